This design comes from an exercise in tuning for a short achievable clock period and few clock cycles per item on the open sky130 flow, not from production work. In this exercise RTL edits were held to simulation tests only and were not proved equivalent to the original. Runs are listed by start time; runs that overlapped did not see each other's results, and the first one shown may already differ from the original design. Some runs may be left out. An edit can pass the tests and still lose a function that they never use. The clock port is modelled as an ideal driver; clocking choices that lean on that would not hold on a real chip. No activity file was given, so power comes from the tool's default toggle rates.

### flow/run.sh
#!/bin/bash
# synth_recipe.tcl (not shown) runs the flow's synth.tcl, then flattens the netlist and writes it again
# the make line also repeats each setting of config.mk as NAME=value (left out here)
make -C /OpenROAD-flow-scripts/flow DESIGN_CONFIG=/design/flow/config.mk WORK_HOME=/design/flow/orfs CLKGATE_MAP_FILE= SYNTH_SCRIPT=/design/flow/synth_recipe.tcl finish
### flow/config.mk
export PLATFORM = sky130hd
export DESIGN_NAME = binary_max_heap_insert_top
export DESIGN_NICKNAME = binary_max_heap_insert_top
export VERILOG_FILES = /design/flow/design.v
export SDC_FILE = /design/flow/constraint.sdc
export NUM_CORES = 4
export LEC_CHECK = 0
export CAP_MARGIN = 20
export CORE_MARGIN = 2
export CORE_UTILIZATION = 40
export SLEW_MARGIN = 20
### flow/constraint.sdc
create_clock -name core_clock -period 6.0 [get_ports {clk}]
set_input_delay 1.2000 -clock core_clock [delete_from_list [all_inputs] [get_ports {clk}]]
set_output_delay 1.2000 -clock core_clock [all_outputs]
set_load 0.01 [all_outputs]
### flow/design.v
`default_nettype none
package bmhi_pkg;
  localparam int KEY_W         = 32;
  localparam int TAG_W         = 16;
  localparam int IDX_W         = 4;
  localparam int CNT_W         = 5;
  localparam int OP_W          = 2;
  localparam int DEPTH_DEFAULT = 16;
  localparam int IN_DATA_W     = 56;
  localparam int OUT_DATA_W    = 56;
  localparam int OUT_PAD_W     = OUT_DATA_W - KEY_W - TAG_W - CNT_W;
  localparam int ENT_W         = KEY_W + TAG_W;
  localparam int RES_W         = OUT_DATA_W + 1;    
  localparam logic [CNT_W-1:0] CAP_RESET = 5'd16;
  localparam logic [OP_W-1:0] OP_INSERT = 2'd0;
  localparam logic [OP_W-1:0] OP_READ   = 2'd1;
  localparam logic [OP_W-1:0] OP_CLEAR  = 2'd2;
  localparam logic [OP_W-1:0] OP_NOP    = 2'd3;
endpackage
`default_nettype wire
`default_nettype none
module bmhi_ctrl (
  input  wire        clk,
  input  wire        rst,
  input  wire        in_valid,
  output logic       in_ready,
  input  wire        out_ready,
  output logic       req_v,       
  output logic       take,        
  output logic       pop,         
  output logic [2:0] q_v          
);
  logic [1:0] n, n_next;
  assign take = in_valid & in_ready;
  assign pop  = q_v[0] & out_ready;
  always_comb begin
    n = 2'(q_v[0]) + 2'(q_v[1]) + 2'(q_v[2]);
    n_next = n - 2'(pop) + 2'(req_v);
  end
  always_ff @(posedge clk) begin
    if (rst) begin
      req_v    <= 1'b0;
      q_v      <= 3'b000;
      in_ready <= 1'b1;
    end else begin
      req_v    <= take;
      q_v      <= (n_next == 2'd0) ? 3'b000 :
                  (n_next == 2'd1) ? 3'b001 :
                  (n_next == 2'd2) ? 3'b011 : 3'b111;
      in_ready <= (3'(take) + 3'(n_next)) <= 3'd2;
    end
  end
endmodule
`default_nettype wire
`default_nettype none
module bmhi_dpath (
  input  wire                                clk,
  input  wire                                rst,
  input  wire                                take,
  input  wire  [bmhi_pkg::IN_DATA_W-1:0]     in_data,
  input  wire  [bmhi_pkg::OP_W-1:0]          in_user,
  input  wire                                cfg_valid,
  input  wire  [bmhi_pkg::CNT_W-1:0]         cfg_data,
  input  wire                                req_v,
  input  wire                                pop,
  input  wire  [2:0]                         q_v,
  output logic [bmhi_pkg::OUT_DATA_W-1:0]    out_data,
  output logic                               out_user
);
  localparam int N  = bmhi_pkg::DEPTH_DEFAULT;
  localparam int KW = bmhi_pkg::KEY_W;
  localparam int EW = bmhi_pkg::ENT_W;
  localparam int CW = bmhi_pkg::CNT_W;
  localparam int RW = bmhi_pkg::RES_W;
  logic [bmhi_pkg::OP_W-1:0]  r_op;
  logic [EW-1:0]              r_ent;      
  logic [bmhi_pkg::IDX_W-1:0] r_idx;
  always_ff @(posedge clk) begin
    if (take) begin
      r_op  <= in_user;
      r_ent <= in_data[EW-1:0];
      r_idx <= in_data[EW +: bmhi_pkg::IDX_W];
    end
  end
  logic [EW-1:0] mem [N];
  logic [CW-1:0] count;
  logic [CW-1:0] capacity;
  logic is_ins, is_read, is_clr;
  assign is_ins  = req_v && (r_op == bmhi_pkg::OP_INSERT);
  assign is_read = req_v && (r_op == bmhi_pkg::OP_READ);
  assign is_clr  = req_v && (r_op == bmhi_pkg::OP_CLEAR);
  logic ins_ok;
  assign ins_ok = is_ins && (count < capacity) && !count[CW-1];
  logic signed [KW-1:0] new_key;
  logic signed [KW-1:0] slot_key [N];
  logic [N-1:0]         lt;
  assign new_key = r_ent[KW-1:0];
  always_comb begin
    for (int s = 0; s < N; s++) begin
      slot_key[s] = mem[s][KW-1:0];
      lt[s]       = slot_key[s] < new_key;
    end
  end
  logic [N-1:0] wr, from_par;
  always_comb begin
    for (int s = 0; s < N; s++) begin
      logic anc;
      anc = 1'b0;
      for (int d = s + 1; d < N; d++) begin
        int a;
        a = d;
        for (int k = 0; k < 4; k++) if (a > s) a = (a - 1) / 2;
        if (a == s && count[3:0] == 4'(d)) anc = 1'b1;
      end
      wr[s]       = ins_ok && ((count[3:0] == 4'(s)) || (anc && lt[s]));
      from_par[s] = (s != 0) ? lt[(s - 1) / 2] : 1'b0;
    end
  end
  always_ff @(posedge clk) begin
    for (int s = 0; s < N; s++) begin
      if (wr[s]) mem[s] <= from_par[s] ? mem[(s - 1) / 2] : r_ent;
    end
  end
  logic [CW-1:0] count_new;
  always_comb begin
    if (is_clr)      count_new = '0;
    else if (ins_ok) count_new = count + CW'(1);
    else             count_new = count;
  end
  always_ff @(posedge clk) begin
    if (rst) count <= '0;
    else     count <= count_new;
  end
  always_ff @(posedge clk) begin
    if (rst)            capacity <= bmhi_pkg::CAP_RESET;
    else if (cfg_valid) capacity <= cfg_data;
  end
  logic          rd_ok;
  logic [EW-1:0] rd_ent;
  logic [RW-1:0] res;
  assign rd_ok  = is_read && ({1'b0, r_idx} < count);
  assign rd_ent = rd_ok ? mem[r_idx] : '0;
  assign res    = {ins_ok | rd_ok, {bmhi_pkg::OUT_PAD_W{1'b0}}, count_new, rd_ent};
  logic [RW-1:0] q0, q1, q2;
  always_ff @(posedge clk) begin
    if (pop) begin
      q0 <= q_v[1] ? q1 : res;
      q1 <= q_v[2] ? q2 : res;
      q2 <= res;
    end else begin
      if (!q_v[0]) q0 <= res;
      if (!q_v[1]) q1 <= res;
      if (!q_v[2]) q2 <= res;
    end
  end
  assign out_user = q0[RW-1];
  assign out_data = q0[bmhi_pkg::OUT_DATA_W-1:0];
endmodule
`default_nettype wire
`default_nettype none
module binary_max_heap_insert_top #(
  parameter int DEPTH = bmhi_pkg::DEPTH_DEFAULT
) (
  input  wire                              clk,
  input  wire                              rst,
  input  wire                              s_axis_tvalid,
  output logic                             s_axis_tready,
  input  wire  [bmhi_pkg::IN_DATA_W-1:0]   s_axis_tdata,
  input  wire  [bmhi_pkg::OP_W-1:0]        s_axis_tuser,
  output logic                             m_axis_tvalid,
  input  wire                              m_axis_tready,
  output logic [bmhi_pkg::OUT_DATA_W-1:0]  m_axis_tdata,
  output logic                             m_axis_tuser,
  input  wire                              cfg_valid,
  output logic                             cfg_ready,
  input  wire  [bmhi_pkg::CNT_W-1:0]       cfg_data
);
  logic       req_v;
  logic       take;
  logic       pop;
  logic [2:0] q_v;
  assign cfg_ready     = 1'b1;
  assign m_axis_tvalid = q_v[0];
  bmhi_ctrl u_ctrl (
    .clk       (clk),
    .rst       (rst),
    .in_valid  (s_axis_tvalid),
    .in_ready  (s_axis_tready),
    .out_ready (m_axis_tready),
    .req_v     (req_v),
    .take      (take),
    .pop       (pop),
    .q_v       (q_v)
  );
  bmhi_dpath u_dpath (
    .clk       (clk),
    .rst       (rst),
    .take      (take),
    .in_data   (s_axis_tdata),
    .in_user   (s_axis_tuser),
    .cfg_valid (cfg_valid),
    .cfg_data  (cfg_data),
    .req_v     (req_v),
    .pop       (pop),
    .q_v       (q_v),
    .out_data  (m_axis_tdata),
    .out_user  (m_axis_tuser)
  );
endmodule
`default_nettype wire
==> results of run 1 <==
## worst max-delay path by stage
stage	start	end	cells past startpoint
after CTS	u_dpath.r_ent[31]	u_dpath.mem[2][0]	9
after global placement	u_dpath.r_ent[31]	u_dpath.mem[2][3]	9
after detailed placement	u_dpath.r_ent[31]	u_dpath.mem[1][0]	9
final	u_dpath.r_ent[11]	u_dpath.mem[15][12]	10
after floorplan	u_dpath.capacity[2]	u_dpath.mem[1][0]	8
after global routing	u_dpath.r_ent[11]	u_dpath.mem[15][12]	10
## metal layers
layer	wire (µm)	global-route usage (%)
met1	75200	41.0
met2	81300	43.7
met3	26800	9.63
met4	13100	16.9
met5	43	0
## cells in the mapped netlist, types with 40 or more instances
cell / instances / area (µm²)
a21oi_1: 211 / 1060
a22o_1: 41 / 359
a22oi_1: 144 / 1080
and2_1: 56 / 350
clkbuf_1: 162 / 608
dfxtp_1: 129 / 2580
edfxtp_1: 879 / 26400
ha_1: 264 / 3300
inv_1: 61 / 229
mux2_2: 385 / 4340
mux2_4: 40 / 601
mux2i_1: 52 / 521
nand2_1: 221 / 830
nand3_1: 46 / 230
nor2_1: 102 / 383
o211ai_1: 52 / 390
o21ai_0: 281 / 1410
o22ai_1: 42 / 263
## worst max-delay path, cell delays in order, from the launching register on
cell and delay (ps):
edfxtp_1 530, inv_1 340, ha_1 330, a21oi_1 150, o21ai_0 210, a2111oi_0 970, a211oi_1 480, o21ai_0 510
mux2i_4 520, buf_4 590, mux2_2 400
## cell families after synthesis
kind of cell	count (synthesis)	synth area share [%]
and+or+nand+nor	625	6.42
buffers and inverters	291	2.41
other	1	0.00765
adders and majority gates	265	6.78
muxes	480	11.3
xor gates and xnor gates	8	0.181
DFF	1008	59.2
AOI/OAI and AO/OA	1027	13.8
## layout by cell type (no fill, tap or decap), types with 39 or more instances in the layout
master and instances:
clkbuf_16 109, mux2i_1 50, a22oi_1 144, nand4_1 39, mux2_4 40, mux2_2 385, a21oi_1 210, ha_1 264
nand2_1 219, nor2_1 85, and2_1 51, buf_4 124, dfxtp_1 127, nand3_1 46, a22o_1 41, clkdlybuf4s50_1 122
edfxtp_1 879, o21ai_0 281, o22ai_1 42, inv_1 60, o211ai_1 52
## area by class of cell
class	count	share of cell area, %
well taps	1625	3.58
clock buffers	128	4.99
inverters	63	0.417
multi-input cells	2406	34.0
repair buffers	266	4.48
diodes	7	0.0309
clock inverters	74	1.37
flip-flops and latches	1008	51.1
## power by group
group          leakage (nW)  switching [mW]  internal (mW)
Sequential             9.13           0.283           8.13
Combinational          8.78            2.50           1.52
Clock                  1.75            2.98           3.87
Total                  19.7            5.76           13.5
## state kept, by name, summed over array words and instances (netlist names), 2 cells and up
name and count:
u_dpath.capacity 5, u_dpath.q1 57, u_dpath.r_idx 4, u_dpath.r_op 2, u_dpath.count 5, u_dpath.mem 768
u_dpath.q2 57, u_dpath.q0 57, u_dpath.r_ent 48, u_ctrl.q_v 3
==> results.tsv, run 1 <==
stage	metric	value	unit
hold_path	min_path_type	flop to flop	
cts	cts_resized	0	
routing	drtIter0Drc	6060	
floorplan	die_h	354	µm
worst_setup_path	r2r_setup_slack	650	ps
cts	ctsHoldBuffers	0	
global_routing	grt_pass1_wl	270000	µm
hold_path	hold_depth	2	
logic_synthesis	ys_warn_count	4	
floorplan	num_rows	128	
floorplan	io_pins	128	
placement	placed_area	53000	µm²
logic_synthesis	async_flop_share	0	%
routing	vias_per_cell	6.56	
timing	hold_viol	0	
logic_synthesis	synth.avg_cell_area	13.2	µm²
final_layout	layout-drive-gt1-share	20.8	%
routing	via_count	36600	
final_layout	multi_input_area	19300	µm²
logic_synthesis	synth-edff-count	879	
timing	fin_worst_skew	63.2	ps
hold_path	min_from	u_dpath.q2[39]	
global_routing	antenna_found_initial	9	
worst_setup_path	critPathKind	flop to flop	
logic_synthesis	ys_seq_elements	1008	
worst_setup_path	worstPathArrival	5810	ps
routing	detail-route-antenna-nets	0	
global_routing	overflow	0	
pwr	ir_drop	0.273	mV
final_layout	finalNonFillerCells	5577	
placement	dp_cells	5364	
logic_synthesis	synth_seq_area_share	59.2	%
timing	setup_viol	0	
worst_setup_path	r2r_end	u_dpath.mem[15][12]	
worst_setup_path	cp-end-kind	flop	
timing	drv_slew	0	
logic_synthesis	synth_flop_cell	edfxtp_1	
logic_synthesis	syn_area	49000	µm²
hold_path	min_to	u_dpath.q2[39]	
placement	place.gp.congestion	0.980	
pwr	p_total	19.3	mW
floorplan	start_util	40.2	%
timing	fmax	187	MHz
cts	clock_path_buffers	3	
worst_setup_path	required	6460	ps
routing	firstDrtPassIters	7	
timing	setup_slack	652	ps
cts	clock-sinks	1008	
timing	whs	453	ps
job	drv_cap	0	
routing	wl	196000	µm
final_layout	fill_cells	10800	
worst_setup_path	startpoint_type	flop	
floorplan	fp.dieW	354	µm
timing	worst_pin_slew	1290	ps
placement	io_buffers	122	
worst_setup_path	r2r-start	u_dpath.r_ent[11]	
cts	cts_made_buffers	108	
placement	pre_cts_ws	762	ps
placement	dp_hpwl	129000	µm
pwr	p_per_area	340	nW/µm²
timing	rsz0062_at_grt	no	
global_routing	grt.total_usage	30.5	%
cts	h-tree-depth	3	
timing	relSlewSlack	13.6	%
global_routing	grt_pass1_vias	34000	
cts	clk_pin_slew	60	ps
floorplan	die_area	125000	µm²
final_layout	finish.utilization	46.6	%
timing	fin_crit_sh	89.1	%
timing	tns	0	ps
logic_synthesis	synth_cells	3705	
global_routing	grt_max_degree	115	
routing	avgRoutedWirePerCell	35.2	µm
worst_setup_path	crit_fanout	22	
floorplan	core_area	122000	µm²
cts	ctsRootBufferMaster	clkbuf_16	
final_layout	nets	4186	
final_layout	syn2layout_area_growth	15.8	%
logic_synthesis	synth.distinct_cells	82	
cts	tritoncts	done	
worst_setup_path	reg2reg_depth	10	
timing	layout_min_cycle_time	5350	ps
status	outcome	complete, no violations	
routing	drc	0	
cts	post-cts-setup-buffers	0	
pwr	cellLeakagePower	19.7	nW
cts	clk-insertion-delay-late	760	ps
final_layout	stdcell_area	56700	µm²
final_layout	area.sequential	29000	µm²
Testbench counts, summed over its fixed seeds: cycles 4,816, items 4,800.
==> run 2, diff against run 1 <==
==> flow/design.v (replaced) <==
`default_nettype none
package bmhi_pkg;
  localparam int KEY_W         = 32;
  localparam int TAG_W         = 16;
  localparam int IDX_W         = 4;
  localparam int CNT_W         = 5;
  localparam int OP_W          = 2;
  localparam int DEPTH_DEFAULT = 16;
  localparam int IN_DATA_W     = 56;
  localparam int OUT_DATA_W    = 56;
  localparam int OUT_PAD_W     = OUT_DATA_W - KEY_W - TAG_W - CNT_W;
  localparam int ENT_W         = KEY_W + TAG_W;
  localparam int RES_W         = OUT_DATA_W + 1;    
  localparam logic [CNT_W-1:0] CAP_RESET = 5'd16;
  localparam logic [OP_W-1:0] OP_INSERT = 2'd0;
  localparam logic [OP_W-1:0] OP_READ   = 2'd1;
  localparam logic [OP_W-1:0] OP_CLEAR  = 2'd2;
  localparam logic [OP_W-1:0] OP_NOP    = 2'd3;
endpackage
`default_nettype wire
`default_nettype none
module bmhi_ctrl (
  input  wire        clk,
  input  wire        rst,
  input  wire        in_valid,
  output logic       in_ready,
  input  wire        out_ready,
  output logic       req_v,       
  output logic       exe_v,       
  output logic       pop,         
  output logic [3:0] q_v          
);
  logic       take;
  logic [2:0] n, n_next;
  assign take = in_valid & in_ready;
  assign pop  = q_v[0] & out_ready;
  always_comb begin
    n = 3'(q_v[0]) + 3'(q_v[1]) + 3'(q_v[2]) + 3'(q_v[3]);
    n_next = n - 3'(pop) + 3'(exe_v);
  end
  always_ff @(posedge clk) begin
    if (rst) begin
      req_v    <= 1'b0;
      exe_v    <= 1'b0;
      q_v      <= 4'b0000;
      in_ready <= 1'b1;
    end else begin
      req_v    <= take;
      exe_v    <= req_v;
      q_v      <= (n_next == 3'd0) ? 4'b0000 :
                  (n_next == 3'd1) ? 4'b0001 :
                  (n_next == 3'd2) ? 4'b0011 :
                  (n_next == 3'd3) ? 4'b0111 : 4'b1111;
      in_ready <= (3'(take) + 3'(req_v) + n_next) <= 3'd3;
    end
  end
endmodule
`default_nettype wire
`default_nettype none
module bmhi_dpath (
  input  wire                                clk,
  input  wire                                rst,
  input  wire  [bmhi_pkg::IN_DATA_W-1:0]     in_data,
  input  wire  [bmhi_pkg::OP_W-1:0]          in_user,
  input  wire                                cfg_valid,
  input  wire  [bmhi_pkg::CNT_W-1:0]         cfg_data,
  input  wire                                req_v,
  input  wire                                exe_v,
  input  wire                                pop,
  input  wire  [3:0]                         q_v,
  output logic [bmhi_pkg::OUT_DATA_W-1:0]    out_data,
  output logic                               out_user
);
  localparam int N  = bmhi_pkg::DEPTH_DEFAULT;
  localparam int KW = bmhi_pkg::KEY_W;
  localparam int EW = bmhi_pkg::ENT_W;
  localparam int CW = bmhi_pkg::CNT_W;
  localparam int RW = bmhi_pkg::RES_W;
  localparam int IW = bmhi_pkg::IDX_W;
  logic [bmhi_pkg::OP_W-1:0] r_op;
  logic [EW-1:0]             r_ent;      
  logic [IW-1:0]             r_idx;
  always_ff @(posedge clk) begin
    r_op  <= in_user;
    r_ent <= in_data[EW-1:0];
    r_idx <= in_data[EW +: IW];
  end
  logic [EW-1:0] mem [N];
  logic [CW-1:0] count;
  logic [CW-1:0] capacity;
  logic                 e_ins, e_read, e_clr;
  logic [EW-1:0]        e_ent;
  logic [IW-1:0]        e_idx;
  logic [N-1:0]         e_lt;       
  logic ins_ok;
  assign ins_ok = exe_v && e_ins && (count < capacity) && !count[CW-1];
  logic [N-1:0] wr, from_par;
  always_comb begin
    for (int s = 0; s < N; s++) begin
      logic anc;
      anc = 1'b0;
      for (int d = s + 1; d < N; d++) begin
        int a;
        a = d;
        for (int k = 0; k < 4; k++) if (a > s) a = (a - 1) / 2;
        if (a == s && count[3:0] == 4'(d)) anc = 1'b1;
      end
      wr[s]       = ins_ok && ((count[3:0] == 4'(s)) || (anc && e_lt[s]));
      from_par[s] = (s != 0) ? e_lt[(s - 1) / 2] : 1'b0;
    end
  end
  always_ff @(posedge clk) begin
    for (int s = 0; s < N; s++) begin
      if (wr[s]) mem[s] <= from_par[s] ? mem[(s - 1) / 2] : e_ent;
    end
  end
  logic [CW-1:0] count_new;
  always_comb begin
    if (exe_v && e_clr) count_new = '0;
    else if (ins_ok)    count_new = count + CW'(1);
    else                count_new = count;
  end
  always_ff @(posedge clk) begin
    if (rst) count <= '0;
    else     count <= count_new;
  end
  always_ff @(posedge clk) begin
    if (rst)            capacity <= bmhi_pkg::CAP_RESET;
    else if (cfg_valid) capacity <= cfg_data;
  end
  logic signed [KW-1:0] r_key;
  logic signed [KW-1:0] e_key;
  logic signed [KW-1:0] slot_key [N];
  logic [N-1:0]         cmp;
  logic                 e_lt_r;
  logic [N-1:0]         lt_fwd;
  assign r_key  = r_ent[KW-1:0];
  assign e_key  = e_ent[KW-1:0];
  assign e_lt_r = e_key < r_key;
  always_comb begin
    for (int s = 0; s < N; s++) begin
      slot_key[s] = mem[s][KW-1:0];
      cmp[s]      = slot_key[s] < r_key;
    end
    for (int s = 0; s < N; s++) begin
      if (wr[s]) lt_fwd[s] = (s != 0 && from_par[s]) ? cmp[(s - 1) / 2] : e_lt_r;
      else       lt_fwd[s] = cmp[s];
    end
  end
  always_ff @(posedge clk) begin
    e_ins  <= (r_op == bmhi_pkg::OP_INSERT);
    e_read <= (r_op == bmhi_pkg::OP_READ);
    e_clr  <= (r_op == bmhi_pkg::OP_CLEAR);
    e_ent  <= r_ent;
    e_idx  <= r_idx;
    e_lt   <= lt_fwd;
  end
  logic          rd_ok;
  logic [EW-1:0] rd_ent;
  logic [RW-1:0] res;
  assign rd_ok  = exe_v && e_read && ({1'b0, e_idx} < count);
  assign rd_ent = rd_ok ? mem[e_idx] : '0;
  assign res    = {ins_ok | rd_ok, {bmhi_pkg::OUT_PAD_W{1'b0}}, count_new, rd_ent};
  logic [RW-1:0] q [4];
  always_ff @(posedge clk) begin
    for (int i = 0; i < 4; i++) begin
      if (pop) begin
        if (i < 3 && q_v[(i + 1) % 4]) q[i] <= q[(i + 1) % 4];
        else                           q[i] <= res;
      end else if (!q_v[i]) begin
        q[i] <= res;
      end
    end
  end
  assign out_user = q[0][RW-1];
  assign out_data = q[0][bmhi_pkg::OUT_DATA_W-1:0];
endmodule
`default_nettype wire
`default_nettype none
module binary_max_heap_insert_top #(
  parameter int DEPTH = bmhi_pkg::DEPTH_DEFAULT
) (
  input  wire                              clk,
  input  wire                              rst,
  input  wire                              s_axis_tvalid,
  output logic                             s_axis_tready,
  input  wire  [bmhi_pkg::IN_DATA_W-1:0]   s_axis_tdata,
  input  wire  [bmhi_pkg::OP_W-1:0]        s_axis_tuser,
  output logic                             m_axis_tvalid,
  input  wire                              m_axis_tready,
  output logic [bmhi_pkg::OUT_DATA_W-1:0]  m_axis_tdata,
  output logic                             m_axis_tuser,
  input  wire                              cfg_valid,
  output logic                             cfg_ready,
  input  wire  [bmhi_pkg::CNT_W-1:0]       cfg_data
);
  logic       req_v;
  logic       exe_v;
  logic       pop;
  logic [3:0] q_v;
  assign cfg_ready     = 1'b1;
  assign m_axis_tvalid = q_v[0];
  bmhi_ctrl u_ctrl (
    .clk       (clk),
    .rst       (rst),
    .in_valid  (s_axis_tvalid),
    .in_ready  (s_axis_tready),
    .out_ready (m_axis_tready),
    .req_v     (req_v),
    .exe_v     (exe_v),
    .pop       (pop),
    .q_v       (q_v)
  );
  bmhi_dpath u_dpath (
    .clk       (clk),
    .rst       (rst),
    .in_data   (s_axis_tdata),
    .in_user   (s_axis_tuser),
    .cfg_valid (cfg_valid),
    .cfg_data  (cfg_data),
    .req_v     (req_v),
    .exe_v     (exe_v),
    .pop       (pop),
    .q_v       (q_v),
    .out_data  (m_axis_tdata),
    .out_user  (m_axis_tuser)
  );
endmodule
`default_nettype wire
--- a/flow/config.mk
+++ b/flow/config.mk
@@ -5,7 +5,10 @@
 export SDC_FILE = /design/flow/constraint.sdc
 export NUM_CORES = 4
 export LEC_CHECK = 0
+export ABC_CLOCK_PERIOD_IN_PS = 2500
 export CAP_MARGIN = 20
 export CORE_MARGIN = 2
 export CORE_UTILIZATION = 40
+export SETUP_SLACK_MARGIN = 3.5
 export SLEW_MARGIN = 20
+export TNS_END_PERCENT = 20
==> run 2 against run 1 <==
Net effect:
- highest routed layer unchanged
- routed wire length is 4.6% higher
- clock power up 12%
- register-to-register slack better by 2500 ps
- still clean
- critical path depth decreased by 1
- sequential share of layout area is 4.6 points lower
- clock skew down 26 ps
- worst setup slack better by 2500 ps
- largest cell class unchanged
- die area grew 7.2%
==> results.tsv, run 2 <==
stage	metric	value	unit	change
logic_synthesis	syn_area	52600	µm²	was 49000 µm²
timing	tns	0	ps	unchanged
logic_synthesis	ys_seq_elements	1130		was 1008
timing	relSlewSlack	24.9	%	was 13.6%
logic_synthesis	synth.avg_cell_area	12.7	µm²	was 13.2 µm²
final_layout	finalNonFillerCells	6491		was 5577
logic_synthesis	synth_cells	4133		was 3705
placement	place.gp.congestion	0.916		was 0.980
cts	tritoncts	done		unchanged
logic_synthesis	synth-edff-count	825		was 879
timing	drv_slew	0		unchanged
routing	vias_per_cell	6.26		was 6.56
cts	ctsHoldBuffers	0		unchanged
worst_setup_path	r2r-start	u_dpath.r_ent[9]		was u_dpath.r_ent[11]
cts	clock_path_buffers	3		unchanged
global_routing	overflow	0		unchanged
worst_setup_path	cp-end-kind	flop		unchanged
pwr	cellLeakagePower	24.5	nW	was 19.7 nW
global_routing	grt.total_usage	29.0	%	was 30.5%
worst_setup_path	r2r_end	u_dpath.e_lt[7]		was u_dpath.mem[15][12]
final_layout	layout-drive-gt1-share	31.2	%	was 20.8%
global_routing	grt_pass1_vias	38300		was 34000
cts	ctsRootBufferMaster	clkbuf_16		unchanged
floorplan	core_area	131000	µm²	was 122000 µm²
final_layout	syn2layout_area_growth	26.9	%	was 15.8%
worst_setup_path	required	6660	ps	was 6460 ps
logic_synthesis	yosys-top-cells-count	825 x edfxtp_1, 613 x nand2_1, 387 x mux2_2, 376 x a22oi_1, 305 x dfxtp_1		was 879 x edfxtp_1, 385 x mux2_2, 281 x o21ai_0, 264 x ha_1, 221 x nand2_1
logic_synthesis	synth.most_common_cell	edfxtp_1		unchanged
logic_synthesis	synth_seq_area_share	58.7	%	was 59.2%
cts	clock-sinks	1130		was 1008
cts	h-tree-depth	3		unchanged
final_layout	largest_reg_flops	768		unchanged
global_routing	grt_max_degree	82		was 115
routing	wl	205000	µm	was 196000 µm
job	drv_cap	0		unchanged
routing	detail-route-antenna-nets	0		unchanged
cts	cts_made_buffers	120		was 108
pwr	ir_drop	0.237	mV	was 0.273 mV
timing	whs	326	ps	was 453 ps
logic_synthesis	ys_warn_count	5		was 4
timing	worst_pin_slew	1130	ps	was 1290 ps
worst_setup_path	worstSetupStartpoint	u_dpath.r_ent[9]		was u_dpath.r_ent[11]
floorplan	io_pins	128		unchanged
logic_synthesis	yosys.area.top_type	edfxtp_1		unchanged
worst_setup_path	crit_fanout	4		was 22
timing	fin_worst_skew	37.3	ps	was 63.2 ps
routing	avgRoutedWirePerCell	31.7	µm	was 35.2 µm
floorplan	start_util	40.1	%	was 40.2%
final_layout	nets	4995		was 4186
worst_setup_path	startpoint_type	flop		unchanged
routing	drc	0		unchanged
cts	clk_pin_slew	60	ps	about the same
timing	fin_crit_sh	47.2	%	was 89.1%
logic_synthesis	synth.distinct_cells	72		was 82
logic_synthesis	async_flop_share	0	%	unchanged
final_layout	reg_top3	u_dpath.mem x768, u_dpath.q x228		
timing	fmax	353	MHz	was 187 MHz
worst_setup_path	crit_end	u_dpath.e_lt[7]		was u_dpath.mem[15][12]
final_layout	mostFrequentLayoutCell	edfxtp_1		unchanged
placement	dp_hpwl	107000	µm	was 129000 µm
global_routing	grt_pass1_wl	282000	µm	was 270000 µm
pwr	p_per_area	300	nW/µm²	was 340 nW/µm²
logic_synthesis	synth_flop_cell	edfxtp_1		unchanged
placement	io_buffers	122		unchanged
floorplan	fp.dieW	367	µm	was 354 µm
floorplan	die_h	367	µm	was 354 µm
worst_setup_path	worstPathArrival	3490	ps	was 5810 ps
hold_path	min_path_type	flop to flop		unchanged
final_layout	largest_register	u_dpath.mem		unchanged
routing	via_count	40600		was 36600
placement	dp_cells	5846		was 5364
timing	hold_viol	0		unchanged
timing	setup_viol	0		unchanged
cts	clk-insertion-delay-late	760	ps	about the same
status	outcome	complete, no violations		unchanged
worst_setup_path	r2r_setup_slack	3170	ps	was 650 ps
routing	firstDrtPassIters	6		was 7
timing	layout_min_cycle_time	2830	ps	was 5350 ps
worst_setup_path	reg2reg_depth	9		was 10
global_routing	antenna_found_initial	7		was 9
logic_synthesis	netlist.area_leader.share	47.1	%	was 53.9%
routing	drtIter0Drc	5639		was 6060
worst_setup_path	critPathKind	flop to flop		unchanged
final_layout	final_cell_mix	825 x edfxtp_1, 566 x nand2_1, 387 x mux2_2, 351 x a22oi_1, 271 x ha_1		was 879 x edfxtp_1, 385 x mux2_2, 281 x o21ai_0, 264 x ha_1, 219 x nand2_1
floorplan	num_rows	133		was 128
timing	rsz0062_at_grt	yes		was no
logic_synthesis	ys_top_cells_by_area	edfxtp_1 47%, dfxtp_1 12%, mux2_2 8.3%		was edfxtp_1 54%, mux2_2 8.8%, ha_1 6.7%
floorplan	die_area	134000	µm²	was 125000 µm²
## run 2: cell types whose count changed in the layout (fill, tap and decap cells not counted), sizes merged, moves of 60 or more
cell and change:
a21oi +92, dfxtp +176, o21ai -207, clkdlybuf4s50 -60
buf +310, a22oi +232, nand2 +394
## run 2: repair_timing
item | CTS | global route
endpoints found under the setup margin | 1069 | 962
pin swaps | 159 | 109
setup buffers | 222 | 142
cloned | 44 | 7
resized for setup | 453 | 227
## run 2: cells by family (layout without fill, tap and decap cells)
group,after synthesis,in the layout,share of synthesized area (%)
XOR/XNOR,6,6,0.100
AND/OR/NAND/NOR,981,1001,8.38
adder cells (fa/ha/maj),299,299,7.16
flip-flops,1130,1130,58.7
buffers and inverters,300,876,2.63
other,1,4,0.00713
AO/OA/AOI/OAI,968,972,13.5
multiplexers,448,448,9.46
## run 2: worst min-delay path by stage
stage | depth (start not counted) | from | slack [ps] | to
after floorplan | 0 | u_dpath.r_ent[32] | 310 | u_dpath.e_ent[32]
after global placement | 0 | u_dpath.r_idx[1] | 310 | u_dpath.e_idx[1]
after detailed placement | 0 | u_dpath.r_ent[47] | 310 | u_dpath.e_ent[47]
after CTS | 0 | u_dpath.r_idx[1] | 330 | u_dpath.e_idx[1]
after global routing | 0 | u_dpath.r_idx[1] | 340 | u_dpath.e_idx[1]
final | 0 | u_dpath.r_idx[1] | 330 | u_dpath.e_idx[1]
## run 2: layout make-up
cell class / count / area (µm²)
antenna: 3 / 7.51
clock inverter: 61 / 712
clock buffer: 166 / 3310
fill: 11200 / 64300
timing repair buffer: 586 / 6620
multi-input combinational: 2727 / 22500
tap: 1755 / 2200
sequential: 1130 / 31000
inverter: 62 / 383
timing repair inverter: 1 / 8.76
## run 2: through the flow
step / worst slack, ps / utilization (%) / total power [mW] / cell area (µm²)
after floorplan: 2190 / - / 11.0 / 52700
after global placement: 1650 / 42.6 / 12.0 / 55800
after detailed placement: 1630 / 42.6 / 12.0 / 55800
after CTS: 3220 / 49.1 / 19.8 / 64400
after global routing: 3120 / 50.9 / 20.6 / 66700
final: 3170 / 50.9 / 20.0 / 66700
## run 2: metal layers
layer  part of all wire [%]  track usage, %  wire length, µm  up-vias
met3                     13            8.20            27200      773
li1                       -               -                -    16900
met2                     43            43.6            87500     2994
met5                  0.019               0               39        -
met1                     37            37.9            76900    19900
met4                    6.7            15.4            13800        6
## run 2: where the power goes
| group | internal, mW | switching [mW] | total (mW) |
|---|---|---|---|
| Clock | 4.48 | 3.20 | 7.68 |
| Sequential | 8.90 | 0.353 | 9.25 |
| Combinational | 1.21 | 1.85 | 3.06 |
| Total | 14.6 | 5.39 | 20.0 |
## run 2: critical path, stage by stage, from the launching register on
cell	delay, ps
dfxtp_4	370
clkinvlp_4	160
ha_4	280
a21o_1	150
a211o_1	360
a2111oi_4	390
o31ai_4	150
a221o_1	450
a311o_1	360
o221ai_2	60
Testbench counts for the RTL of run 2, summed over its fixed seeds: cycles 4,824, items 4,800.
==> run 3, diff against run 2 <==
==> flow/design.v (replaced) <==
`default_nettype none
package bmhi_pkg;
  localparam int KEY_W         = 32;
  localparam int TAG_W         = 16;
  localparam int IDX_W         = 4;
  localparam int CNT_W         = 5;
  localparam int OP_W          = 2;
  localparam int DEPTH_DEFAULT = 16;
  localparam int IN_DATA_W     = 56;
  localparam int OUT_DATA_W    = 56;
  localparam int OUT_PAD_W     = OUT_DATA_W - KEY_W - TAG_W - CNT_W;
  localparam int ENT_W         = KEY_W + TAG_W;
  localparam int RES_W         = OUT_DATA_W + 1;    
  localparam logic [CNT_W-1:0] CAP_RESET = 5'd16;
  localparam logic [OP_W-1:0] OP_INSERT = 2'd0;
  localparam logic [OP_W-1:0] OP_READ   = 2'd1;
  localparam logic [OP_W-1:0] OP_CLEAR  = 2'd2;
  localparam logic [OP_W-1:0] OP_NOP    = 2'd3;
endpackage
`default_nettype wire
`default_nettype none
module bmhi_ctrl (
  input  wire        clk,
  input  wire        rst,
  input  wire        in_valid,
  output logic       in_ready,
  input  wire        out_ready,
  output logic       take,        
  output logic       p_v,         
  output logic       e_v,         
  output logic       h_v,         
  output logic       hload,       
  output logic       f_rd,        
  output logic       f_byp,       
  output logic [1:0] f_rp,        
  output logic [1:0] f_wp         
);
  logic [2:0] f_n;
  logic [2:0] tot;
  logic       f_empty;
  logic       pop;
  logic       t_le2, t_eq3, t_eq4;
  assign take    = in_valid & in_ready;
  assign pop     = h_v & out_ready;
  assign f_empty = (f_n == 3'd0);
  assign hload   = (!h_v | out_ready) & (!f_empty | e_v);
  assign f_rd    = hload;
  assign f_byp   = f_empty;
  assign t_le2 = (tot <= 3'd2);
  assign t_eq3 = (tot == 3'd3);
  assign t_eq4 = (tot == 3'd4);
  always_ff @(posedge clk) begin
    if (rst) begin
      p_v      <= 1'b0;
      e_v      <= 1'b0;
      h_v      <= 1'b0;
      f_n      <= 3'd0;
      f_rp     <= 2'd0;
      f_wp     <= 2'd0;
      tot      <= 3'd0;
      in_ready <= 1'b1;
    end else begin
      p_v  <= take;
      e_v  <= p_v;
      h_v  <= hload | (h_v & !out_ready);
      f_n  <= f_n + 3'(e_v) - 3'(hload);
      f_wp <= f_wp + 2'(e_v);
      f_rp <= f_rp + 2'(hload);
      tot  <= tot + 3'(take) - 3'(pop);
      in_ready <= t_le2 ? 1'b1 :
                  t_eq3 ? (!take | pop) :
                  t_eq4 ? (!take & pop) : 1'b0;
    end
  end
endmodule
`default_nettype wire
`default_nettype none
module bmhi_dpath (
  input  wire                                clk,
  input  wire                                rst,
  input  wire  [bmhi_pkg::IN_DATA_W-1:0]     in_data,
  input  wire  [bmhi_pkg::OP_W-1:0]          in_user,
  input  wire                                cfg_valid,
  input  wire  [bmhi_pkg::CNT_W-1:0]         cfg_data,
  input  wire                                p_v,
  input  wire                                e_v,
  input  wire                                hload,
  input  wire                                f_byp,
  input  wire  [1:0]                         f_rp,
  input  wire  [1:0]                         f_wp,
  output logic [bmhi_pkg::OUT_DATA_W-1:0]    out_data,
  output logic                               out_user
);
  localparam int N  = bmhi_pkg::DEPTH_DEFAULT;
  localparam int KW = bmhi_pkg::KEY_W;
  localparam int EW = bmhi_pkg::ENT_W;
  localparam int CW = bmhi_pkg::CNT_W;
  localparam int RW = bmhi_pkg::RES_W;
  localparam int IW = bmhi_pkg::IDX_W;
  logic [EW-1:0] mem [N];
  logic [CW-1:0] count;
  logic [CW-1:0] capacity;
  logic          can_ins;    
  logic [N-1:0]  at_cnt;     
  logic [N-1:0]  anc;        
  logic [bmhi_pkg::OP_W-1:0] p_op;
  logic [EW-1:0]             p_ent;
  logic [IW-1:0]             p_idx;
  logic [N-1:0]              p_lt;      
  logic                      p_lt_e;    
  logic                      p_lt_p;    
  logic [N-1:0]              p_fwr;     
  logic [N-1:0]              p_ffp;     
  logic                      e_ins, e_read, e_clr;
  logic [EW-1:0]             e_ent;
  logic [IW-1:0]             e_idx;
  logic [N-1:0]              e_lt;      
  logic ins_ok;
  assign ins_ok = e_v && e_ins && can_ins;
  logic [N-1:0] wr, from_par;
  always_comb begin
    for (int s = 0; s < N; s++) begin
      wr[s]       = ins_ok && (at_cnt[s] || (anc[s] && e_lt[s]));
      from_par[s] = (s != 0) ? e_lt[(s - 1) / 2] : 1'b0;
    end
  end
  always_ff @(posedge clk) begin
    for (int s = 0; s < N; s++) begin
      if (wr[s]) mem[s] <= from_par[s] ? mem[(s - 1) / 2] : e_ent;
    end
  end
  logic [CW-1:0] count_new;
  logic [CW-1:0] cap_new;
  always_comb begin
    if (e_v && e_clr) count_new = '0;
    else if (ins_ok)  count_new = count + CW'(1);
    else              count_new = count;
    cap_new = cfg_valid ? cfg_data : capacity;
  end
  always_ff @(posedge clk) begin
    if (rst) begin
      count    <= '0;
      capacity <= bmhi_pkg::CAP_RESET;
      can_ins  <= 1'b1;
      at_cnt   <= N'(1);
      anc      <= '0;
    end else begin
      count    <= count_new;
      capacity <= cap_new;
      can_ins  <= (count_new < cap_new) && !count_new[CW-1];
      for (int s = 0; s < N; s++) begin
        logic a;
        a = 1'b0;
        for (int d = s + 1; d < N; d++) begin
          int x;
          x = d;
          for (int k = 0; k < 4; k++) if (x > s) x = (x - 1) / 2;
          if (x == s && count_new == CW'(d)) a = 1'b1;
        end
        at_cnt[s] <= (count_new == CW'(s));
        anc[s]    <= a;
      end
    end
  end
  logic signed [KW-1:0] in_key;
  logic signed [KW-1:0] e_key;
  logic signed [KW-1:0] p_key;
  logic signed [KW-1:0] slot_key [N];
  logic [N-1:0]         cmp;
  assign in_key = in_data[KW-1:0];
  assign e_key  = e_ent[KW-1:0];
  assign p_key  = p_ent[KW-1:0];
  always_comb begin
    for (int s = 0; s < N; s++) begin
      slot_key[s] = mem[s][KW-1:0];
      cmp[s]      = slot_key[s] < in_key;
    end
  end
  always_ff @(posedge clk) begin
    p_op   <= in_user;
    p_ent  <= in_data[EW-1:0];
    p_idx  <= in_data[EW +: IW];
    p_lt   <= cmp;
    p_lt_e <= e_key < in_key;
    p_lt_p <= p_key < in_key;
    p_fwr  <= wr;
    p_ffp  <= from_par;
  end
  logic [N-1:0] lt_a, lt_b;
  always_comb begin
    for (int s = 0; s < N; s++) begin
      if (p_fwr[s]) lt_a[s] = p_ffp[s] ? p_lt[(s - 1) / 2] : p_lt_e;
      else          lt_a[s] = p_lt[s];
    end
    for (int s = 0; s < N; s++) begin
      if (wr[s]) lt_b[s] = from_par[s] ? lt_a[(s - 1) / 2] : p_lt_p;
      else       lt_b[s] = lt_a[s];
    end
  end
  always_ff @(posedge clk) begin
    e_ins  <= (p_op == bmhi_pkg::OP_INSERT);
    e_read <= (p_op == bmhi_pkg::OP_READ);
    e_clr  <= (p_op == bmhi_pkg::OP_CLEAR);
    e_ent  <= p_ent;
    e_idx  <= p_idx;
    e_lt   <= lt_b;
  end
  logic          rd_ok;
  logic [EW-1:0] rd_ent;
  logic [RW-1:0] res;
  assign rd_ok  = e_v && e_read && ({1'b0, e_idx} < count);
  assign rd_ent = rd_ok ? mem[e_idx] : '0;
  assign res    = {ins_ok | rd_ok, {bmhi_pkg::OUT_PAD_W{1'b0}}, count_new, rd_ent};
  logic [RW-1:0] fifo [4];
  logic [RW-1:0] head;
  always_ff @(posedge clk) begin
    if (e_v) fifo[f_wp] <= res;
    if (hload) head <= f_byp ? res : fifo[f_rp];
  end
  assign out_user = head[RW-1];
  assign out_data = head[bmhi_pkg::OUT_DATA_W-1:0];
endmodule
`default_nettype wire
`default_nettype none
module binary_max_heap_insert_top #(
  parameter int DEPTH = bmhi_pkg::DEPTH_DEFAULT
) (
  input  wire                              clk,
  input  wire                              rst,
  input  wire                              s_axis_tvalid,
  output logic                             s_axis_tready,
  input  wire  [bmhi_pkg::IN_DATA_W-1:0]   s_axis_tdata,
  input  wire  [bmhi_pkg::OP_W-1:0]        s_axis_tuser,
  output logic                             m_axis_tvalid,
  input  wire                              m_axis_tready,
  output logic [bmhi_pkg::OUT_DATA_W-1:0]  m_axis_tdata,
  output logic                             m_axis_tuser,
  input  wire                              cfg_valid,
  output logic                             cfg_ready,
  input  wire  [bmhi_pkg::CNT_W-1:0]       cfg_data
);
  logic       take;
  logic       p_v;
  logic       e_v;
  logic       hload;
  logic       f_rd;
  logic       f_byp;
  logic [1:0] f_rp;
  logic [1:0] f_wp;
  assign cfg_ready = 1'b1;
  bmhi_ctrl u_ctrl (
    .clk       (clk),
    .rst       (rst),
    .in_valid  (s_axis_tvalid),
    .in_ready  (s_axis_tready),
    .out_ready (m_axis_tready),
    .take      (take),
    .p_v       (p_v),
    .e_v       (e_v),
    .h_v       (m_axis_tvalid),
    .hload     (hload),
    .f_rd      (f_rd),
    .f_byp     (f_byp),
    .f_rp      (f_rp),
    .f_wp      (f_wp)
  );
  bmhi_dpath u_dpath (
    .clk       (clk),
    .rst       (rst),
    .in_data   (s_axis_tdata),
    .in_user   (s_axis_tuser),
    .cfg_valid (cfg_valid),
    .cfg_data  (cfg_data),
    .p_v       (p_v),
    .e_v       (e_v),
    .hload     (hload),
    .f_byp     (f_byp),
    .f_rp      (f_rp),
    .f_wp      (f_wp),
    .out_data  (m_axis_tdata),
    .out_user  (m_axis_tuser)
  );
endmodule
`default_nettype wire
--- a/flow/config.mk
+++ b/flow/config.mk
@@ -5,10 +5,10 @@
 export SDC_FILE = /design/flow/constraint.sdc
 export NUM_CORES = 4
 export LEC_CHECK = 0
-export ABC_CLOCK_PERIOD_IN_PS = 2500
+export ABC_CLOCK_PERIOD_IN_PS = 2200
 export CAP_MARGIN = 20
 export CORE_MARGIN = 2
 export CORE_UTILIZATION = 40
-export SETUP_SLACK_MARGIN = 3.5
+export SETUP_SLACK_MARGIN = 3.8
 export SLEW_MARGIN = 20
 export TNS_END_PERCENT = 20
==> run 3 against run 2 <==
Net effect:
- routed wire length grew 14%
- critical endpoint is now u_dpath.p_lt[4]
- global-route usage rose by 3.0 points
- fmax grew 2.5%
- still clean on timing, DRC and antenna
- register-to-register slack improved by 110 ps
- count of clock-buffer cells in the layout rose by 25
- critical path depth grew 1
- core utilization grew 2.6 points
- first-iteration DRC count increased by 8.2%
- sequential share of layout area increased by 0.33 points
- worst hold slack lost 0.58 ps
==> results.tsv, run 3 <==
stage	metric	value	unit	change
logic_synthesis	synth.avg_cell_area	14.7	µm²	was 12.7 µm²
final_layout	largest_reg_flops	768		unchanged
logic_synthesis	ys_warn_count	4		was 5
logic_synthesis	synth_flop_cell	edfxtp_1		unchanged
cts	cts_made_buffers	138		was 120
worst_setup_path	path_buf_inv	4		was 1
timing	rsz0062_at_grt	yes		unchanged
hold_path	hold_depth	0		unchanged
timing	worst_pin_slew	1100	ps	was 1130 ps
worst_setup_path	worstPathArrival	3420	ps	was 3490 ps
logic_synthesis	yosys-top-cells-count	1038 x edfxtp_1, 436 x mux2_2, 326 x ha_1, 187 x dfxtp_1, 170 x nand2_1		was 825 x edfxtp_1, 613 x nand2_1, 387 x mux2_2, 376 x a22oi_1, 305 x dfxtp_1
global_routing	grt.total_usage	32.0	%	was 29.0%
logic_synthesis	async_flop_share	0	%	unchanged
timing	fin_worst_skew	45.7	ps	was 37.3 ps
final_layout	stdcell_area	74700	µm²	was 66700 µm²
logic_synthesis	ys_top_cells_by_area	edfxtp_1 55%, mux2_2 8.7%, ha_1 7.3%		was edfxtp_1 47%, dfxtp_1 12%, mux2_2 8.3%
global_routing	grt_pass1_vias	40400		was 38300
cts	clock-sinks	1225		was 1130
final_layout	reg_top3	u_dpath.mem x768, u_dpath.fifo x216, u_dpath.head x54		was u_dpath.mem x768, u_dpath.q x228
logic_synthesis	synth-edff-count	1038		was 825
logic_synthesis	synth.most_common_cell	edfxtp_1		unchanged
worst_setup_path	critPathKind	input pin to flop		was flop to flop
timing	relSlewSlack	26.3	%	was 24.9%
routing	firstDrtPassIters	7		was 6
placement	dp_hpwl	137000	µm	was 107000 µm
worst_setup_path	crit_fanout	4		unchanged
routing	detail-route-antenna-nets	0		unchanged
pwr	ir_drop	0.227	mV	was 0.237 mV
floorplan	io_pins	128		unchanged
timing	tns	0	ps	unchanged
final_layout	syn2layout_area_growth	32.8	%	was 26.9%
status	outcome	complete, no violations		unchanged
routing	avgRoutedWirePerCell	36.0	µm	was 31.7 µm
pwr	cellLeakagePower	26.5	nW	was 24.5 nW
logic_synthesis	synth_cells	3823		was 4133
placement	io_buffers	119		was 122
floorplan	fp.dieW	379	µm	was 367 µm
pwr	pwr-share-clk	38.5	%	was 38.4%
worst_setup_path	startpoint_type	input pin		was flop
worst_setup_path	required	6660	ps	about the same
timing	hold_viol	0		unchanged
floorplan	die_h	379	µm	was 367 µm
final_layout	mostFrequentLayoutCell	edfxtp_1		unchanged
worst_setup_path	reg2reg_depth	12		was 9
worst_setup_path	crit_path_max_incr_delay	430	ps	was 450 ps
routing	vias_per_cell	6.45		was 6.26
cts	clk_pin_slew	60	ps	about the same
cts	tritoncts	done		unchanged
logic_synthesis	netlist.area_leader.share	55.4	%	was 47.1%
floorplan	start_util	40.3	%	was 40.1%
cts	ctsRootBufferMaster	clkbuf_16		unchanged
routing	via_count	41800		was 40600
worst_setup_path	crit_family	simple AND/OR/NAND/NOR gates		was compound AO/OA/AOI/OAI gates
final_layout	largest_register	u_dpath.mem		unchanged
pwr	seqPwrFrac	44.6	%	was 46.3%
timing	drv_slew	0		unchanged
timing	setup_viol	0		unchanged
pwr	p_per_area	300	nW/µm²	about the same
cts	h-tree-depth	4		was 3
timing	fin_crit_sh	46.0	%	was 47.2%
cts	clk-insertion-delay-late	800	ps	was 760 ps
worst_setup_path	cp_cell_sequence	buf_8 > clkinvlp_4 > buf_12 > buf_6 > ha_4 > nand3_2 > or3_4 > nand3b_1 > a31oi_4 > o22ai_1		was clkinvlp_4 > ha_4 > a21o_1 > a211o_1 > a2111oi_4 > o31ai_4 > a221o_1 > a311o_1 > o221ai_2
logic_synthesis	synth_seq_area_share	62.1	%	was 58.7%
job	drv_cap	0		unchanged
logic_synthesis	yosys.area.top_type	edfxtp_1		unchanged
final_layout	nets	4874		was 4995
pwr	sw_frac_of_total	26.5	%	was 27.0%
global_routing	grt_pass1_wl	317000	µm	was 282000 µm
final_layout	fill_cells	11300		was 11200
worst_setup_path	crit_slowest_cell	a31oi_4		was a221o_1
logic_synthesis	synth.distinct_cells	89		was 72
timing	layout_min_cycle_time	2760	ps	was 2830 ps
routing	drc	0		unchanged
timing	whs	326	ps	about the same
timing	fmax	362	MHz	was 353 MHz
floorplan	num_rows	137		was 133
pwr	p_switching	5.94	mW	was 5.39 mW
global_routing	antenna_found_initial	15		was 7
floorplan	core_area	140000	µm²	was 131000 µm²
routing	drtIter0Drc	6101		was 5639
routing	wl	233000	µm	was 205000 µm
global_routing	grt_max_degree	56		was 82
global_routing	overflow	0		unchanged
worst_setup_path	cp-end-kind	flop		unchanged
final_layout	layout-drive-gt1-share	42.0	%	was 31.2%
logic_synthesis	syn_area	56200	µm²	was 52600 µm²
final_layout	final_cell_mix	1038 x edfxtp_1, 422 x mux2_2, 299 x buf_4, 235 x ha_1, 163 x dfxtp_1		was 825 x edfxtp_1, 566 x nand2_1, 387 x mux2_2, 351 x a22oi_1, 271 x ha_1
floorplan	die_area	144000	µm²	was 134000 µm²
logic_synthesis	ys_seq_elements	1225		was 1130
hold_path	min_path_type	flop to flop		unchanged
cts	clock_path_buffers	3		unchanged
worst_setup_path	path_depth	10		was 9
pwr	p_int	16.5	mW	was 14.6 mW
placement	placed_area	60100	µm²	was 55800 µm²
placement	place.gp.congestion	0.956		was 0.916
pwr	pwr-share-comb	16.9	%	was 15.3%
-- run 3: cell count changes after synthesis, sizes merged, moves of 48 or more --
cell / previous run / this run
mux2: 387 / 437
nand4: 97 / 26
o21ai: 75 / 134
a21oi: 303 / 155
clkbuf: 122 / 73
a22oi: 376 / 75
mux4: 0 / 65
nor2: 106 / 154
edfxtp: 825 / 1038
nand2: 613 / 170
dfxtp: 305 / 187
mux2i: 61 / 117
-- run 3: final timing paths --
kind,start,endpoint,slack (ps)
setup / recovery,s_axis_tdata[25],u_dpath.p_lt[4],3240
hold / removal,u_dpath.p_idx[1],u_dpath.e_idx[1],330
setup reg to reg,u_dpath.e_idx[3],u_dpath.head[19],3280
hold reg to reg,u_dpath.p_idx[1],u_dpath.e_idx[1],330
-- run 3: cell families (layout without fill, tap and decap cells) --
logic type | after synthesis | count (layout) | share of synthesized area, %
fa+ha+maj | 328 | 328 | 7.32
buf+inv | 256 | 1022 | 2.08
compound gates | 788 | 788 | 9.75
xor+xnor | 8 | 8 | 0.125
simple gates | 597 | 599 | 5.20
mux | 619 | 619 | 13.4
flops | 1225 | 1225 | 62.1
other cells | 2 | 17 | 0.0134
-- run 3: layout make-up --
cell class	count	area, µm²	share of cell area [%]
sequential	1225	35000	46.8
multi-input combinational	2346	24100	32.3
timing repair buffer	706	8280	11.1
clock buffer	191	3920	5.25
tap	1876	2350	3.14
clock inverter	64	671	0.898
inverter	61	378	0.506
antenna	13	32.5	0.0435
-- run 3: power by group through the flow --
stage                     clock (mW)  sequential [mW]  combinational [mW]
final                           8.63             9.99                3.78
after global routing            9.02             10.0                3.97
after CTS                       8.71             9.99                3.68
after detailed placement           0             10.2                3.02
after global placement             0             10.2                2.98
after floorplan                    0             10.1                1.77
-- run 3: timing repair --
| action | CTS | global route |
|---|---|---|
| resized for setup | 1209 | 146 |
| setup buffers | 400 | 39 |
| endpoints found under the setup margin | 1371 | 1333 |
| hold buffers | 0 | 0 |
| cloned | 29 | 2 |
| pin swaps | 258 | 50 |
-- run 3: worst register-to-register path, cell delays in order (launching register included) --
cell       delay [ps]
dfxtp_4           410
buf_6             160
buf_12            130
buf_12            130
nor2b_4           130
buf_6             130
buf_12            160
a22oi_2           230
o22ai_1           150
a2111oi_2         300
nor2_2            100
buf_12            160
mux2_2            270
-- run 3: per-layer routing --
metal | part of all wire, % | wire length, µm | track usage (%)
met5 | 0.24 | 568 | 1.17
met4 | 7.1 | 16500 | 18.5
met3 | 14 | 33600 | 12.3
met2 | 42 | 98600 | 46.6
met1 | 36 | 84200 | 40.3
-- run 3: through the flow --
step | utilization, % | worst slack (ps) | power, mW | instances
after floorplan | - | 2280 | 11.9 | 3825
after global placement | 43.0 | 1480 | 13.2 | 5744
after detailed placement | 43.0 | 1520 | 13.2 | 5744
after CTS | 53.0 | 3210 | 22.4 | 6428
after global routing | 53.5 | 3260 | 23.0 | 6470
final | 53.5 | 3240 | 22.4 | 6482
Testbench counts for the RTL of run 3, summed over its fixed seeds: cycles 4,824, items 4,800.
==> run 4, diff against run 3 <==
--- a/flow/design.v
+++ b/flow/design.v
@@ -111,9 +111,8 @@
   logic                      p_lt_p;    
   logic [N-1:0]              p_fwr;     
   logic [N-1:0]              p_ffp;     
-  logic                      e_ins, e_read, e_clr;
+  logic                      e_ins, e_clr;
   logic [EW-1:0]             e_ent;
-  logic [IW-1:0]             e_idx;
   logic [N-1:0]              e_lt;      
   logic ins_ok;
   assign ins_ok = e_v && e_ins && can_ins;
@@ -162,29 +161,49 @@
       end
     end
   end
-  logic signed [KW-1:0] in_key;
-  logic signed [KW-1:0] e_key;
-  logic signed [KW-1:0] p_key;
-  logic signed [KW-1:0] slot_key [N];
-  logic [N-1:0]         cmp;
+  localparam int NC = 4;
+  localparam int CK = KW / NC;
+  localparam int CMPW = 2 * NC;
+  function automatic logic [CMPW-1:0] cmp_key(input logic [KW-1:0] a, input logic [KW-1:0] b);
+    logic [CK-1:0] ac, bc;
+    for (int c = 0; c < NC; c++) begin
+      ac = a[c*CK +: CK];
+      bc = b[c*CK +: CK];
+      if (c == NC - 1) begin
+        ac[CK-1] = !ac[CK-1];
+        bc[CK-1] = !bc[CK-1];
+      end
+      cmp_key[c]      = ac < bc;
+      cmp_key[NC + c] = ac == bc;
+    end
+  endfunction
+  function automatic logic key_lt(input logic [CMPW-1:0] r);
+    key_lt = r[0];
+    for (int c = 1; c < NC; c++) key_lt = r[c] | (r[NC + c] & key_lt);
+  endfunction
+  logic [KW-1:0] in_key;
+  logic [CMPW-1:0] cmp [N];
   assign in_key = in_data[KW-1:0];
-  assign e_key  = e_ent[KW-1:0];
-  assign p_key  = p_ent[KW-1:0];
   always_comb begin
-    for (int s = 0; s < N; s++) begin
-      slot_key[s] = mem[s][KW-1:0];
-      cmp[s]      = slot_key[s] < in_key;
-    end
+    for (int s = 0; s < N; s++) cmp[s] = cmp_key(mem[s][KW-1:0], in_key);
   end
+  logic [CMPW-1:0] p_cmp [N];
+  logic [CMPW-1:0] p_cmp_e;
+  logic [CMPW-1:0] p_cmp_p;
   always_ff @(posedge clk) begin
-    p_op   <= in_user;
-    p_ent  <= in_data[EW-1:0];
-    p_idx  <= in_data[EW +: IW];
-    p_lt   <= cmp;
-    p_lt_e <= e_key < in_key;
-    p_lt_p <= p_key < in_key;
-    p_fwr  <= wr;
-    p_ffp  <= from_par;
+    p_op    <= in_user;
+    p_ent   <= in_data[EW-1:0];
+    p_idx   <= in_data[EW +: IW];
+    for (int s = 0; s < N; s++) p_cmp[s] <= cmp[s];
+    p_cmp_e <= cmp_key(e_ent[KW-1:0], in_key);
+    p_cmp_p <= cmp_key(p_ent[KW-1:0], in_key);
+    p_fwr   <= wr;
+    p_ffp   <= from_par;
+  end
+  always_comb begin
+    for (int s = 0; s < N; s++) p_lt[s] = key_lt(p_cmp[s]);
+    p_lt_e = key_lt(p_cmp_e);
+    p_lt_p = key_lt(p_cmp_p);
   end
   logic [N-1:0] lt_a, lt_b;
   always_comb begin
@@ -197,25 +216,43 @@
       else       lt_b[s] = lt_a[s];
     end
   end
+  logic [EW-1:0] rd_cur, rd_par;
+  logic          rd_wr, rd_fp;
+  logic [EW-1:0] rd_next;
+  always_comb begin
+    rd_cur  = mem[p_idx];
+    rd_par  = mem[(p_idx - IW'(1)) >> 1];
+    rd_wr   = wr[p_idx];
+    rd_fp   = from_par[p_idx];
+    rd_next = rd_wr ? (rd_fp ? rd_par : e_ent) : rd_cur;
+  end
+  logic e_rd_ok;
+  logic [EW-1:0] e_rd;
   always_ff @(posedge clk) begin
-    e_ins  <= (p_op == bmhi_pkg::OP_INSERT);
-    e_read <= (p_op == bmhi_pkg::OP_READ);
-    e_clr  <= (p_op == bmhi_pkg::OP_CLEAR);
-    e_ent  <= p_ent;
-    e_idx  <= p_idx;
-    e_lt   <= lt_b;
+    e_ins   <= (p_op == bmhi_pkg::OP_INSERT);
+    e_clr   <= (p_op == bmhi_pkg::OP_CLEAR);
+    e_ent   <= p_ent;
+    e_lt    <= lt_b;
+    e_rd_ok <= (p_op == bmhi_pkg::OP_READ) && ({1'b0, p_idx} < count_new);
+    e_rd    <= rd_next;
   end
   logic          rd_ok;
   logic [EW-1:0] rd_ent;
   logic [RW-1:0] res;
-  assign rd_ok  = e_v && e_read && ({1'b0, e_idx} < count);
-  assign rd_ent = rd_ok ? mem[e_idx] : '0;
+  assign rd_ok  = e_v && e_rd_ok;
+  assign rd_ent = rd_ok ? e_rd : '0;
   assign res    = {ins_ok | rd_ok, {bmhi_pkg::OUT_PAD_W{1'b0}}, count_new, rd_ent};
   logic [RW-1:0] fifo [4];
   logic [RW-1:0] head;
+  logic [RW-1:0] head_nxt;
+  assign head_nxt = f_byp ? res : fifo[f_rp];
   always_ff @(posedge clk) begin
     if (e_v) fifo[f_wp] <= res;
-    if (hload) head <= f_byp ? res : fifo[f_rp];
+  end
+  logic [RW-1:0] head_hold;
+  always_ff @(posedge clk) begin
+    head_hold <= hload ? head_nxt : head;
+    head      <= hload ? head_nxt : head_hold;
   end
   assign out_user = head[RW-1];
   assign out_data = head[bmhi_pkg::OUT_DATA_W-1:0];
==> flow/flow/run.sh (new file) <==
#!/bin/bash
# Standard layout with two changes: the port buffers are buf_8 cells, and
# timing repair may pick any cell of the same function (not only ones with
# the same footprint). Each step's output goes to a log file of its own.
set -euo pipefail
bash standard.sh synth > synth.log 2>&1
bash standard.sh finish MATCH_CELL_FOOTPRINT=0 \
  "BUFFER_PORTS_ARGS=-buffer_cell sky130_fd_sc_hd__buf_8" > layout.log 2>&1
==> flow/standard.sh (new file) <==
#!/bin/bash
# synth_recipe.tcl (not shown) runs the flow's synth.tcl, then flattens the netlist and writes it again
# the make line also repeats each setting of config.mk as NAME=value (left out here)
make -C /OpenROAD-flow-scripts/flow DESIGN_CONFIG=/design/flow/config.mk WORK_HOME=/design/flow/orfs CLKGATE_MAP_FILE= SYNTH_SCRIPT=/design/flow/synth_recipe.tcl "${@:-finish}"
--- a/flow/config.mk
+++ b/flow/config.mk
@@ -8,7 +8,7 @@
 export ABC_CLOCK_PERIOD_IN_PS = 2200
 export CAP_MARGIN = 20
 export CORE_MARGIN = 2
-export CORE_UTILIZATION = 40
+export CORE_UTILIZATION = 50
 export SETUP_SLACK_MARGIN = 3.8
 export SLEW_MARGIN = 20
 export TNS_END_PERCENT = 20
removed: flow/run.sh
==> run 4 against run 3 <==
Net effect:
- still clean on timing, DRC and antenna
- die area down 4.9%
- register-to-register slack got worse by 140 ps
- total power is 18% higher
- largest power group unchanged
- highest routed layer unchanged
==> results.tsv, run 4 <==
stage	metric	value	unit	change
timing	fin_crit_sh	47.7	%	was 46.0%
final_layout	largest_reg_flops	768		unchanged
timing	drv_slew	0		unchanged
placement	dp_hpwl	155000	µm	was 137000 µm
worst_setup_path	crit_slowest_cell	a2111oi_4		was a31oi_4
final_layout	nets	6039		was 4874
final_layout	mostFrequentLayoutCell	edfxtp_1		unchanged
final_layout	largest_register	u_dpath.mem		unchanged
logic_synthesis	synth_xor_area_share	0.105	%	was 0.125%
floorplan	die_h	369	µm	was 379 µm
worst_setup_path	crit_path_max_incr_delay	580	ps	was 430 ps
final_layout	syn2layout_area_growth	22.8	%	was 32.8%
global_routing	antenna_found_initial	35		was 15
hold_path	min_from	u_dpath.p_ent[38]		was u_dpath.p_idx[1]
final_layout	stdcell_area	82000	µm²	was 74700 µm²
global_routing	overflow	0		unchanged
logic_synthesis	ys_seq_elements	1389		was 1225
cts	h-tree-depth	4		unchanged
timing	worst_pin_slew	1260	ps	was 1100 ps
timing	fmax	349	MHz	was 362 MHz
global_routing	grt.total_usage	43.0	%	was 32.0%
placement	io_buffers	122		was 119
pwr	ir_drop	0.283	mV	was 0.227 mV
global_routing	grt_max_degree	135		was 56
floorplan	fp.dieW	369	µm	was 379 µm
worst_setup_path	path_buf_inv	4		unchanged
routing	wl	302000	µm	was 233000 µm
placement	place.gp.congestion	0.952		was 0.956
routing	via_count	55200		was 41800
logic_synthesis	ys_top_cells_by_area	edfxtp_1 44%, dfxtp_1 12%, mux2_2 7.0%		was edfxtp_1 55%, mux2_2 8.7%, ha_1 7.3%
final_layout	final_cell_mix	984 x edfxtp_1, 414 x mux2_2, 373 x dfxtp_1, 322 x ha_1, 271 x buf_4		was 1038 x edfxtp_1, 422 x mux2_2, 299 x buf_4, 235 x ha_1, 163 x dfxtp_1
logic_synthesis	async_flop_share	0	%	unchanged
final_layout	area.sequential	37700	µm²	was 35000 µm²
logic_synthesis	synth-edff-count	984		was 1038
pwr	p_per_area	321	nW/µm²	was 300 nW/µm²
logic_synthesis	synth_seq_area_share	56.4	%	was 62.1%
cts	clock-sinks	1389		was 1225
cts	tritoncts	done		unchanged
worst_setup_path	crit_family	buffers and inverters		was simple AND/OR/NAND/NOR gates
logic_synthesis	yosys.area.top_type	edfxtp_1		unchanged
global_routing	grt_pass1_vias	51900		was 40400
floorplan	core_area	133000	µm²	was 140000 µm²
logic_synthesis	ys_warn_count	5		was 4
timing	relSlewSlack	16.0	%	was 26.3%
global_routing	grt_pass1_wl	408000	µm	was 317000 µm
logic_synthesis	synth_compound_area_share	14.7	%	was 9.75%
worst_setup_path	startpoint_type	flop		was input pin
floorplan	io_pins	128		unchanged
routing	drc	0		unchanged
logic_synthesis	synth_flop_cell	edfxtp_1		unchanged
worst_setup_path	cp_cell_sequence	buf_4 > inv_6 > nand2_2 > buf_6 > a2111oi_4 > buf_8 > a222oi_1 > nor3b_1 > a21oi_2		was buf_8 > clkinvlp_4 > buf_12 > buf_6 > ha_4 > nand3_2 > or3_4 > nand3b_1 > a31oi_4 > o22ai_1
floorplan	die_area	137000	µm²	was 144000 µm²
final_layout	layout-drive-gt1-share	28.1	%	was 42.0%
cts	ctsRootBufferMaster	clkbuf_16		unchanged
routing	detail-route-antenna-nets	0		unchanged
timing	hold_viol	0		unchanged
cts	clk_pin_slew	60	ps	about the same
timing	fin_worst_skew	52.6	ps	was 45.7 ps
logic_synthesis	synth-simple-area-share	7.43	%	was 5.20%
worst_setup_path	critPathKind	flop to flop		was input pin to flop
final_layout	multi_input_area	28500	µm²	was 24100 µm²
routing	vias_per_cell	7.29		was 6.45
timing	setup_viol	0		unchanged
cts	clock_path_buffers	3		unchanged
logic_synthesis	yosys-top-cells-count	984 x edfxtp_1, 418 x mux2_2, 405 x dfxtp_1, 331 x ha_1, 277 x nand2_1		was 1038 x edfxtp_1, 436 x mux2_2, 326 x ha_1, 187 x dfxtp_1, 170 x nand2_1
final_layout	reg_top3	u_dpath.mem x768, u_dpath.fifo x216		was u_dpath.mem x768, u_dpath.fifo x216, u_dpath.head x54
cts	cts_made_buffers	152		was 138
timing	rsz0062_at_grt	yes		unchanged
timing	layout_min_cycle_time	2860	ps	was 2760 ps
status	outcome	complete, no violations		unchanged
timing	tns	0	ps	unchanged
logic_synthesis	netlist.area_leader.share	44.2	%	was 55.4%
cts	clk-insertion-delay-late	850	ps	was 800 ps
logic_synthesis	yosys.area_share.adder	6.26	%	was 7.32%
worst_setup_path	crit_fanout	13		was 4
hold_path	hold_depth	0		unchanged
logic_synthesis	synth.avg_cell_area	12.7	µm²	was 14.7 µm²
routing	drtIter0Drc	9705		was 6101
pwr	cellLeakagePower	30.3	nW	was 26.5 nW
logic_synthesis	syn_area	66800	µm²	was 56200 µm²
logic_synthesis	synth.most_common_cell	edfxtp_1		unchanged
worst_setup_path	r2r-start	u_dpath.p_idx[2]		was u_dpath.e_idx[3]
worst_setup_path	worstSetupStartpoint	u_dpath.p_idx[2]		was s_axis_tdata[25]
routing	firstDrtPassIters	12		was 7
placement	placed_area	70500	µm²	was 60100 µm²
logic_synthesis	synth_cells	5246		was 3823
logic_synthesis	synth_comb_area_leader	compound AO/OA/AOI/OAI gates		was multiplexers
worst_setup_path	worstPathArrival	3610	ps	was 3420 ps
worst_setup_path	reg2reg_depth	9		was 12
job	drv_cap	0		unchanged
worst_setup_path	cp-end-kind	flop		unchanged
worst_setup_path	required	6750	ps	was 6660 ps
hold_path	min_path_type	flop to flop		unchanged
logic_synthesis	synth.distinct_cells	89		unchanged
final_layout	fill_cells	10200		was 11300
logic_synthesis	synthMuxAreaShare	11.8	%	was 13.4%
worst_setup_path	r2r_end	u_dpath.e_rd[0]		was u_dpath.head[19]
hold_path	min_to	u_dpath.e_ent[38]		was u_dpath.e_idx[1]
floorplan	start_util	50.2	%	was 40.3%
floorplan	num_rows	134		was 137
cts	ctsHoldBuffers	0		unchanged
routing	avgRoutedWirePerCell	39.9	µm	was 36.0 µm
worst_setup_path	r2r_setup_slack	3140	ps	was 3280 ps
## run 4: kinds of logic (layout without fill, tap and decap cells)
kind of cell               after synthesis  in the layout
AOI/OAI and AO/OA                     1354           1357
xor gates and xnor gates                 8              8
adders and majority gates              333            333
buffers and inverters                  494           1001
DFF                                   1389           1389
muxes                                  652            652
other                                    1             31
and+or+nand+nor                       1015           1029
## run 4: area by class of cell
cell class / instances / area share (%)
well taps: 1768 / 2.70
repair buffers: 618 / 9.78
diodes: 30 / 0.0915
multi-input cells: 3380 / 34.7
inverters: 97 / 0.497
clock inverters: 72 / 0.978
clock buffers: 214 / 5.24
flip-flops and latches: 1389 / 46.0
## run 4: what timing repair did
item / CTS / global route
setup endpoints to repair: 1413 / 628
setup buffers: 260 / 72
pin swaps: 131 / 97
gates cloned: 48 / 6
resized for setup: 384 / 132
## run 4: worst register-to-register path, cell delays in order (launching register included)
cell and delay, ps:
dfxtp_4 410, buf_4 200, inv_6 210, nand2_2 220, buf_6 250, a2111oi_4 590, buf_8 330, a222oi_1 170
nor3b_1 180, a21oi_2 200
## run 4: worst max-delay path by stage
stage / to / slack (ps) / cells past startpoint
finish: u_dpath.e_rd[0] / 3140 / 9
global route: u_dpath.e_rd[10] / 3190 / 14
CTS: u_dpath.e_rd[45] / 3320 / 13
detailed placement: u_dpath.e_rd[24] / 1540 / 10
global placement: u_dpath.e_rd[29] / 1560 / 10
floorplan: u_ctrl.f_n[2] / 2940 / 13
## run 4: power breakdown
part	switching (mW)	leakage (nW)	internal, mW	total, mW
registers	0.522	12.2	10.9	11.4
clock network	4.15	2.49	5.43	9.58
logic	2.89	15.6	2.49	5.37
total	7.56	30.3	18.8	26.3
## run 4: through the flow
stage / worst slack [ps] / utilization, % / hold WS, ps / power (mW) / instances
final: 3140 / 61.7 / 326 / 26.3 / 7568
after global routing: 3190 / 61.6 / 329 / 27.0 / 7543
after CTS: 3320 / 60.7 / 328 / 26.0 / 7460
after detailed placement: 1540 / 53.0 / 314 / 16.0 / 6866
after global placement: 1560 / 53.0 / 311 / 15.9 / 6866
after floorplan: 2940 / - / 310 / 14.1 / 5246
## run 4: metal layers
metal	track usage [%]	vias up	share of wire, %
met3	20.4	1691	16
met1	51.7	26800	34
met4	31.6	46	9.5
li1	-	21500	-
met5	2.31	-	0.18
met2	59.7	5177	40
Testbench counts for the RTL of run 4, summed over its fixed seeds: cycles 4,824, items 4,800.
==> run 5, diff against run 4 <==
--- a/flow/design.v
+++ b/flow/design.v
@@ -100,28 +100,27 @@
   logic [EW-1:0] mem [N];
   logic [CW-1:0] count;
   logic [CW-1:0] capacity;
-  logic          can_ins;    
-  logic [N-1:0]  at_cnt;     
-  logic [N-1:0]  anc;        
   logic [bmhi_pkg::OP_W-1:0] p_op;
   logic [EW-1:0]             p_ent;
   logic [IW-1:0]             p_idx;
   logic [N-1:0]              p_lt;      
   logic                      p_lt_e;    
   logic                      p_lt_p;    
+  logic [N-1:0]              p_oh;      
+  logic [N-1:0]              p_poh;     
   logic [N-1:0]              p_fwr;     
   logic [N-1:0]              p_ffp;     
-  logic                      e_ins, e_clr;
+  logic                      e_clr;
   logic [EW-1:0]             e_ent;
   logic [N-1:0]              e_lt;      
-  logic ins_ok;
-  assign ins_ok = e_v && e_ins && can_ins;
+  logic [N-1:0] e_wr;
+  logic         e_insok;
   logic [N-1:0] wr, from_par;
+  logic         ins_ok;
   always_comb begin
-    for (int s = 0; s < N; s++) begin
-      wr[s]       = ins_ok && (at_cnt[s] || (anc[s] && e_lt[s]));
-      from_par[s] = (s != 0) ? e_lt[(s - 1) / 2] : 1'b0;
-    end
+    ins_ok = e_insok;
+    wr     = e_wr;
+    for (int s = 0; s < N; s++) from_par[s] = (s != 0) ? e_lt[(s - 1) / 2] : 1'b0;
   end
   always_ff @(posedge clk) begin
     for (int s = 0; s < N; s++) begin
@@ -129,36 +128,34 @@
     end
   end
   logic [CW-1:0] count_new;
-  logic [CW-1:0] cap_new;
   always_comb begin
     if (e_v && e_clr) count_new = '0;
     else if (ins_ok)  count_new = count + CW'(1);
     else              count_new = count;
-    cap_new = cfg_valid ? cfg_data : capacity;
   end
   always_ff @(posedge clk) begin
     if (rst) begin
       count    <= '0;
       capacity <= bmhi_pkg::CAP_RESET;
-      can_ins  <= 1'b1;
-      at_cnt   <= N'(1);
-      anc      <= '0;
     end else begin
       count    <= count_new;
-      capacity <= cap_new;
-      can_ins  <= (count_new < cap_new) && !count_new[CW-1];
-      for (int s = 0; s < N; s++) begin
-        logic a;
-        a = 1'b0;
-        for (int d = s + 1; d < N; d++) begin
-          int x;
-          x = d;
-          for (int k = 0; k < 4; k++) if (x > s) x = (x - 1) / 2;
-          if (x == s && count_new == CW'(d)) a = 1'b1;
-        end
-        at_cnt[s] <= (count_new == CW'(s));
-        anc[s]    <= a;
+      if (cfg_valid) capacity <= cfg_data;
+    end
+  end
+  logic         can_ins;
+  logic [N-1:0] at_cnt;
+  logic [N-1:0] anc;
+  always_comb begin
+    can_ins = (count_new < capacity) && !count_new[CW-1];
+    for (int s = 0; s < N; s++) begin
+      anc[s] = 1'b0;
+      for (int d = s + 1; d < N; d++) begin
+        int x;
+        x = d;
+        for (int k = 0; k < 4; k++) if (x > s) x = (x - 1) / 2;
+        if (x == s && count_new == CW'(d)) anc[s] = 1'b1;
       end
+      at_cnt[s] = (count_new == CW'(s));
     end
   end
   localparam int NC = 4;
@@ -194,6 +191,10 @@
     p_op    <= in_user;
     p_ent   <= in_data[EW-1:0];
     p_idx   <= in_data[EW +: IW];
+    for (int s = 0; s < N; s++) begin
+      p_oh[s]  <= (in_data[EW +: IW] == IW'(s));
+      p_poh[s] <= (in_data[EW +: IW] != '0) && (((in_data[EW +: IW] - IW'(1)) >> 1) == IW'(s));
+    end
     for (int s = 0; s < N; s++) p_cmp[s] <= cmp[s];
     p_cmp_e <= cmp_key(e_ent[KW-1:0], in_key);
     p_cmp_p <= cmp_key(p_ent[KW-1:0], in_key);
@@ -220,16 +221,30 @@
   logic          rd_wr, rd_fp;
   logic [EW-1:0] rd_next;
   always_comb begin
-    rd_cur  = mem[p_idx];
-    rd_par  = mem[(p_idx - IW'(1)) >> 1];
-    rd_wr   = wr[p_idx];
-    rd_fp   = from_par[p_idx];
+    rd_cur = '0;
+    rd_par = '0;
+    for (int s = 0; s < N; s++) begin
+      rd_cur = rd_cur | (mem[s] & {EW{p_oh[s]}});
+      rd_par = rd_par | (mem[s] & {EW{p_poh[s]}});
+    end
+    rd_wr   = |(wr & p_oh);
+    rd_fp   = |(e_lt & p_poh);
     rd_next = rd_wr ? (rd_fp ? rd_par : e_ent) : rd_cur;
   end
   logic e_rd_ok;
   logic [EW-1:0] e_rd;
+  logic p_ins_ok;
+  assign p_ins_ok = p_v && (p_op == bmhi_pkg::OP_INSERT) && can_ins;
+  always_ff @(posedge clk) begin
+    if (rst) begin
+      e_insok <= 1'b0;
+      e_wr    <= '0;
+    end else begin
+      e_insok <= p_ins_ok;
+      for (int s = 0; s < N; s++) e_wr[s] <= p_ins_ok && (at_cnt[s] || (anc[s] && lt_b[s]));
+    end
+  end
   always_ff @(posedge clk) begin
-    e_ins   <= (p_op == bmhi_pkg::OP_INSERT);
     e_clr   <= (p_op == bmhi_pkg::OP_CLEAR);
     e_ent   <= p_ent;
     e_lt    <= lt_b;
--- a/flow/config.mk
+++ b/flow/config.mk
@@ -8,7 +8,7 @@
 export ABC_CLOCK_PERIOD_IN_PS = 2200
 export CAP_MARGIN = 20
 export CORE_MARGIN = 2
-export CORE_UTILIZATION = 50
+export CORE_UTILIZATION = 70
 export SETUP_SLACK_MARGIN = 3.8
 export SLEW_MARGIN = 20
-export TNS_END_PERCENT = 20
+export TNS_END_PERCENT = 100
==> run 5 against run 4 <==
Net effect:
- global-route usage is 3.0 points higher
- sequential cell count grew 16
- area after synthesis is 8.2% lower
- via count fell by 18%
- routed wire length down 30%
- first-iteration DRC count shrank 12%
- largest cell class unchanged
- synthesized cell count is 16% lower
- clock power down 8.0%
==> results.tsv, run 5 <==
stage	metric	value	unit	change
status	outcome	complete, no violations		unchanged
logic_synthesis	synth_cells	4432		was 5246
cts	clock_path_buffers	3		unchanged
timing	setup_viol	0		unchanged
pwr	ir_drop	0.742	mV	was 0.283 mV
routing	wl	210000	µm	was 302000 µm
pwr	cellLeakagePower	25.7	nW	was 30.3 nW
timing	worst_pin_slew	1310	ps	was 1260 ps
global_routing	grtUsageMet2	65.7	%	was 59.7%
global_routing	antenna_found_initial	13		was 35
logic_synthesis	synth_flop_cell	edfxtp_1		unchanged
logic_synthesis	synth.avg_cell_area	13.8	µm²	was 12.7 µm²
worst_setup_path	cp_cell_sequence	buf_6 > nand2_1 > o221ai_1 > o2111ai_1 > a21oi_2		was buf_4 > inv_6 > nand2_2 > buf_6 > a2111oi_4 > buf_8 > a222oi_1 > nor3b_1 > a21oi_2
floorplan	fp.dieW	300	µm	was 369 µm
logic_synthesis	ys_top_cells_by_area	edfxtp_1 48%, dfxtp_1 14%, ha_1 6.7%		was edfxtp_1 44%, dfxtp_1 12%, mux2_2 7.0%
floorplan	start_util	70.7	%	was 50.2%
timing	fin_worst_skew	32.7	ps	was 52.6 ps
placement	dp_hpwl	114000	µm	was 155000 µm
floorplan	core_area	86800	µm²	was 133000 µm²
routing	firstDrtPassIters	7		was 12
cts	clock-sinks	1405		was 1389
hold_path	min_path_type	flop to flop		unchanged
timing	hold_viol	0		unchanged
worst_setup_path	cp-end-kind	flop		unchanged
global_routing	grt.total_usage	46.1	%	was 43.0%
worst_setup_path	startpoint_type	flop		unchanged
placement	placed_area	65300	µm²	was 70500 µm²
floorplan	num_rows	108		was 134
timing	layout_min_cycle_time	2450	ps	was 2860 ps
logic_synthesis	synth.distinct_cells	74		was 89
timing	drv_slew	0		unchanged
logic_synthesis	synth.most_common_cell	edfxtp_1		unchanged
placement	dp_cells	5530		was 6866
placement	place.gp.congestion	0.941		was 0.952
timing	fmax	408	MHz	was 349 MHz
cts	clk-insertion-delay-late	770	ps	was 850 ps
logic_synthesis	netlist.area_leader.share	48.2	%	was 44.2%
global_routing	overflow	0		unchanged
timing	relSlewSlack	12.9	%	was 16.0%
worst_setup_path	worstPathArrival	3140	ps	was 3610 ps
global_routing	grt_pass1_wl	296000	µm	was 408000 µm
job	drv_cap	0		unchanged
placement	io_buffers	122		unchanged
global_routing	grt.met1_usage	59.4	%	was 51.7%
logic_synthesis	yosys-top-cells-count	984 x edfxtp_1, 421 x dfxtp_1, 355 x a22oi_1, 352 x mux2_2, 330 x ha_1		was 984 x edfxtp_1, 418 x mux2_2, 405 x dfxtp_1, 331 x ha_1, 277 x nand2_1
timing	whs	327	ps	was 326 ps
logic_synthesis	ys_warn_count	5		unchanged
worst_setup_path	crit_slowest_cell	dfxtp_4		was a2111oi_4
logic_synthesis	synth-edff-count	984		unchanged
final_layout	nets	4999		was 6039
logic_synthesis	async_flop_share	0	%	unchanged
routing	drc	0		unchanged
floorplan	die_h	300	µm	was 369 µm
cts	cts_made_buffers	139		was 152
cts	h-tree-depth	4		unchanged
global_routing	grt_max_degree	170		was 135
timing	fin_crit_sh	40.8	%	was 47.7%
cts	clk_pin_slew	60	ps	about the same
cts	ctsHoldBuffers	0		unchanged
worst_setup_path	crit_path_max_incr_delay	680	ps	was 580 ps
routing	drtIter0Drc	8508		was 9705
timing	rsz0062_at_grt	yes		unchanged
routing	vias_per_cell	7.71		was 7.29
final_layout	largest_reg_flops	768		unchanged
floorplan	die_area	90000	µm²	was 137000 µm²
logic_synthesis	syn_area	61300	µm²	was 66800 µm²
final_layout	stdcell_area	71500	µm²	was 82000 µm²
final_layout	largest_register	u_dpath.mem		unchanged
routing	detail-route-antenna-nets	0		unchanged
logic_synthesis	ys_seq_elements	1405		was 1389
cts	tritoncts	done		unchanged
worst_setup_path	crit_fanout	33		was 13
global_routing	gr-max-usage-layer	met2		unchanged
final_layout	reg_top3	u_dpath.mem x768, u_dpath.fifo x216		unchanged
final_layout	finalNonFillerCells	5879		was 7568
final_layout	layout-drive-gt1-share	25.4	%	was 28.1%
logic_synthesis	synth_seq_area_share	61.9	%	was 56.4%
final_layout	final_cell_mix	984 x edfxtp_1, 355 x a22oi_1, 352 x mux2_2, 304 x dfxtp_1, 255 x ha_1		was 984 x edfxtp_1, 414 x mux2_2, 373 x dfxtp_1, 322 x ha_1, 271 x buf_4
worst_setup_path	critPathKind	flop to flop		unchanged
global_routing	met3_usage	19.8	%	was 20.4%
global_routing	grt_pass1_vias	43700		was 51900
final_layout	syn2layout_area_growth	16.6	%	was 22.8%
floorplan	io_pins	128		unchanged
pwr	p_per_area	344	nW/µm²	was 321 nW/µm²
cts	ctsRootBufferMaster	clkbuf_16		unchanged
routing	avgRoutedWirePerCell	35.8	µm	was 39.9 µm
routing	via_count	45300		was 55200
timing	tns	0	ps	unchanged
logic_synthesis	yosys.area.top_type	edfxtp_1		unchanged
worst_setup_path	required	6690	ps	was 6750 ps
final_layout	mostFrequentLayoutCell	edfxtp_1		unchanged
## run 5: cell count changes in the layout (fill, tap and decap cells not counted), sizes merged, moves of 116 or more
cell / delta
mux2i: -165
a22oi: +231
nor2: -133
a21oi: -130
buf: -313
nand2: -116
## run 5: worst paths after layout
path                                   startpoint  slack (ps)  cells past startpoint                end
worst max register to register    u_dpath.e_wr[5]        3550                      5    u_dpath.e_wr[5]
worst min-delay path            u_dpath.p_ent[41]         330                      0  u_dpath.e_ent[41]
worst max-delay path              u_dpath.e_wr[5]        3550                      5    u_dpath.e_wr[5]
worst min register to register  u_dpath.p_ent[41]         330                      0  u_dpath.e_ent[41]
## run 5: timing repair
item,in CTS,in global routing
setup buffers,59,19
pin swaps,18,7
endpoints found under the setup margin,462,138
cloned,4,1
gates resized for setup,147,59
## run 5: per-stage QoR
| step | setup WS [ps] | power, mW | util [%] |
|---|---|---|---|
| floorplan | 2920 | 14.0 | - |
| global placement | 2560 | 15.4 | 75.3 |
| detailed placement | 2540 | 15.6 | 75.3 |
| CTS | 3530 | 24.4 | 81.9 |
| global route | 3540 | 25.2 | 82.4 |
| finish | 3550 | 24.6 | 82.5 |
## run 5: cells by family (layout without fill, tap and decap cells)
family,after synthesis,in the layout,synth area share [%]
adders and majority gates,332,332,6.80
and+or+nand+nor,728,730,6.23
AOI/OAI and AO/OA,1188,1188,13.9
xor gates and xnor gates,10,10,0.155
muxes,411,411,8.53
DFF,1405,1405,61.9
buffers and inverters,357,636,2.46
other,1,12,0.00611
## run 5: layer usage
layer | share of wire [%] | wire length, µm
met1 | 33 | 69900
met2 | 42 | 88300
met3 | 18 | 37000
met4 | 7.1 | 14900
met5 | 0.096 | 201
## run 5: cell type report
type	instances	area, µm²
diodes	11	27.5
fillers	4613	15200
flip-flops and latches	1405	38200
well taps	1155	1450
repair buffers	278	3570
clock inverters	56	617
multi-input cells	2672	23300
clock buffers	199	3960
inverters	103	435
## run 5: power breakdown
group          internal (mW)  switching (mW)
clock network           5.09            3.72
logic                   2.04            2.20
registers               11.0           0.555
## run 5: critical path: cells and delay by family, from the launching register on
kind	cells	cell delay [ps]
flip-flops	1	680
AND/OR/NAND/NOR	1	120
AO/OA/AOI/OAI	3	950
buffers and inverters	1	610
Testbench counts for the RTL of run 5, summed over its fixed seeds: cycles 4,824, items 4,800.
==> run 6, diff against run 5 <==
--- a/flow/design.v
+++ b/flow/design.v
@@ -35,38 +35,40 @@
   output logic [1:0] f_rp,        
   output logic [1:0] f_wp         
 );
-  logic [2:0] f_n;
-  logic [2:0] tot;
+  logic [3:0] f_n;
+  logic [3:0] tot;
   logic       f_empty;
   logic       pop;
   logic       t_le2, t_eq3, t_eq4;
   assign take    = in_valid & in_ready;
   assign pop     = h_v & out_ready;
-  assign f_empty = (f_n == 3'd0);
+  assign f_empty = !f_n[0];
   assign hload   = (!h_v | out_ready) & (!f_empty | e_v);
   assign f_rd    = hload;
   assign f_byp   = f_empty;
-  assign t_le2 = (tot <= 3'd2);
-  assign t_eq3 = (tot == 3'd3);
-  assign t_eq4 = (tot == 3'd4);
+  assign t_le2 = !tot[2];
+  assign t_eq3 = tot[2] & !tot[3];
+  assign t_eq4 = tot[3];
   always_ff @(posedge clk) begin
     if (rst) begin
       p_v      <= 1'b0;
       e_v      <= 1'b0;
       h_v      <= 1'b0;
-      f_n      <= 3'd0;
+      f_n      <= 4'd0;
       f_rp     <= 2'd0;
       f_wp     <= 2'd0;
-      tot      <= 3'd0;
+      tot      <= 4'd0;
       in_ready <= 1'b1;
     end else begin
       p_v  <= take;
       e_v  <= p_v;
       h_v  <= hload | (h_v & !out_ready);
-      f_n  <= f_n + 3'(e_v) - 3'(hload);
+      if (e_v & !hload)      f_n <= {f_n[2:0], 1'b1};
+      else if (hload & !e_v) f_n <= {1'b0, f_n[3:1]};
       f_wp <= f_wp + 2'(e_v);
       f_rp <= f_rp + 2'(hload);
-      tot  <= tot + 3'(take) - 3'(pop);
+      if (take & !pop)      tot <= {tot[2:0], 1'b1};
+      else if (pop & !take) tot <= {1'b0, tot[3:1]};
       in_ready <= t_le2 ? 1'b1 :
                   t_eq3 ? (!take | pop) :
                   t_eq4 ? (!take & pop) : 1'b0;
@@ -98,7 +100,6 @@
   localparam int RW = bmhi_pkg::RES_W;
   localparam int IW = bmhi_pkg::IDX_W;
   logic [EW-1:0] mem [N];
-  logic [CW-1:0] count;
   logic [CW-1:0] capacity;
   logic [bmhi_pkg::OP_W-1:0] p_op;
   logic [EW-1:0]             p_ent;
@@ -110,55 +111,69 @@
   logic [N-1:0]              p_poh;     
   logic [N-1:0]              p_fwr;     
   logic [N-1:0]              p_ffp;     
-  logic                      e_clr;
   logic [EW-1:0]             e_ent;
   logic [N-1:0]              e_lt;      
   logic [N-1:0] e_wr;
+  logic [N-1:0] e_fp;
   logic         e_insok;
-  logic [N-1:0] wr, from_par;
-  logic         ins_ok;
-  always_comb begin
-    ins_ok = e_insok;
-    wr     = e_wr;
-    for (int s = 0; s < N; s++) from_par[s] = (s != 0) ? e_lt[(s - 1) / 2] : 1'b0;
-  end
   always_ff @(posedge clk) begin
     for (int s = 0; s < N; s++) begin
-      if (wr[s]) mem[s] <= from_par[s] ? mem[(s - 1) / 2] : e_ent;
+      if (e_wr[s]) mem[s] <= e_fp[s] ? mem[(s - 1) / 2] : e_ent;
     end
   end
-  logic [CW-1:0] count_new;
+  logic [N-1:0] e_at, e_anc;
+  logic [N-1:0] wr, from_par;
   always_comb begin
-    if (e_v && e_clr) count_new = '0;
-    else if (ins_ok)  count_new = count + CW'(1);
-    else              count_new = count;
-  end
-  always_ff @(posedge clk) begin
-    if (rst) begin
-      count    <= '0;
-      capacity <= bmhi_pkg::CAP_RESET;
-    end else begin
-      count    <= count_new;
-      if (cfg_valid) capacity <= cfg_data;
+    for (int s = 0; s < N; s++) begin
+      wr[s]       = e_insok && (e_at[s] || (e_anc[s] && e_lt[s]));
+      from_par[s] = (s != 0) ? e_lt[(s - 1) / 2] : 1'b0;
     end
   end
-  logic         can_ins;
-  logic [N-1:0] at_cnt;
-  logic [N-1:0] anc;
+  logic [CW-1:0] count_new;
+  logic          can_ins;
+  logic [N-1:0]  at_cnt;
+  logic [N-1:0]  anc;
+  logic [N-1:0]  anc_inc;    
+  logic          can_inc;    
   always_comb begin
-    can_ins = (count_new < capacity) && !count_new[CW-1];
     for (int s = 0; s < N; s++) begin
-      anc[s] = 1'b0;
+      anc_inc[s] = 1'b0;
       for (int d = s + 1; d < N; d++) begin
         int x;
         x = d;
         for (int k = 0; k < 4; k++) if (x > s) x = (x - 1) / 2;
-        if (x == s && count_new == CW'(d)) anc[s] = 1'b1;
+        if (x == s && at_cnt[d - 1]) anc_inc[s] = 1'b1;
       end
-      at_cnt[s] = (count_new == CW'(s));
     end
+    can_inc = ({1'b0, count_new} + (CW + 1)'(1) < {1'b0, capacity}) && (count_new < CW'(N - 1));
   end
-  localparam int NC = 4;
+  logic p_ins_ok;
+  logic p_clr;
+  assign p_ins_ok = p_v && (p_op == bmhi_pkg::OP_INSERT) && can_ins;
+  assign p_clr    = p_v && (p_op == bmhi_pkg::OP_CLEAR);
+  always_ff @(posedge clk) begin
+    if (rst) begin
+      capacity  <= bmhi_pkg::CAP_RESET;
+      count_new <= '0;
+      can_ins   <= 1'b1;
+      at_cnt    <= N'(1);
+      anc       <= '0;
+    end else if (cfg_valid) begin
+      capacity <= cfg_data;
+      can_ins  <= (count_new < cfg_data) && !count_new[CW-1];
+    end else if (p_clr) begin
+      count_new <= '0;
+      can_ins   <= (capacity != '0);
+      at_cnt    <= N'(1);
+      anc       <= '0;
+    end else if (p_ins_ok) begin
+      count_new <= count_new + CW'(1);
+      can_ins   <= can_inc;
+      at_cnt    <= at_cnt << 1;
+      anc       <= anc_inc;
+    end
+  end
+  localparam int NC = 8;
   localparam int CK = KW / NC;
   localparam int CMPW = 2 * NC;
   function automatic logic [CMPW-1:0] cmp_key(input logic [KW-1:0] a, input logic [KW-1:0] b);
@@ -233,8 +248,6 @@
   end
   logic e_rd_ok;
   logic [EW-1:0] e_rd;
-  logic p_ins_ok;
-  assign p_ins_ok = p_v && (p_op == bmhi_pkg::OP_INSERT) && can_ins;
   always_ff @(posedge clk) begin
     if (rst) begin
       e_insok <= 1'b0;
@@ -245,7 +258,9 @@
     end
   end
   always_ff @(posedge clk) begin
-    e_clr   <= (p_op == bmhi_pkg::OP_CLEAR);
+    for (int s = 0; s < N; s++) e_fp[s] <= (s != 0) && lt_b[(s - 1) / 2] && (at_cnt[s] || anc[s]);
+    e_at    <= at_cnt;
+    e_anc   <= anc;
     e_ent   <= p_ent;
     e_lt    <= lt_b;
     e_rd_ok <= (p_op == bmhi_pkg::OP_READ) && ({1'b0, p_idx} < count_new);
@@ -256,7 +271,7 @@
   logic [RW-1:0] res;
   assign rd_ok  = e_v && e_rd_ok;
   assign rd_ent = rd_ok ? e_rd : '0;
-  assign res    = {ins_ok | rd_ok, {bmhi_pkg::OUT_PAD_W{1'b0}}, count_new, rd_ent};
+  assign res    = {e_insok | rd_ok, {bmhi_pkg::OUT_PAD_W{1'b0}}, count_new, rd_ent};
   logic [RW-1:0] fifo [4];
   logic [RW-1:0] head;
   logic [RW-1:0] head_nxt;
==> flow/flow/run.sh (replaced) <==
#!/bin/bash
# Standard layout with three changes: the port buffers are buf_8 cells;
# timing repair may pick any cell of the same function (not only ones with
# the same footprint); and after clock tree synthesis the tree's single root
# buffer is split into four root buffers, one per quadrant of the tree, all
# fed by the clock port (flow/split_root.tcl). Each step's output goes to a
# log file of its own.
set -euo pipefail
bash standard.sh synth > synth.log 2>&1
bash standard.sh finish MATCH_CELL_FOOTPRINT=0 \
  "BUFFER_PORTS_ARGS=-buffer_cell sky130_fd_sc_hd__buf_8" \
  "POST_CTS_TCL=$PWD/flow/split_root.tcl" > layout.log 2>&1
==> flow/flow/split_root.tcl (new file) <==
# Runs after CTS (POST_CTS_TCL). The clock tree's root buffer drives the
# whole top level of the tree; split it into four clkbuf_16 roots, each
# driving the top-level buffers of one quadrant, all fed by the clock port.
# The tree stays balanced: every register still sees the same number of
# buffer levels, with a shorter top level.
set block [ord::get_db_block]
set root [$block findInst clkbuf_0_clk]
if {$root == "NULL"} { error "split_root: no root buffer clkbuf_0_clk" }
set in_net  [[$root findITerm A] getNet]
set out_net [[$root findITerm X] getNet]
set loads {}
foreach it [$out_net getITerms] {
  if {[$it getIoType] == "INPUT"} { lappend loads $it }
}
set n [llength $loads]
puts "split_root: root drives $n loads"
if {$n < 4} { error "split_root: too few loads" }
# split the loads into four groups by x, then y, median
proc xy {it} {
  set b [[$it getInst] getBBox]
  return [list [expr {([$b xMin] + [$b xMax]) / 2}] [expr {([$b yMin] + [$b yMax]) / 2}]]
}
set byx [lsort -integer -index 1 [lmap it $loads {list $it [lindex [xy $it] 0] [lindex [xy $it] 1]}]]
set half [expr {$n / 2}]
set groups {}
foreach part [list [lrange $byx 0 [expr {$half - 1}]] [lrange $byx $half end]] {
  set byy [lsort -integer -index 2 $part]
  set h [expr {[llength $byy] / 2}]
  lappend groups [lrange $byy 0 [expr {$h - 1}]] [lrange $byy $h end]
}
set master [[ord::get_db] findMaster sky130_fd_sc_hd__clkbuf_16]
set g 0
foreach grp $groups {
  set sx 0; set sy 0
  foreach e $grp { incr sx [lindex $e 1]; incr sy [lindex $e 2] }
  set cx [expr {$sx / [llength $grp]}]
  set cy [expr {$sy / [llength $grp]}]
  set inst [odb::dbInst_create $block $master "clkroot_$g"]
  set net  [odb::dbNet_create $block "clkroot_net_$g"]
  $net setSigType CLOCK
  [$inst findITerm A] connect $in_net
  [$inst findITerm X] connect $net
  foreach e $grp {
    set it [lindex $e 0]
    $it disconnect
    $it connect $net
  }
  $inst setLocation $cx $cy
  $inst setPlacementStatus PLACED
  puts "split_root: clkroot_$g drives [llength $grp] loads at $cx $cy"
  incr g
}
# the old root is left driving nothing: remove it and its net
[$root findITerm A] disconnect
[$root findITerm X] disconnect
odb::dbInst_destroy $root
odb::dbNet_destroy $out_net
detailed_placement
# repair timing again, now with the final clock tree
estimate_parasitics -placement
repair_timing_helper
detailed_placement
check_placement -verbose
estimate_parasitics -placement
report_clock_min_period
==> run 6 against run 5 <==
Net effect:
- cell area is 9.8% higher
- total power is 2.6% lower
- largest power group unchanged
- critical path depth is 1 higher
- still clean on timing, DRC and antenna
- via count is 11% higher
- clock skew is 7.8 ps lower
- clock power is 13% higher
- sequential cell count is 143 higher
- die area is 13% higher
- first-iteration DRC count is 6.8% higher
- worst setup slack better by 49 ps
==> results.tsv, run 6 <==
stage	metric	value	unit	change
status	outcome	complete, no violations		unchanged
routing	via_count	50400		was 45300
timing	drv_slew	0		unchanged
worst_setup_path	critPathKind	flop to flop		unchanged
final_layout	fill_cells	5676		was 4613
logic_synthesis	ys_warn_count	5		unchanged
logic_synthesis	synth.avg_cell_area	13.2	µm²	was 13.8 µm²
timing	rsz0062_at_grt	yes		unchanged
worst_setup_path	cp-end-kind	flop		unchanged
cts	clk_pin_slew	60	ps	about the same
hold_path	min_from	u_dpath.p_ent[40]		was u_dpath.p_ent[41]
global_routing	grt_pass1_wl	333000	µm	was 296000 µm
pwr	p_per_area	305	nW/µm²	was 344 nW/µm²
routing	wl	236000	µm	was 210000 µm
placement	dp_cells	6377		was 5530
logic_synthesis	synth.most_common_cell	edfxtp_1		unchanged
final_layout	mostFrequentLayoutCell	edfxtp_1		unchanged
global_routing	grt_max_degree	77		was 170
floorplan	die_area	101000	µm²	was 90000 µm²
final_layout	layout-drive-gt1-share	24.5	%	was 25.4%
routing	drtIter0Drc	9083		was 8508
global_routing	grt_pass1_vias	48300		was 43700
worst_setup_path	required	6420	ps	was 6690 ps
logic_synthesis	synth-simple-area-share	6.71	%	was 6.23%
worst_setup_path	crit_fanout	29		was 33
logic_synthesis	synth-edff-count	984		unchanged
final_layout	stdcell_area	78600	µm²	was 71500 µm²
worst_setup_path	startpoint_type	flop		unchanged
logic_synthesis	ys_top_cells_by_area	edfxtp_1 43%, dfxtp_1 16%, mux2_2 9.8%		was edfxtp_1 48%, dfxtp_1 14%, ha_1 6.7%
final_layout	largest_register	u_dpath.mem		unchanged
logic_synthesis	synthMuxAreaShare	13.1	%	was 8.53%
worst_setup_path	r2r_end	u_dpath.e_rd[23]		was u_dpath.e_wr[5]
cts	clk-insertion-delay-late	570	ps	was 770 ps
timing	worst_pin_slew	1280	ps	was 1310 ps
global_routing	antenna_found_initial	13		unchanged
floorplan	io_pins	128		unchanged
logic_synthesis	syn_area	69200	µm²	was 61300 µm²
logic_synthesis	synth_compound_area_share	12.4	%	was 13.9%
logic_synthesis	synth_comb_area_leader	multiplexers		was compound AO/OA/AOI/OAI gates
placement	io_buffers	122		unchanged
logic_synthesis	yosys.area_share.adder	5.99	%	was 6.80%
final_layout	final_cell_mix	984 x edfxtp_1, 601 x mux2_2, 441 x dfxtp_1, 373 x a22oi_1, 328 x ha_1		was 984 x edfxtp_1, 355 x a22oi_1, 352 x mux2_2, 304 x dfxtp_1, 255 x ha_1
worst_setup_path	r2r_setup_slack	3600	ps	was 3550 ps
timing	tns	0	ps	unchanged
routing	drc	0		unchanged
timing	whs	325	ps	was 327 ps
timing	hold_viol	0		unchanged
cts	clock-sinks	1548		was 1405
worst_setup_path	reg2reg_depth	6		was 5
pwr	cellLeakagePower	28.8	nW	was 25.7 nW
final_layout	reg_top3	u_dpath.mem x768, u_dpath.fifo x216, u_dpath.p_cmp x120		was u_dpath.mem x768, u_dpath.fifo x216
logic_synthesis	netlist.area_leader.share	42.7	%	was 48.2%
floorplan	fp.dieW	318	µm	was 300 µm
logic_synthesis	synth_cells	5225		was 4432
floorplan	num_rows	115		was 108
placement	place.gp.congestion	0.978		was 0.941
timing	relSlewSlack	14.5	%	was 12.9%
pwr	ir_drop	0.245	mV	was 0.742 mV
timing	setup_viol	0		unchanged
floorplan	start_util	70.5	%	was 70.7%
hold_path	min_to	u_dpath.e_ent[40]		was u_dpath.e_ent[41]
logic_synthesis	synth_seq_area_share	59.0	%	was 61.9%
routing	detail-route-antenna-nets	0		unchanged
global_routing	overflow	0		unchanged
final_layout	largest_reg_flops	768		unchanged
logic_synthesis	synth_flop_cell	edfxtp_1		unchanged
floorplan	core_area	98100	µm²	was 86800 µm²
hold_path	hold_depth	0		unchanged
hold_path	min_path_type	flop to flop		unchanged
final_layout	syn2layout_area_growth	13.6	%	was 16.6%
job	drv_cap	0		unchanged
logic_synthesis	synth.distinct_cells	64		was 74
timing	layout_min_cycle_time	2400	ps	was 2450 ps
logic_synthesis	yosys-top-cells-count	984 x edfxtp_1, 601 x mux2_2, 564 x dfxtp_1, 373 x a22oi_1, 331 x ha_1		was 984 x edfxtp_1, 421 x dfxtp_1, 355 x a22oi_1, 352 x mux2_2, 330 x ha_1
timing	fmax	417	MHz	was 408 MHz
cts	tritoncts	done		unchanged
final_layout	finish.utilization	80.0	%	was 82.5%
logic_synthesis	async_flop_share	0	%	unchanged
worst_setup_path	worstPathArrival	2820	ps	was 3140 ps
routing	avgRoutedWirePerCell	35.0	µm	was 35.8 µm
placement	dp_hpwl	130000	µm	was 114000 µm
final_layout	nets	5712		was 4999
placement	placed_area	72200	µm²	was 65300 µm²
timing	fin_crit_sh	40.0	%	was 40.8%
routing	vias_per_cell	7.47		was 7.71
routing	firstDrtPassIters	9		was 7
logic_synthesis	ys_seq_elements	1548		was 1405
worst_setup_path	r2r-start	u_dpath.p_oh[3]		was u_dpath.e_wr[5]
final_layout	finalNonFillerCells	6737		was 5879
global_routing	grt.total_usage	45.4	%	was 46.1%
timing	fin_worst_skew	24.9	ps	was 32.7 ps
logic_synthesis	synth_xor_area_share	0.0760	%	was 0.155%
logic_synthesis	yosys.area.top_type	edfxtp_1		unchanged
floorplan	die_h	318	µm	was 300 µm
## run 6: cell types whose count changed after synthesis, sizes merged, moves of 66 or more
cell	change
a21oi	+66
and4	+70
clkbuf	+100
dfxtp	+143
mux2	+248
mux2i	+105
## run 6: worst max-delay path, stage by stage (launching register included)
cell,delay (ps)
dfxtp_4,740
buf_4,730
a22o_1,250
a221oi_1,50
nand3_1,110
nor2_1,70
mux2i_4,290
## run 6: how the worst max path moves through the flow
stage	startpoint	endpoint	depth (start not counted)
2_1_floorplan	m_axis_tready	u_ctrl.f_n[1]	10
3_3_place_gp	u_dpath.p_oh[12]	u_dpath.e_rd[23]	7
3_5_place_dp	u_dpath.p_oh[12]	u_dpath.e_rd[23]	7
5_1_grt	u_dpath.p_poh[0]	u_dpath.e_rd[23]	6
6_report	u_dpath.p_oh[3]	u_dpath.e_rd[23]	6
## run 6: cells by family (layout without fill, tap and decap cells)
kind of cell               after synthesis  count (layout)
adders and majority gates              331             331
muxes                                  764             764
DFF                                   1548            1548
other                                    1               6
and+or+nand+nor                        869             870
buffers and inverters                  480             699
xor gates and xnor gates                 6               6
AOI/OAI and AO/OA                     1226            1226
## run 6: area by class of cell, clock buffers not listed
class | count | area, µm² | area share (%)
antenna | 5 | 12.5 | 0.0159
buffer | 4 | 100 | 0.127
clock inverter | 76 | 714 | 0.909
inverter | 139 | 532 | 0.677
multi-input combinational | 3198 | 26800 | 34.1
sequential | 1548 | 41100 | 52.3
tap | 1287 | 1610 | 2.05
timing repair buffer | 268 | 3290 | 4.19
## run 6: per-layer routing
layer | track usage [%] | vias to the layer above | wire [µm] | share of wire (%)
li1 | - | 20400 | - | -
met1 | 58.4 | 24100 | 79300 | 34
met2 | 65.4 | 4579 | 98700 | 42
met3 | 17.9 | 1231 | 39500 | 17
met4 | 26.9 | 12 | 18000 | 7.6
met5 | 0 | - | 118 | 0.050
## run 6: power breakdown
part / switching, mW / internal, mW
Combinational: 0.965 / 1.00
Clock: 4.11 / 5.82
Sequential: 0.413 / 11.6
## run 6: per-stage QoR
| step | total power, mW | worst slack, ps |
|---|---|---|
| 5_1_grt | 24.5 | 3720 |
| 3_3_place_gp | 13.9 | 2720 |
| 3_5_place_dp | 14.0 | 2730 |
| 6_report | 23.9 | 3600 |
| 2_1_floorplan | 13.1 | 3590 |
Testbench counts for the RTL of run 6, summed over its fixed seeds: cycles 4,824, items 4,800.
==> run 7, diff against run 6 <==
==> flow/design.v: back to that of run 5 <==
--- a/flow/flow/split_root.tcl
+++ b/flow/flow/split_root.tcl
@@ -56,10 +56,6 @@
 odb::dbInst_destroy $root
 odb::dbNet_destroy $out_net
 detailed_placement
-# repair timing again, now with the final clock tree
-estimate_parasitics -placement
-repair_timing_helper
-detailed_placement
 check_placement -verbose
 estimate_parasitics -placement
 report_clock_min_period
==> run 7 against run 6 <==
Net effect:
- via count is 10% lower
- sequential cell count is 143 lower
- synthesized cell count is 15% lower
- largest cell class unchanged
- largest power group unchanged
==> results.tsv, run 7 <==
stage	metric	value	unit	change
global_routing	overflow	0		unchanged
logic_synthesis	ys_top_cells_by_area	edfxtp_1 48%, dfxtp_1 14%, ha_1 6.7%		was edfxtp_1 43%, dfxtp_1 16%, mux2_2 9.8%
final_layout	nets	5022		was 5712
timing	whs	326	ps	was 325 ps
worst_setup_path	required	6360	ps	was 6420 ps
final_layout	finalNonFillerCells	5902		was 6737
pwr	pwr-share-clk	36.0	%	was 41.5%
timing	tns	0	ps	unchanged
logic_synthesis	synth.distinct_cells	74		was 64
hold_path	min_path_type	flop to flop		unchanged
timing	fin_crit_sh	41.8	%	was 40.0%
cts	clk_pin_slew	60	ps	about the same
placement	dp_cells	5530		was 6377
global_routing	grt_pass1_wl	297000	µm	was 333000 µm
global_routing	grtUsageMet2	66.3	%	was 65.4%
cts	clock-sinks	1405		was 1548
logic_synthesis	ys_warn_count	5		unchanged
floorplan	io_pins	128		unchanged
worst_setup_path	crit_fanout	21		was 29
worst_setup_path	cp-end-kind	flop		unchanged
timing	layout_min_cycle_time	2510	ps	was 2400 ps
routing	via_count	45300		was 50400
global_routing	grt.met1_usage	59.3	%	was 58.4%
pwr	sw_frac_of_total	26.2	%	was 22.9%
status	outcome	complete, no violations		unchanged
placement	io_buffers	122		unchanged
routing	drtIter0Drc	8922		was 9083
final_layout	reg_top3	u_dpath.mem x768, u_dpath.fifo x216		was u_dpath.mem x768, u_dpath.fifo x216, u_dpath.p_cmp x120
logic_synthesis	netlist.area_leader.share	48.2	%	was 42.7%
logic_synthesis	synth.avg_cell_area	13.8	µm²	was 13.2 µm²
routing	wl	211000	µm	was 236000 µm
logic_synthesis	async_flop_share	0	%	unchanged
logic_synthesis	synth_flop_cell	edfxtp_1		unchanged
global_routing	met3_usage	18.7	%	was 17.9%
final_layout	largest_reg_flops	768		unchanged
final_layout	mostFrequentLayoutCell	edfxtp_1		unchanged
worst_setup_path	startpoint_type	flop		unchanged
final_layout	fill_cells	4522		was 5676
timing	drv_slew	0		unchanged
placement	place.gp.congestion	0.941		was 0.978
logic_synthesis	synth_cells	4432		was 5225
floorplan	die_h	300	µm	was 318 µm
global_routing	grt.total_usage	45.9	%	was 45.4%
logic_synthesis	synth-edff-count	984		unchanged
logic_synthesis	yosys.area.top_type	edfxtp_1		unchanged
routing	firstDrtPassIters	10		was 9
pwr	ir_drop	0.553	mV	was 0.245 mV
floorplan	start_util	70.7	%	was 70.5%
global_routing	grt_max_degree	170		was 77
timing	fin_worst_skew	32.4	ps	was 24.9 ps
timing	setup_viol	0		unchanged
logic_synthesis	ys_seq_elements	1405		was 1548
logic_synthesis	synth.most_common_cell	edfxtp_1		unchanged
floorplan	fp.dieW	300	µm	was 318 µm
routing	drc	0		unchanged
logic_synthesis	syn_area	61300	µm²	was 69200 µm²
global_routing	grt_pass1_vias	43900		was 48300
worst_setup_path	critPathKind	flop to flop		unchanged
pwr	pwr-share-comb	17.3	%	was 8.2%
pwr	seqPwrFrac	46.7	%	was 50.3%
floorplan	num_rows	108		was 115
timing	relSlewSlack	13.0	%	was 14.5%
final_layout	largest_register	u_dpath.mem		unchanged
routing	detail-route-antenna-nets	0		unchanged
timing	fmax	399	MHz	was 417 MHz
pwr	p_switching	6.47	mW	was 5.49 mW
global_routing	antenna_found_initial	19		was 13
timing	hold_viol	0		unchanged
final_layout	final_cell_mix	984 x edfxtp_1, 355 x a22oi_1, 352 x mux2_2, 304 x dfxtp_1, 255 x ha_1		was 984 x edfxtp_1, 601 x mux2_2, 441 x dfxtp_1, 373 x a22oi_1, 328 x ha_1
routing	vias_per_cell	7.68		was 7.47
timing	rsz0062_at_grt	yes		unchanged
global_routing	gr-max-usage-layer	met2		unchanged
pwr	p_int	18.2	mW	was 18.4 mW
floorplan	core_area	86800	µm²	was 98100 µm²
final_layout	finish.utilization	83.0	%	was 80.0%
cts	clk-insertion-delay-late	550	ps	was 570 ps
placement	dp_hpwl	114000	µm	was 130000 µm
job	drv_cap	0		unchanged
pwr	cellLeakagePower	25.9	nW	was 28.8 nW
logic_synthesis	yosys-top-cells-count	984 x edfxtp_1, 421 x dfxtp_1, 355 x a22oi_1, 352 x mux2_2, 330 x ha_1		was 984 x edfxtp_1, 601 x mux2_2, 564 x dfxtp_1, 373 x a22oi_1, 331 x ha_1
logic_synthesis	synth_seq_area_share	61.9	%	was 59.0%
cts	tritoncts	done		unchanged
timing	worst_pin_slew	1310	ps	was 1280 ps
pwr	p_per_area	343	nW/µm²	was 305 nW/µm²
final_layout	syn2layout_area_growth	17.4	%	was 13.6%
final_layout	layout-drive-gt1-share	26.7	%	was 24.5%
floorplan	die_area	90000	µm²	was 101000 µm²
routing	avgRoutedWirePerCell	35.8	µm	was 35.0 µm
worst_setup_path	worstPathArrival	2870	ps	was 2820 ps
## run 7: cell count changes after synthesis, moves of 39 or more
cell,change
a21oi_1,-66
inv_1,-39
nand2b_1,-44
a21o_1,+57
mux2_2,-249
nand2_1,-52
and4_1,-70
dfxtp_1,-143
nor2b_1,-44
nand4_1,+60
clkbuf_1,-101
mux2i_1,-105
## run 7: cell type report, clock buffers not listed
class / count / area (µm²) / area share, %
antenna: 11 / 27.5 / 0.0382
inverter: 103 / 443 / 0.615
sequential: 1405 / 38200 / 53.1
clock inverter: 56 / 617 / 0.856
multi-input combinational: 2672 / 23400 / 32.5
timing repair buffer: 297 / 3790 / 5.26
buffer: 4 / 100 / 0.139
timing repair inverter: 1 / 7.51 / 0.0104
tap: 1155 / 1450 / 2.01
## run 7: routing by layer
layer,share of wire [%],vias up
met5,0.052,-
met4,7.1,12
met3,17,1188
met2,42,4457
met1,33,21700
li1,-,18000
## run 7: through the flow
step	worst slack, ps	instance area [µm²]	power, mW
final	3490	72000	24.7
after global routing	3590	72000	25.3
after detailed placement	2540	65300	15.6
after global placement	2560	65300	15.4
after floorplan	2920	62500	14.0
## run 7: cell families (layout without fill, tap and decap cells)
group                      after synthesis  count (layout)  synth area share (%)
other                                    1              12               0.00611
xor gates and xnor gates                10              10                 0.155
muxes                                  411             411                  8.53
adders and majority gates              332             332                  6.80
buffers and inverters                  357             659                  2.46
AOI/OAI and AO/OA                     1188            1188                  13.9
DFF                                   1405            1405                  61.9
and+or+nand+nor                        728             730                  6.23
## run 7: power by group through the flow
stage               clock network [mW]  registers [mW]  logic [mW]
global route                      9.23            11.6        4.55
detailed placement                   0            11.7        3.85
floorplan                            0            11.4        2.54
global placement                     0            11.7        3.69
finish                            8.89            11.5        4.27
## run 7: worst paths after layout
path,slack (ps),from,endpoint,depth (start not counted)
max reg2reg,3490,u_dpath.p_poh[5],u_dpath.e_rd[11],7
min reg2reg,330,u_dpath.p_ent[41],u_dpath.e_ent[41],0
max,3490,u_dpath.p_poh[5],u_dpath.e_rd[11],7
min,330,u_dpath.p_ent[41],u_dpath.e_ent[41],0
## run 7: critical path, stage by stage (launching register included)
cell	delay [ps]
dfxtp_4	700
a22oi_1	130
nand4_1	130
buf_4	180
buf_4	220
buf_4	310
o21ai_0	110
o21ai_0	530
Testbench counts for the RTL of run 7, summed over its fixed seeds: cycles 4,824, items 4,800.
==> run 8, diff against run 7 <==
==> flow/design.v: back to that of run 6 <==
--- a/flow/flow/run.sh
+++ b/flow/flow/run.sh
@@ -3,7 +3,8 @@
 # timing repair may pick any cell of the same function (not only ones with
 # the same footprint); and after clock tree synthesis the tree's single root
 # buffer is split into four root buffers, one per quadrant of the tree, all
-# fed by the clock port (flow/split_root.tcl). Each step's output goes to a
+# fed by the clock port, then high-fanout nets are rebuffered to at most
+# 24 loads and timing repaired again (flow/split_root.tcl). Each step's output goes to a
 # log file of its own.
 set -euo pipefail
 bash standard.sh synth > synth.log 2>&1
--- a/flow/flow/split_root.tcl
+++ b/flow/flow/split_root.tcl
@@ -56,6 +56,15 @@
 odb::dbInst_destroy $root
 odb::dbNet_destroy $out_net
 detailed_placement
+# repair timing again, now with the final clock tree; first split the
+# loads of high-fanout signal nets over more buffers
+estimate_parasitics -placement
+set_max_fanout 24 [current_design]
+repair_design_helper
+detailed_placement
+estimate_parasitics -placement
+repair_timing_helper
+detailed_placement
 check_placement -verbose
 estimate_parasitics -placement
 report_clock_min_period
==> run 8 against run 7 <==
Net effect:
- still clean
- combinational power decreased by 49%
- cell count increased by 17%
- fmax increased by 3.8%
- critical path type unchanged
- critical endpoint is now u_dpath.e_rd[23]
==> results.tsv, run 8 <==
stage	metric	value	unit	change
status	outcome	complete, no violations		unchanged
timing	fin_crit_sh	40.2	%	was 41.8%
pwr	ir_drop	0.246	mV	was 0.553 mV
global_routing	grt.total_usage	49.4	%	was 45.9%
final_layout	largest_reg_flops	768		unchanged
logic_synthesis	synth.most_common_cell	edfxtp_1		unchanged
logic_synthesis	synth_flop_cell	edfxtp_1		unchanged
floorplan	die_area	101000	µm²	was 90000 µm²
global_routing	antenna_found_initial	25		was 19
logic_synthesis	ys_warn_count	5		unchanged
logic_synthesis	ys_top_cells_by_area	edfxtp_1 43%, dfxtp_1 16%, mux2_2 9.8%		was edfxtp_1 48%, dfxtp_1 14%, ha_1 6.7%
worst_setup_path	critPathKind	flop to flop		unchanged
placement	dp_hpwl	130000	µm	was 114000 µm
worst_setup_path	required	6420	ps	was 6360 ps
global_routing	overflow	0		unchanged
final_layout	largest_register	u_dpath.mem		unchanged
cts	clock-sinks	1548		was 1405
final_layout	syn2layout_area_growth	15.9	%	was 17.4%
floorplan	fp.dieW	318	µm	was 300 µm
floorplan	core_area	98100	µm²	was 86800 µm²
cts	tritoncts	done		unchanged
timing	drv_slew	0		unchanged
routing	drtIter0Drc	10200		was 8922
logic_synthesis	synth_cells	5225		was 4432
final_layout	mostFrequentLayoutCell	edfxtp_1		unchanged
logic_synthesis	yosys-top-cells-count	984 x edfxtp_1, 601 x mux2_2, 564 x dfxtp_1, 373 x a22oi_1, 331 x ha_1		was 984 x edfxtp_1, 421 x dfxtp_1, 355 x a22oi_1, 352 x mux2_2, 330 x ha_1
logic_synthesis	synth_seq_area_share	59.0	%	was 61.9%
global_routing	grt_pass1_vias	49500		was 43900
cts	clk_pin_slew	60	ps	about the same
global_routing	grt_pass1_wl	356000	µm	was 297000 µm
logic_synthesis	synth.distinct_cells	64		was 74
pwr	p_per_area	302	nW/µm²	was 343 nW/µm²
logic_synthesis	synth.avg_cell_area	13.2	µm²	was 13.8 µm²
logic_synthesis	netlist.area_leader.share	42.7	%	was 48.2%
worst_setup_path	crit_end	u_dpath.e_rd[23]		was u_dpath.e_rd[11]
routing	via_count	52800		was 45300
hold_path	min_path_type	flop to flop		unchanged
timing	rsz0062_at_grt	yes		unchanged
final_layout	layout-drive-gt1-share	26.4	%	was 26.7%
logic_synthesis	async_flop_share	0	%	unchanged
worst_setup_path	cp-end-kind	flop		unchanged
logic_synthesis	yosys.area.top_type	edfxtp_1		unchanged
timing	fin_worst_skew	23.8	ps	was 32.4 ps
placement	io_buffers	122		unchanged
logic_synthesis	ys_seq_elements	1548		was 1405
final_layout	finish.utilization	81.7	%	was 83.0%
timing	layout_min_cycle_time	2410	ps	was 2510 ps
routing	firstDrtPassIters	14		was 10
global_routing	grt_max_degree	25		was 170
timing	tns	0	ps	unchanged
timing	worst_pin_slew	1290	ps	was 1310 ps
final_layout	reg_top3	u_dpath.mem x768, u_dpath.fifo x216, u_dpath.p_cmp x120		was u_dpath.mem x768, u_dpath.fifo x216
timing	hold_viol	0		unchanged
worst_setup_path	worstPathArrival	2840	ps	was 2870 ps
floorplan	die_h	318	µm	was 300 µm
hold_path	hold_depth	0		unchanged
final_layout	fill_cells	5420		was 4522
pwr	cellLeakagePower	29.7	nW	was 25.9 nW
final_layout	area.sequential	41100	µm²	was 38200 µm²
worst_setup_path	reg2reg_depth	6		was 7
logic_synthesis	syn_area	69200	µm²	was 61300 µm²
final_layout	final_cell_mix	984 x edfxtp_1, 601 x mux2_2, 441 x dfxtp_1, 370 x a22oi_1, 328 x ha_1		was 984 x edfxtp_1, 355 x a22oi_1, 352 x mux2_2, 304 x dfxtp_1, 255 x ha_1
routing	avgRoutedWirePerCell	37.4	µm	was 35.8 µm
floorplan	start_util	70.5	%	was 70.7%
placement	place.gp.congestion	0.978		was 0.941
worst_setup_path	r2r_end	u_dpath.e_rd[23]		was u_dpath.e_rd[11]
final_layout	nets	5841		was 5022
floorplan	io_pins	128		unchanged
routing	wl	258000	µm	was 211000 µm
logic_synthesis	synth-edff-count	984		unchanged
routing	drc	0		unchanged
routing	detail-route-antenna-nets	0		unchanged
worst_setup_path	r2r-start	u_dpath.p_oh[2]		was u_dpath.p_poh[5]
cts	clk-insertion-delay-late	560	ps	was 550 ps
worst_setup_path	startpoint_type	flop		unchanged
job	drv_cap	0		unchanged
pwr	p_total	24.2	mW	was 24.7 mW
timing	relSlewSlack	13.9	%	was 13.0%
floorplan	num_rows	115		was 108
worst_setup_path	r2r_setup_slack	3590	ps	was 3490 ps
routing	vias_per_cell	7.67		was 7.68
worst_setup_path	worstSetupStartpoint	u_dpath.p_oh[2]		was u_dpath.p_poh[5]
timing	setup_viol	0		unchanged
timing	fmax	414	MHz	was 399 MHz
worst_setup_path	crit_fanout	24		was 21
timing	whs	325	ps	was 326 ps
final_layout	multi_input_area	26800	µm²	was 23400 µm²
## run 8: changes by cell type in the layout (fill, tap and decap cells not counted), sizes merged, moves of 51 or more
cell and change:
mux2 +248, a21oi +66, and4 +70, clkbuf +51, nand4 -61, dfxtp +143
buf +61, mux2i +105, a21o -57
## run 8: worst max-delay path: stages (launching register included)
cell and delay, ps:
dfxtp_4 720, buf_6 320, buf_4 540, a22oi_1 180, nand3_1 140, nor2_2 60, mux2i_4 280
## run 8: layer usage
layer,share of wire (%),GRT usage [%]
met2,40,68.7
met1,32,61.9
met3,18,21.3
met4,9.6,34.8
met5,0.17,2.08
## run 8: power by group
| group | internal, mW | switching (mW) |
|---|---|---|
| Clock | 5.82 | 4.15 |
| Sequential | 11.6 | 0.411 |
| Combinational | 1.08 | 1.09 |
| Total | 18.5 | 5.65 |
## run 8: final cells by class, clock buffers not listed
cell class | count | share of cell area [%]
sequential | 1548 | 51.3
multi-input combinational | 3198 | 33.5
timing repair buffer | 397 | 5.96
tap | 1287 | 2.01
clock inverter | 76 | 0.891
inverter | 139 | 0.668
buffer | 4 | 0.125
antenna | 29 | 0.0905
## run 8: how the worst min path moves through the flow
| stage | from | end |
|---|---|---|
| global route | u_dpath.p_ent[40] | u_dpath.e_ent[40] |
| finish | u_dpath.p_ent[44] | u_dpath.e_ent[44] |
| detailed placement | u_dpath.p_ent[35] | u_dpath.e_ent[35] |
| floorplan | u_dpath.p_ent[32] | u_dpath.e_ent[32] |
| global placement | u_dpath.p_ent[38] | u_dpath.e_ent[38] |
## run 8: cell families after synthesis
kind of cell | count (synthesis) | synth area share (%)
other | 1 | 0.00542
AO/OA/AOI/OAI | 1226 | 12.4
buffers and inverters | 480 | 2.69
multiplexers | 764 | 13.1
AND/OR/NAND/NOR | 869 | 6.71
adder cells (fa/ha/maj) | 331 | 5.99
flip-flops | 1548 | 59.0
XOR/XNOR | 6 | 0.0760
## run 8: stage by stage
stage	cell area, µm²	std cells	setup slack [ps]
global route	80100	6869	3730
detailed placement	72200	6377	2730
global placement	72200	6377	2720
floorplan	69300	5225	3590
finish	80200	6890	3590
Testbench counts for the RTL of run 8, summed over its fixed seeds: cycles 4,824, items 4,800.

[port drivers added, routing unchanged]
The flow's constraints put no driver on any port. The routed layouts listed below were extracted and timed again, unchanged, in two steps. Step 1, drivers: a clkbuf_16 drives clk and a buf_2 each remaining input, both assumed. Step 2 adds t to the input delays and takes it off the output delays; t is the mean of the earliest and latest rising clock arrival at the registers after step 1. Input paths then give back, and output paths get back, about the clock's delay inside the block. Slacks: no drivers / after step 1 / after step 2; pairs: no drivers / after step 1.
run	shift t [ns]	setup WS [ns]	latest minus earliest clock arrival (ns)	slew at the worst register clock pin (ns)	worst slew at a driven data input, ns
run 1	0.799	0.652 / 0.652 / 0.652	0.063 / 0.064	0.07 / 0.07	0.06
run 2	0.818	3.170 / 3.170 / 2.419	0.039 / 0.040	0.07 / 0.07	0.06
run 3	0.856	3.238 / 3.233 / 2.406	0.054 / 0.054	0.07 / 0.07	0.07
run 4	0.905	3.138 / 3.138 / 2.693	0.054 / 0.054	0.07 / 0.07	0.14
run 5	0.833	3.550 / 3.493 / 2.986	0.039 / 0.039	0.07 / 0.07	0.21
run 6	0.716	3.599 / 3.599 / 3.197	0.033 / 0.033	0.07 / 0.07	0.11
run 7	0.683	3.493 / 3.493 / 3.025	0.037 / 0.038	0.07 / 0.07	0.19
run 8	0.720	3.586 / 3.586 / 3.091	0.029 / 0.029	0.07 / 0.07	0.11
After both steps every run listed still meets setup and hold. The setup slack of run 3, which loses most, moves by -0.005 ns with the drivers and by -0.832 ns with both steps.
